This is an optimization exercise on Yosys and OpenROAD, whose aim is small area, not a production implementation. Where RTL was checked, it was by simulation tests only, not by an equivalence proof against the original. Runs are listed by start time; runs that overlapped did not see each other's results, and the first one shown may already differ from the original design. Not every run is shown, and edits may drop behaviour that the tests do not exercise. The RTL of run 2 was laid out without a check of its function. Power and IR drop assume default switching activity.

$ cat flow/config.mk
export PLATFORM = sky130hd
export DESIGN_NAME = fg_multi_waveform_gen
export DESIGN_NICKNAME = fg_multi_waveform_gen
export VERILOG_FILES = /design/flow/design.v
export SDC_FILE = /design/flow/constraint.sdc
export NUM_CORES = 4
export LEC_CHECK = 0
export CAP_MARGIN = 20
export CORE_MARGIN = 2
export CORE_UTILIZATION = 40
export SLEW_MARGIN = 20
$ cat flow/constraint.sdc
create_clock -name core_clock -period 6.0 [get_ports {clk_i}]
set_input_delay 1.2000 -clock core_clock [delete_from_list [all_inputs] [get_ports {clk_i}]]
set_output_delay 1.2000 -clock core_clock [all_outputs]
set_load 0.01 [all_outputs]
$ cat flow/design.v
package fg_pkg;
  typedef enum logic [1:0] {
    ST_IDLE = 2'd0,
    ST_RISE = 2'd1,
    ST_ON   = 2'd2,
    ST_FALL = 2'd3
  } fg_state_e;
  function automatic integer ch_idx_w(input integer n);
    ch_idx_w = (n > 1) ? $clog2(n) : 1;
  endfunction
  function automatic integer cfg_w(input integer cb, input integer w);
    cfg_w = 2 * cb + 3 * w + 2;
  endfunction
endpackage
module fg_slope_channel #(
  parameter int CB = 32,
  parameter int W  = 16
) (
  input  logic                  clk_i,
  input  logic                  rst_i,
  input  logic                  clk_en_i,
  input  logic                  sync_i,
  input  logic                  pending_i,
  input  logic [2*CB+3*W+1:0]   shadow_i,
  output logic                  commit_o,
  output logic [W:0]            out_o,
  output logic                  period_start_o,
  output logic [1:0]            state_o
);
  localparam logic [CB-1:0] CNT_ONE = 1;
  fg_pkg::fg_state_e     state_q, state_d;
  logic [CB-1:0] cnt_q, cnt_d, period_q, period_d, on_q, on_d;
  logic [W-1:0]  val_q, val_d, kr_q, kr_d, kf_q, kf_d, amp_q, amp_d;
  logic          en_q, en_d, inv_q, inv_d, ps_q, ps_d;
  logic [W:0]    out_q, out_d;
  logic [W:0]    rise_sum;
  logic          wrap;
  always_comb begin
    period_d = period_q;
    on_d     = on_q;
    kr_d     = kr_q;
    kf_d     = kf_q;
    amp_d    = amp_q;
    en_d     = en_q;
    inv_d    = inv_q;
    state_d  = state_q;
    cnt_d    = cnt_q;
    val_d    = val_q;
    ps_d     = 1'b0;
    wrap     = sync_i || (cnt_q == period_q);
    rise_sum = {1'b0, val_q} + {1'b0, kr_q};
    commit_o = pending_i && (!en_q || (clk_en_i && wrap));
    if (commit_o) begin
      {period_d, on_d, kr_d, kf_d, amp_d, en_d, inv_d} = shadow_i;
    end
    if (!en_q) begin
      cnt_d   = '0;
      state_d = fg_pkg::ST_IDLE;
      val_d   = '0;
    end else if (clk_en_i) begin
      ps_d  = wrap;
      cnt_d = wrap ? '0 : cnt_q + CNT_ONE;
      case (state_q)
        fg_pkg::ST_IDLE: if (cnt_q == '0) state_d = fg_pkg::ST_RISE;
        fg_pkg::ST_RISE: begin
          if (cnt_q == on_q)          state_d = fg_pkg::ST_FALL;
          else if (val_q == amp_q)    state_d = fg_pkg::ST_ON;
          else if (cnt_q == period_q) state_d = fg_pkg::ST_IDLE;
        end
        fg_pkg::ST_ON: begin
          if (cnt_q == '0)        state_d = fg_pkg::ST_RISE;
          else if (cnt_q == on_q) state_d = fg_pkg::ST_FALL;
        end
        fg_pkg::ST_FALL: begin
          if (cnt_q == '0)      state_d = fg_pkg::ST_RISE;
          else if (val_q == '0) state_d = fg_pkg::ST_IDLE;
        end
        default: state_d = fg_pkg::ST_IDLE;
      endcase
      case (state_d)
        fg_pkg::ST_IDLE: val_d = '0;
        fg_pkg::ST_RISE: val_d = (rise_sum > {1'b0, amp_q}) ? amp_q : rise_sum[W-1:0];
        fg_pkg::ST_ON:   val_d = amp_q;
        fg_pkg::ST_FALL: val_d = (val_q < kf_q) ? '0 : val_q - kf_q;
        default: val_d = '0;
      endcase
    end
    out_d          = {1'b0, inv_q ? amp_q - val_q : val_q};
    out_o          = out_q;
    period_start_o = ps_q;
    state_o        = state_q;
  end
  always_ff @(posedge clk_i) begin
    if (rst_i) begin
      state_q  <= fg_pkg::ST_IDLE;
      cnt_q    <= '0;
      val_q    <= '0;
      period_q <= '0;
      on_q     <= '0;
      kr_q     <= '0;
      kf_q     <= '0;
      amp_q    <= '0;
      en_q     <= 1'b0;
      inv_q    <= 1'b0;
      ps_q     <= 1'b0;
      out_q    <= '0;
    end else begin
      state_q  <= state_d;
      cnt_q    <= cnt_d;
      val_q    <= val_d;
      period_q <= period_d;
      on_q     <= on_d;
      kr_q     <= kr_d;
      kf_q     <= kf_d;
      amp_q    <= amp_d;
      en_q     <= en_d;
      inv_q    <= inv_d;
      ps_q     <= ps_d;
      out_q    <= out_d;
    end
  end
endmodule
module fg_multi_waveform_gen #(
  parameter int CHANNELS          = 4,
  parameter int COUNTER_BITWIDTH  = 32,
  parameter int WAVEFORM_BITWIDTH = 16
) (
  input  logic                                         clk_i,
  input  logic                                         rst_i,
  input  logic                                         clk_en_i,
  input  logic                                         sync_i,
  input  logic                                         cfg_valid_i,
  output logic                                         cfg_ready_o,
  input  logic [fg_pkg::ch_idx_w(CHANNELS)-1:0]                cfg_ch_i,
  input  logic [COUNTER_BITWIDTH-1:0]                  cfg_period_i,
  input  logic [COUNTER_BITWIDTH-1:0]                  cfg_on_i,
  input  logic [WAVEFORM_BITWIDTH-1:0]                 cfg_k_rise_i,
  input  logic [WAVEFORM_BITWIDTH-1:0]                 cfg_k_fall_i,
  input  logic [WAVEFORM_BITWIDTH-1:0]                 cfg_amp_i,
  input  logic                                         cfg_en_i,
  input  logic                                         cfg_invert_i,
  output logic [CHANNELS*(WAVEFORM_BITWIDTH+1)-1:0]    out_o,
  output logic [CHANNELS-1:0]                          period_start_o
);
  localparam int CB   = COUNTER_BITWIDTH;
  localparam int W    = WAVEFORM_BITWIDTH;
  localparam int CFGW = fg_pkg::cfg_w(CB, W);
  logic [CHANNELS-1:0][CFGW-1:0] shadow_q, shadow_d;
  logic [CHANNELS-1:0]           pending_q, pending_d, commit;
  logic                          ch_ok, accept;
  always_comb begin
    ch_ok       = int'(cfg_ch_i) < CHANNELS;
    cfg_ready_o = 1'b1;
    if (ch_ok) cfg_ready_o = !pending_q[cfg_ch_i];
    accept    = cfg_valid_i && cfg_ready_o && ch_ok;
    shadow_d  = shadow_q;
    pending_d = pending_q & ~commit;
    if (accept) begin
      shadow_d[cfg_ch_i]  = {cfg_period_i, cfg_on_i, cfg_k_rise_i,
                             cfg_k_fall_i, cfg_amp_i, cfg_en_i,
                             cfg_invert_i};
      pending_d[cfg_ch_i] = 1'b1;
    end
  end
  always_ff @(posedge clk_i) begin
    if (rst_i) begin
      shadow_q  <= '0;
      pending_q <= '0;
    end else begin
      shadow_q  <= shadow_d;
      pending_q <= pending_d;
    end
  end
  for (genvar n = 0; n < CHANNELS; n++) begin : g_ch
    fg_slope_channel #(.CB(CB), .W(W)) u_ch (
      .clk_i          (clk_i),
      .rst_i          (rst_i),
      .clk_en_i       (clk_en_i),
      .sync_i         (sync_i),
      .pending_i      (pending_q[n]),
      .shadow_i       (shadow_q[n]),
      .commit_o       (commit[n]),
      .out_o          (out_o[n*(W+1) +: W+1]),
      .period_start_o (period_start_o[n]),
      .state_o        ()
    );
  end
endmodule
$ cat flow/run.sh
#!/bin/bash
# synth_recipe.tcl (not shown) runs the flow's synth.tcl, then flattens the netlist and writes it again
# the make line also repeats each setting of config.mk as NAME=value (left out here)
make -C /OpenROAD-flow-scripts/flow DESIGN_CONFIG=/design/flow/config.mk WORK_HOME=/design/flow/orfs CLKGATE_MAP_FILE= SYNTH_SCRIPT=/design/flow/synth_recipe.tcl finish
==> results of run 1 <==
[layout make-up]
class | count | area (µm²) | share of cell area
multi-input cells | 6029 | 36300 | 0.507
flip-flops and latches | 1184 | 23700 | 0.331
repair buffers | 381 | 3500 | 0.0488
diodes | 6 | 15.0 | 0.000210
inverters | 276 | 1040 | 0.0145
clock buffers | 200 | 4040 | 0.0564
clock inverters | 42 | 465 | 0.00650
well taps | 2058 | 2570 | 0.0360
[cell usage after synthesis (19+ instances only)]
cell type,instances,area share
nand2_1,1411,0.084
dfxtp_1,1184,0.38
nor2_1,1033,0.061
a21oi_1,913,0.072
clkbuf_1,496,0.029
xor2_1,338,0.047
a22oi_1,291,0.035
inv_1,271,0.016
ha_1,266,0.053
o21ai_0,232,0.018
xnor2_1,151,0.021
nor3_1,125,0.0099
nor4_1,111,0.011
nand3_1,104,0.0082
mux2i_1,91,0.014
a221oi_1,85,0.012
nand4_1,83,0.0082
a211oi_1,64,0.0076
mux4_2,59,0.021
nor2b_1,53,0.0053
a222oi_1,51,0.0081
buf_1,51,0.0030
o21a_1,49,0.0058
mux2_2,43,0.0077
and3_1,42,0.0042
a21o_1,37,0.0044
or3_1,34,0.0034
buf_2,28,0.0022
o22ai_1,25,0.0025
a31oi_1,21,0.0021
and2_1,21,0.0021
nand2b_1,19,0.0019
[metrics by stage]
step           total power, mW  hold WS, ns  instances  setup WS [ns]
2_1_floorplan             9.28        0.431       8082          0.989
3_3_place_gp              10.5        0.438       9927          0.752
3_5_place_dp              10.5        0.443       9928          0.740
4_1_cts                   18.9        0.442      10200           1.01
5_1_grt                   19.4        0.468      10200          0.608
6_report                  18.9        0.444      10200          0.932
[state kept, by name (all words and copies together) (netlist names)]
| name | cells |
|---|---|
| g_ch.u_ch.cnt_q | 128 |
| g_ch.u_ch.en_q | 4 |
| g_ch.u_ch.inv_q | 4 |
| g_ch.u_ch.on_q | 128 |
| g_ch.u_ch.amp_q | 64 |
| g_ch.u_ch.val_q | 64 |
| g_ch.u_ch.kf_q | 64 |
| g_ch.u_ch.state_q | 8 |
| g_ch.u_ch.kr_q | 64 |
| g_ch.u_ch.period_q | 128 |
| pending_q | 4 |
| g_ch.u_ch.out_q | 64 |
| g_ch.u_ch.ps_q | 4 |
| shadow_q | 456 |
[tightest hold or removal path, cell delays in order, from the launching register on]
cell and delay [ns]:
dfxtp_1 0.31, nand2_1 0.05, a21oi_1 0.05
[cell families (layout without fill, tap and decap cells)]
| kind of cell | count (synthesis) | count (layout) |
|---|---|---|
| multiplexers | 193 | 193 |
| adder cells (fa/ha/maj) | 278 | 278 |
| XOR/XNOR | 489 | 489 |
| buffers and inverters | 869 | 899 |
| AND/OR/NAND/NOR | 3102 | 3102 |
| AO/OA/AOI/OAI | 1963 | 1963 |
| other | 1 | 10 |
| flip-flops | 1184 | 1184 |
[worst paths after layout]
check        depth (start not counted)                                  to                                from  slack [ns]
min                                  2  g_ch[3].u_ch.on_q[25]$_SDFFE_PP0P_          shadow_q[417]$_SDFFE_PP0P_        0.44
max reg2reg                         19  g_ch[0].u_ch.val_q[4]$_SDFFE_PP0P_  g_ch[0].u_ch.val_q[0]$_SDFFE_PP0P_        0.93
min reg2reg                          2  g_ch[3].u_ch.on_q[25]$_SDFFE_PP0P_          shadow_q[417]$_SDFFE_PP0P_        0.44
max                                 19  g_ch[0].u_ch.val_q[4]$_SDFFE_PP0P_  g_ch[0].u_ch.val_q[0]$_SDFFE_PP0P_        0.93
[where the power goes]
group          internal [mW]  switching, mW
registers               7.97         0.0847
clock network           4.98           3.54
logic                  0.644           1.70
total                   13.6           5.32
[layer usage]
layer | up-vias | track usage
met3 | 564 | 0.0526
li1 | 27900 | -
met5 | - | 0
met2 | 2671 | 0.466
met4 | 10 | 0.141
met1 | 29000 | 0.434
==> flow_metrics.py, run 1 <==
metrics = {
    "outcome": {
        "outcome": "timing/DRC/antenna clean",
    },
    "route": {
        "route.detailed.drc": 0,
        "routed_wl_um": 260000,
        "dr.pass1.iters": 8,
        "wl_met3_um": 21100,
        "viasPerCell": 5.91,
        "wl_met2_um": 111000,
        "ant_nets": 0,
        "top_layer": "met5",
        "route.vias.total": 60200,
        "drtIter0Drc": 7000,
        "wl_met1_um": 114000,
        "post_drt_wl_per_cell_um": 25.5,
    },
    "synthesis": {
        "synth_area_mm2": 0.0632,
        "synth_xor_area_frac": 0.0678,
        "synthSimpleGateAreaFrac": 0.208,
        "synthAdderAreaFrac": 0.0565,
        "synth_compound_area_frac": 0.195,
        "ys_ff_latch": 1184,
        "synthMuxAreaShare": 0.0431,
        "yosys_most_used_dff": "dfxtp_1",
        "synth_comb_area_leader": "simple AND/OR/NAND/NOR gates",
        "avgSynthCellArea_um2": 7.82,
        "ys_warn_count": 2,
        "async_flop_share": 0,
        "ys_types": 90,
        "synth_cells": 8079,
        "synth-seq-area-share": 0.375,
        "synth_edf_count": 0,
    },
    "sta": {
        "min_period_ns": 5.07,
        "finalCritPeriodShare": 0.845,
        "hold_viol_final": 0,
        "rsz0062_at_grt": "false",
        "clock.fmax_mhz": 197,
        "tns_ns": 0,
        "relSlewSlack": 0.178,
        "fin_skew_ns": 0.0286,
        "worstMarginPinSlew_ns": 1.23,
        "setup_viol": 0,
        "finalMaxSlewViolations": 0,
    },
    "critical_path": {
        "crit_type": "reg -> reg",
        "cp.required_ns": 6.67,
        "crit_path_top_delay_cell": "nor4b_4",
        "slowest_delay_ns": 0.60,
        "arrival_ns": 5.74,
        "critPathBufInv": 1,
        "cp_common_cell": "nor2_1",
        "endpoint_kind": "flop",
        "crit_path_cell_trace": "ha_1, fa_1, a211oi_1, nor2_1, o21ai_0, o21ai_0, a211oi_1, nor2_1, ha_1, a211oi_1, nor2_1, nor3_1, nor2_1, o41ai_1, and4b_1, nor4b_4, buf_4, a222oi_1, a221oi_1",
        "crit_family": "compound AO/OA/AOI/OAI gates",
        "critPathMaxFanout": 9,
        "start_kind": "flop",
    },
    "global_routing": {
        "grt_pass1_vias": 55800,
        "grt_max_degree": 205,
        "grt_pass1_wl_um": 377000,
        "grt-ovfl-total": 0,
        "antenna_found_initial": 12,
        "grt_usage": 0.310,
    },
    "placement": {
        "placed_area_mm2": 0.0671,
        "post-dp-hpwl_um": 192000,
        "place.gp.congestion": 1.07,
        "portBuffers": 189,
    },
    "layout": {
        "drive_above_1_share": 0.0720,
        "area_delta_synth_final_pct": 13.4,
        "fin_nets": 8409,
        "fillers": 15600,
        "final_util": 0.457,
        "finalInstanceArea_mm2": 0.0716,
        "layout_common_cells": "1400 x nand2_1, 1184 x dfxtp_1, 1029 x nor2_1",
        "final_common_cell": "nand2_1",
    },
    "clock_tree": {
        "post-cts-setup-buffers": 0,
        "htreeDepth": 4,
        "cts.clk_slew.worst_paths_ns": 0.06,
        "cts_sinks": 1184,
        "clk-insertion-delay-late_ns": 0.79,
        "hold_buffers": 0,
        "cts_buffer_depth": 3,
        "cts_tree": "done",
        "clock-root-buffer": "clkbuf_16",
        "numCtsBuffers": 138,
        "cts_resized": 0,
    },
    "power": {
        "p_per_area_mw_per_mm2": 264,
        "ir_drop_mv": 0.320,
        "p_leak_nw": 27.1,
    },
    "min_path": {
        "hold_path.class": "reg -> reg",
    },
    "die": {
        "die_y_um": 401,
        "dieArea_mm2": 0.161,
        "ios": 194,
        "core-area_mm2": 0.157,
        "rows": 145,
        "fp.dieW_um": 401,
        "initial_core_util": 0.403,
    },
    "run": {
        "cap_violations": 0,
    },
}
==> run 2, diff against run 1 <==
==> flow/design.v (replaced) <==
package fg_pkg;
  typedef enum logic [1:0] {
    ST_IDLE = 2'd0,
    ST_RISE = 2'd1,
    ST_ON   = 2'd2,
    ST_FALL = 2'd3
  } fg_state_e;
  function automatic integer ch_idx_w(input integer n);
    ch_idx_w = (n > 1) ? $clog2(n) : 1;
  endfunction
  function automatic integer cfg_w(input integer cb, input integer w);
    cfg_w = 2 * cb + 3 * w + 2;
  endfunction
endpackage
module fg_slope_channel #(
  parameter int CB = 32,
  parameter int W  = 16
) (
  input  logic                  clk_i,
  input  logic                  rst_i,
  input  logic                  clk_en_i,
  input  logic                  sync_i,
  input  logic                  pending_i,
  input  logic [2*CB+3*W+1:0]   shadow_i,
  output logic                  commit_o,
  output logic [W:0]            out_o,
  output logic                  period_start_o
);
  localparam logic [1:0] ST_IDLE = 2'd0, ST_RISE = 2'd1, ST_ON = 2'd2, ST_FALL = 2'd3;
  logic [1:0]    state_q, state_d;
  logic [CB-1:0] cnt_q, cnt_d, period_q, on_q;
  logic [W-1:0]  val_q, val_d, kr_q, nkf_q, namp_q, out_q;
  logic          en_q, inv_q, ps_q;
  logic          clr, tick, wrap, cnt_zero, cnt_on, cnt_per, kill;
  logic [W:0]    sum_rise;
  logic          val_is_amp, val_is_zero, clamp;
  function automatic logic [W:0] radd(input logic [W-1:0] a, input logic [W-1:0] b,
                                      input logic cin);
    logic c;
    c = cin;
    for (int i = 0; i < W; i++) begin
      radd[i] = a[i] ^ b[i] ^ c;
      c       = (a[i] & b[i]) | (c & (a[i] ^ b[i]));
    end
    radd[W] = c;
  endfunction
  function automatic logic [CB-1:0] rinc(input logic [CB-1:0] a, input logic inc);
    logic c;
    c = inc;
    for (int i = 0; i < CB; i++) begin
      rinc[i] = a[i] ^ c;
      c       = a[i] & c;
    end
  endfunction
  logic [W:0] t_amp, t_fall, t_clamp;
  always_comb begin
    clr      = rst_i | !en_q;
    tick     = clk_en_i;
    cnt_per  = (cnt_q == period_q);
    cnt_on   = (cnt_q == on_q);
    cnt_zero = (cnt_q == '0);
    wrap     = sync_i | cnt_per;
    commit_o = pending_i & (!en_q | (clk_en_i & wrap));
    kill     = clr | (tick & wrap);
    cnt_d    = rinc(cnt_q, tick) & {CB{!kill}};
    t_amp       = radd(val_q, namp_q, 1'b0);
    t_fall      = radd(val_q, nkf_q, 1'b1);
    sum_rise    = radd(val_q, kr_q, 1'b0);
    t_clamp     = radd(sum_rise[W-1:0], namp_q, 1'b0);
    clamp       = sum_rise[W] | t_clamp[W];
    val_is_amp  = &t_amp[W-1:0];
    val_is_zero = (val_q == '0);
    state_d = state_q;
    case (state_q)
      ST_IDLE: if (cnt_zero) state_d = ST_RISE;
      ST_RISE: begin
        if (cnt_on)          state_d = ST_FALL;
        else if (val_is_amp) state_d = ST_ON;
        else if (cnt_per)    state_d = ST_IDLE;
      end
      ST_ON: begin
        if (cnt_zero)    state_d = ST_RISE;
        else if (cnt_on) state_d = ST_FALL;
      end
      default: begin
        if (cnt_zero)         state_d = ST_RISE;
        else if (val_is_zero) state_d = ST_IDLE;
      end
    endcase
    case (state_d)
      ST_IDLE: val_d = '0;
      ST_RISE: val_d = clamp ? ~namp_q : sum_rise[W-1:0];
      ST_ON:   val_d = ~namp_q;
      default: val_d = t_fall[W] ? t_fall[W-1:0] : '0;
    endcase
    if (clr) begin
      state_d = ST_IDLE;
      val_d   = '0;
    end else if (!tick) begin
      state_d = state_q;
      val_d   = val_q;
    end
  end
  always_ff @(posedge clk_i) begin
    if (commit_o)
      {period_q, on_q, kr_q, nkf_q, namp_q} <= shadow_i[2*CB+3*W+1:2];
    if (rst_i) begin
      en_q  <= 1'b0;
      inv_q <= 1'b0;
    end else if (commit_o) begin
      {en_q, inv_q} <= shadow_i[1:0];
    end
    cnt_q   <= cnt_d;
    state_q <= state_d;
    val_q   <= val_d;
    ps_q    <= !clr & tick & wrap;
    out_q   <= rst_i ? '0 : (inv_q ? ~t_amp[W-1:0] : val_q);
  end
  assign out_o          = {1'b0, out_q};
  assign period_start_o = ps_q;
endmodule
module fg_multi_waveform_gen #(
  parameter int CHANNELS          = 4,
  parameter int COUNTER_BITWIDTH  = 32,
  parameter int WAVEFORM_BITWIDTH = 16
) (
  input  logic                                         clk_i,
  input  logic                                         rst_i,
  input  logic                                         clk_en_i,
  input  logic                                         sync_i,
  input  logic                                         cfg_valid_i,
  output logic                                         cfg_ready_o,
  input  logic [fg_pkg::ch_idx_w(CHANNELS)-1:0]        cfg_ch_i,
  input  logic [COUNTER_BITWIDTH-1:0]                  cfg_period_i,
  input  logic [COUNTER_BITWIDTH-1:0]                  cfg_on_i,
  input  logic [WAVEFORM_BITWIDTH-1:0]                 cfg_k_rise_i,
  input  logic [WAVEFORM_BITWIDTH-1:0]                 cfg_k_fall_i,
  input  logic [WAVEFORM_BITWIDTH-1:0]                 cfg_amp_i,
  input  logic                                         cfg_en_i,
  input  logic                                         cfg_invert_i,
  output logic [CHANNELS*(WAVEFORM_BITWIDTH+1)-1:0]    out_o,
  output logic [CHANNELS-1:0]                          period_start_o
);
  localparam int CB   = COUNTER_BITWIDTH;
  localparam int W    = WAVEFORM_BITWIDTH;
  localparam int CFGW = fg_pkg::cfg_w(CB, W);
  logic [CHANNELS-1:0][CFGW-1:0] shadow_q;
  logic [CHANNELS-1:0]           pending_q, commit, accept;
  logic [CFGW-1:0]               cfg_word;
  assign cfg_word    = {cfg_period_i, cfg_on_i, cfg_k_rise_i, ~cfg_k_fall_i,
                        ~cfg_amp_i, cfg_en_i, cfg_invert_i};
  assign cfg_ready_o = !pending_q[cfg_ch_i];
  for (genvar n = 0; n < CHANNELS; n++) begin : g_ch
    assign accept[n] = cfg_valid_i && !pending_q[n] && (cfg_ch_i == n);
    always_ff @(posedge clk_i) begin
      if (accept[n]) shadow_q[n] <= cfg_word;
      if (rst_i) pending_q[n] <= 1'b0;
      else       pending_q[n] <= (pending_q[n] & !commit[n]) | accept[n];
    end
    fg_slope_channel #(.CB(CB), .W(W)) u_ch (
      .clk_i          (clk_i),
      .rst_i          (rst_i),
      .clk_en_i       (clk_en_i),
      .sync_i         (sync_i),
      .pending_i      (pending_q[n]),
      .shadow_i       (shadow_q[n]),
      .commit_o       (commit[n]),
      .out_o          (out_o[n*(W+1) +: W+1]),
      .period_start_o (period_start_o[n])
    );
  end
endmodule
--- a/flow/config.mk
+++ b/flow/config.mk
@@ -8,4 +8,5 @@
 export CAP_MARGIN = 20
 export CORE_MARGIN = 2
-export CORE_UTILIZATION = 40
+export CORE_UTILIZATION = 70
+export CTS_BUF_LIST = sky130_fd_sc_hd__clkbuf_4
 export SLEW_MARGIN = 20
==> flow_metrics.py, run 2 <==
metrics = {
    "synthesis": {
        "synth_xor_area_frac": 0.0491,
        "synthAdderAreaFrac": 0.123,
        "synthMostInstantiatedCell": "edfxtp_1",
        "synth.top_cell.area_share": 0.559,
        "synthSimpleGateAreaFrac": 0.0572,
        "synthMuxAreaShare": 0.0128,
        "avgSynthCellArea_um2": 15.4,
        "synth_edf_count": 904,
        "ys_ff_latch": 1184,
        "synth_area_leaders": "edfxtp_1 56%, dfxtp_1 12%, fa_1 7.3%",
        "synthTopCellsByCount": "904 x edfxtp_1, 363 x inv_1, 280 x dfxtp_1",
        "ys_warn_count": 2,
        "yosys_most_used_dff": "edfxtp_1",
        "synth_comb_area_leader": "adder cells",
        "ys_types": 60,
        "synth-seq-area-share": 0.675,
        "async_flop_share": 0,
        "synth_compound_area_frac": 0.0477,
        "yosysTopAreaCell": "edfxtp_1",
        "synth_cells": 3147,
        "synth_area_mm2": 0.0485,
    },
    "clock_tree": {
        "cts_buffer_depth": 4,
        "cts_sinks": 1184,
        "cts.clk_slew.worst_paths_ns": 0.07,
        "htreeDepth": 5,
        "hold_buffers": 0,
        "cts_tree": "done",
        "clock-root-buffer": "clkbuf_4",
        "numCtsBuffers": 305,
        "clk-insertion-delay-late_ns": 1.20,
    },
    "outcome": {
        "so.violations": "negative setup slack",
        "outcome": "finished with violations",
    },
    "global_routing": {
        "grt_max_degree": 116,
        "grt_usage": 0.441,
        "antenna_found_initial": 17,
        "grt-ovfl-total": 0,
        "grt_pass1_wl_um": 220000,
        "grt_pass1_vias": 33700,
    },
    "power": {
        "p_switching_mw": 4.04,
        "comb_power_share": 0.044,
        "p_per_area_mw_per_mm2": 280,
        "intPower_mw": 12.9,
        "swShare": 0.238,
        "ir_drop_mv": 0.385,
        "p_leak_nw": 21.9,
        "p_seq_frac": 0.533,
        "p_clk_frac": 0.423,
    },
    "critical_path": {
        "cp.required_ns": 6.97,
        "slowest_delay_ns": 0.48,
        "start_kind": "flop",
        "arrival_ns": 8.91,
        "cp_common_cell": "fa_2",
        "crit_path_top_delay_cell": "or3b_4",
        "rr_worst_depth": 24,
        "crit_path_cell_trace": "inv_1, fa_2, fa_2, fa_2, fa_2, fa_2, fa_2, fa_2, fa_2, fa_2, fa_2, fa_2, fa_2, fa_2, fa_2, nor3b_2, nand4_1, nor2_1, nor2_1, a221o_1, or3b_4, buf_12, o221a_1, a221oi_2",
        "critPathMaxFanout": 8,
        "crit_type": "reg -> reg",
        "endpoint_kind": "flop",
    },
    "sta": {
        "worst_slack_ns": -1.94,
        "relSlewSlack": 0.236,
        "setup_viol": 80,
        "min_period_ns": 7.94,
        "rsz0062_at_grt": "true",
        "tns_ns": -122.37,
        "finalCritPeriodShare": 1.32,
        "finalMaxSlewViolations": 0,
        "worstMarginPinSlew_ns": 1.14,
        "hold_viol_final": 0,
        "clock.fmax_mhz": 126,
        "fin_skew_ns": 0.140,
    },
    "layout": {
        "seq_area_mm2": 0.0328,
        "drive_above_1_share": 0.292,
        "largest_reg_flops": 456,
        "final_common_cell": "edfxtp_1",
        "multi_input_area_mm2": 0.0174,
        "area_delta_synth_final_pct": 24.7,
        "fin_nets": 4267,
        "final_util": 0.883,
        "regMostFlops": "shadow_q",
        "layout_common_cells": "904 x edfxtp_1, 464 x clkbuf_4, 347 x inv_1",
        "fillers": 2531,
    },
    "route": {
        "routed_wl_um": 156000,
        "post_drt_wl_per_cell_um": 31.6,
        "viasPerCell": 6.44,
        "ant_nets": 0,
        "route.detailed.drc": 0,
        "drtIter0Drc": 4248,
        "dr.pass1.iters": 6,
        "route.vias.total": 31800,
    },
    "run": {
        "cap_violations": 0,
    },
    "die": {
        "rows": 96,
        "dieArea_mm2": 0.0715,
        "ios": 194,
        "initial_core_util": 0.708,
        "die_y_um": 267,
        "core-area_mm2": 0.0686,
        "fp.dieW_um": 267,
    },
    "placement": {
        "place_ws_ns": -2.07,
        "post-dp-hpwl_um": 97100,
        "place.gp.congestion": 0.976,
        "portBuffers": 189,
    },
    "min_path": {
        "holdPathStages": 0,
        "hold_path.class": "reg -> reg",
    },
}
==> run 2: cell types whose count changed after synthesis, moves of 291 or more <==
cell and change:
nor2_1 -922, a22oi_1 -291, dfxtp_1 -904, edfxtp_1 +904, clkbuf_1 -429, nand2_1 -1359, a21oi_1 -850
==> run 2: timing repair <==
action / CTS / global route
setup buffers: 36 / 22
cloned: 5 / 1
setup endpoints to repair: 80 / 83
pin swaps: 96 / 88
resized for setup: 190 / 94
==> run 2: per-stage QoR <==
stage	cells	cell area, µm²	hold slack (ns)	power, mW
finish	4943	60600	0.374	17.0
CTS	4914	59900	0.372	16.9
global route	4936	60500	0.393	17.3
floorplan	3150	50800	0.400	9.47
detailed placement	4344	54900	0.405	9.85
global placement	4344	54900	0.400	9.82
==> run 2: power groups by stage <==
stage	combinational, mW	clock (mW)	sequential (mW)
final	0.744	7.17	9.04
after global routing	0.756	7.53	9.05
after floorplan	0.273	0	9.20
after global placement	0.615	0	9.20
after CTS	0.691	7.14	9.04
after detailed placement	0.636	0	9.21
==> run 2: metal layers <==
layer | track usage | part of all wire
met5 | 0 | 0.00050
met4 | 0.404 | 0.11
met3 | 0.102 | 0.10
met2 | 0.698 | 0.47
met1 | 0.499 | 0.32
==> run 2: kinds of logic after synthesis <==
logic type / after synthesis
buf+inv: 446
flops: 1184
other cells: 1
simple gates: 505
compound gates: 306
fa+ha+maj: 372
xor+xnor: 272
mux: 61
==> run 2: critical path, delay by kind of cell (launching register included) <==
kind / cells / cell delay (ns)
buffers and inverters: 2 / 0.30
AO/OA/AOI/OAI: 3 / 0.80
AND/OR/NAND/NOR: 5 / 1.18
flip-flops: 1 / 0.43
adder cells (fa/ha/maj): 14 / 5.05
==> run 2: final timing paths <==
path / startpoint / endpoint / slack, ns
setup reg to reg: g_ch[0].u_ch.namp_q[1]$_DFFE_PP_ / g_ch[0].u_ch.val_q[7]$_SDFFE_PP0P_ / -1.94
setup / recovery: g_ch[0].u_ch.namp_q[1]$_DFFE_PP_ / g_ch[0].u_ch.val_q[7]$_SDFFE_PP0P_ / -1.94
hold reg to reg: shadow_q[405]$_DFFE_PP_ / g_ch[3].u_ch.on_q[13]$_DFFE_PP_ / 0.37
hold / removal: shadow_q[405]$_DFFE_PP_ / g_ch[3].u_ch.on_q[13]$_DFFE_PP_ / 0.37
==> run 2: layout make-up <==
type                       instances  area share
antenna                           11    0.000455
clock buffer                     464      0.0575
clock inverter                    70     0.00634
inverter                         363      0.0225
multi-input combinational       1520       0.288
sequential                      1184       0.541
tap                              931      0.0192
timing repair buffer             400      0.0653
==> run 3, diff against run 2 <==
--- a/flow/design.v
+++ b/flow/design.v
@@ -28,33 +28,53 @@
 );
   localparam logic [1:0] ST_IDLE = 2'd0, ST_RISE = 2'd1, ST_ON = 2'd2, ST_FALL = 2'd3;
+  localparam int N = W + 1;
+  function automatic logic [W:0] bkadd(input logic [W-1:0] a, input logic [W-1:0] b,
+                                       input logic cin);
+    logic [N-1:0] g, p, pp;
+    g[0]  = cin;
+    p[0]  = 1'b0;
+    pp[0] = 1'b0;
+    for (int i = 0; i < W; i++) begin
+      g[i+1]  = a[i] & b[i];
+      p[i+1]  = a[i] ^ b[i];
+      pp[i+1] = a[i] ^ b[i];
+    end
+    for (int d = 1; d < N; d = d * 2)
+      for (int i = 2 * d - 1; i < N; i = i + 2 * d) begin
+        g[i] = g[i] | (p[i] & g[i-d]);
+        p[i] = p[i] & p[i-d];
+      end
+    for (int d = N / 2; d >= 1; d = d / 2)
+      for (int i = 3 * d - 1; i < N; i = i + 2 * d) begin
+        g[i] = g[i] | (p[i] & g[i-d]);
+        p[i] = p[i] & p[i-d];
+      end
+    for (int i = 0; i < W; i++) bkadd[i] = pp[i+1] ^ g[i];
+    bkadd[W] = g[W];
+  endfunction
+  function automatic logic [CB-1:0] cinc(input logic [CB-1:0] a, input logic inc);
+    logic c, cg;
+    cg = inc;
+    for (int k = 0; k < CB / 4; k++) begin
+      c = cg;
+      for (int i = 4 * k; i < 4 * k + 4; i++) begin
+        cinc[i] = a[i] ^ c;
+        c       = a[i] & c;
+      end
+      cg = cg & (&a[4*k +: 4]);
+    end
+  endfunction
   logic [1:0]    state_q, state_d;
   logic [CB-1:0] cnt_q, cnt_d, period_q, on_q;
-  logic [W-1:0]  val_q, val_d, kr_q, nkf_q, namp_q, out_q;
+  logic [W-1:0]  val_q, val_d, kr_q, nkf_q, namp_q, out_q, amp;
   logic          en_q, inv_q, ps_q;
-  logic          clr, tick, wrap, cnt_zero, cnt_on, cnt_per, kill;
-  logic [W:0]    sum_rise;
+  logic          clr, tick, wrap, cnt_zero, cnt_on, cnt_per, kill, upd;
   logic          val_is_amp, val_is_zero, clamp;
-  function automatic logic [W:0] radd(input logic [W-1:0] a, input logic [W-1:0] b,
-                                      input logic cin);
-    logic c;
-    c = cin;
-    for (int i = 0; i < W; i++) begin
-      radd[i] = a[i] ^ b[i] ^ c;
-      c       = (a[i] & b[i]) | (c & (a[i] ^ b[i]));
-    end
-    radd[W] = c;
-  endfunction
-  function automatic logic [CB-1:0] rinc(input logic [CB-1:0] a, input logic inc);
-    logic c;
-    c = inc;
-    for (int i = 0; i < CB; i++) begin
-      rinc[i] = a[i] ^ c;
-      c       = a[i] & c;
-    end
-  endfunction
-  logic [W:0] t_amp, t_fall, t_clamp;
+  logic [W:0]    t_amp, t_sum, t_cmp;
+  logic          to_fall;
   always_comb begin
     clr      = rst_i | !en_q;
     tick     = clk_en_i;
+    upd      = !clr & tick;
     cnt_per  = (cnt_q == period_q);
     cnt_on   = (cnt_q == on_q);
@@ -63,10 +83,7 @@
     commit_o = pending_i & (!en_q | (clk_en_i & wrap));
     kill     = clr | (tick & wrap);
-    cnt_d    = rinc(cnt_q, tick) & {CB{!kill}};
-    t_amp       = radd(val_q, namp_q, 1'b0);
-    t_fall      = radd(val_q, nkf_q, 1'b1);
-    sum_rise    = radd(val_q, kr_q, 1'b0);
-    t_clamp     = radd(sum_rise[W-1:0], namp_q, 1'b0);
-    clamp       = sum_rise[W] | t_clamp[W];
+    cnt_d    = cinc(cnt_q, tick) & {CB{!kill}};
+    amp         = ~namp_q;
+    t_amp       = bkadd(val_q, namp_q, 1'b0);   
     val_is_amp  = &t_amp[W-1:0];
     val_is_zero = (val_q == '0);
@@ -88,9 +105,15 @@
       end
     endcase
+    to_fall = (state_q == ST_RISE & cnt_on) |
+              (state_q == ST_ON & !cnt_zero & cnt_on) |
+              (state_q == ST_FALL & !cnt_zero & !val_is_zero);
+    t_sum   = bkadd(val_q, to_fall ? nkf_q : kr_q, to_fall);
+    t_cmp   = bkadd(kr_q, t_amp[W-1:0], 1'b0);
+    clamp   = t_amp[W] | t_cmp[W];
     case (state_d)
       ST_IDLE: val_d = '0;
-      ST_RISE: val_d = clamp ? ~namp_q : sum_rise[W-1:0];
-      ST_ON:   val_d = ~namp_q;
-      default: val_d = t_fall[W] ? t_fall[W-1:0] : '0;
+      ST_RISE: val_d = clamp ? amp : t_sum[W-1:0];
+      ST_ON:   val_d = amp;
+      default: val_d = t_sum[W] ? t_sum[W-1:0] : '0;
     endcase
     if (clr) begin
@@ -114,5 +137,5 @@
     state_q <= state_d;
     val_q   <= val_d;
-    ps_q    <= !clr & tick & wrap;
+    ps_q    <= upd & wrap;
     out_q   <= rst_i ? '0 : (inv_q ? ~t_amp[W-1:0] : val_q);
   end
--- a/flow/config.mk
+++ b/flow/config.mk
@@ -8,5 +8,7 @@
 export CAP_MARGIN = 20
 export CORE_MARGIN = 2
-export CORE_UTILIZATION = 70
-export CTS_BUF_LIST = sky130_fd_sc_hd__clkbuf_4
+export CORE_UTILIZATION = 65
+export CTS_BUF_LIST = sky130_fd_sc_hd__clkbuf_16
+export CTS_CLUSTER_DIAMETER = 80
+export CTS_CLUSTER_SIZE = 24
 export SLEW_MARGIN = 20
==> flow_metrics.py, run 3 <==
metrics = {
    "outcome": {
        "outcome": "timing/DRC/antenna clean",
    },
    "clock_tree": {
        "htreeDepth": 2,
        "cts.clk_slew.worst_paths_ns": 0.10,
        "cts_buffer_depth": 3,
        "clk-insertion-delay-late_ns": 0.69,
        "numCtsBuffers": 59,
        "cts_sinks": 1184,
        "hold_buffers": 0,
        "cts_tree": "done",
        "clock-root-buffer": "clkbuf_16",
    },
    "die": {
        "ios": 194,
        "core-area_mm2": 0.0744,
        "rows": 100,
        "die_y_um": 278,
        "dieArea_mm2": 0.0773,
        "initial_core_util": 0.656,
        "fp.dieW_um": 278,
    },
    "min_path": {
        "hold_start": "shadow_q[418]$_DFFE_PP_",
        "hold_path.class": "reg -> reg",
    },
    "synthesis": {
        "synth-seq-area-share": 0.671,
        "synth.top_cell.area_share": 0.556,
        "synth_edf_count": 904,
        "yosysTopAreaCell": "edfxtp_1",
        "ys_warn_count": 2,
        "synthMuxAreaShare": 0.0150,
        "synth_area_leaders": "edfxtp_1 56%, dfxtp_1 11%, ha_1 7.0%",
        "yosys_most_used_dff": "edfxtp_1",
        "avgSynthCellArea_um2": 14.9,
        "synthSimpleGateAreaFrac": 0.0777,
        "synthTopCellsByCount": "904 x edfxtp_1, 286 x xor2_1, 280 x dfxtp_1",
        "ys_types": 82,
        "synthAdderAreaFrac": 0.0976,
        "synth_cells": 3286,
        "ys_ff_latch": 1184,
        "synth_comb_area_leader": "adder cells",
        "synth_area_mm2": 0.0488,
        "synthMostInstantiatedCell": "edfxtp_1",
        "synth_compound_area_frac": 0.0589,
        "synth_xor_area_frac": 0.0617,
        "async_flop_share": 0,
    },
    "sta": {
        "worstMarginPinSlew_ns": 1.09,
        "rsz0062_at_grt": "false",
        "finalCritPeriodShare": 0.951,
        "worst_slack_ns": 0.294,
        "min_period_ns": 5.71,
        "setup_viol": 0,
        "finalMaxSlewViolations": 0,
        "clock.fmax_mhz": 175,
        "hold_viol_final": 0,
        "relSlewSlack": 0.265,
        "fin_skew_ns": 0.0418,
    },
    "route": {
        "ant_nets": 0,
        "routed_wl_um": 128000,
        "drtIter0Drc": 3158,
        "route.detailed.drc": 0,
        "post_drt_wl_per_cell_um": 28.3,
        "dr.pass1.iters": 7,
        "viasPerCell": 6.25,
        "route.vias.total": 28300,
    },
    "layout": {
        "largest_reg_flops": 456,
        "area_delta_synth_final_pct": 10.7,
        "fillers": 4744,
        "seq_area_mm2": 0.0328,
        "final_common_cell": "edfxtp_1",
        "drive_above_1_share": 0.0722,
        "multi_input_area_mm2": 0.0154,
        "fin_nets": 3969,
        "layout_common_cells": "904 x edfxtp_1, 286 x xor2_1, 279 x dfxtp_1",
        "final_util": 0.726,
        "regMostFlops": "shadow_q",
    },
    "critical_path": {
        "start_kind": "flop",
        "critical_path.endpoint": "g_ch[3].u_ch.val_q[11]$_SDFFE_PP0P_",
        "arrival_ns": 6.26,
        "rr_endpoint": "g_ch[3].u_ch.val_q[11]$_SDFFE_PP0P_",
        "crit_path_top_delay_cell": "dfxtp_1",
        "cp.required_ns": 6.55,
        "critPathLaunch": "g_ch[3].u_ch.cnt_q[20]$_DFF_P_",
        "rrSetupSlack_ns": 0.29,
        "crit_type": "reg -> reg",
        "crit_path_cell_trace": "xor2_1, nor4_2, nand4_1, buf_4, a211o_1, nand2_1, mux2_2, ha_1, a21o_1, a21o_1, a21o_1, a31o_2, a41oi_1, a211o_1, o21a_1, o21ai_0, fa_1, nand2b_1, nand2_1, o21ai_0, a32o_1",
        "endpoint_kind": "flop",
        "rr_worst_depth": 21,
        "critPathMaxFanout": 7,
        "cp_common_cell": "a21o_1",
        "reg2reg_from": "g_ch[3].u_ch.cnt_q[20]$_DFF_P_",
        "slowest_delay_ns": 0.51,
    },
    "placement": {
        "place_ws_ns": 0.114,
        "portBuffers": 189,
        "place.gp.congestion": 0.965,
        "post-dp-hpwl_um": 93800,
    },
    "global_routing": {
        "gr-usage-met2": 0.553,
        "grt-ovfl-total": 0,
        "grt_use_met1": 0.428,
        "grt_usage": 0.331,
        "grt_pass1_wl_um": 184000,
        "grt_max_degree": 116,
        "grt_pass1_vias": 28100,
        "antenna_found_initial": 6,
        "grt_busiest_layer": "met2",
        "met3_usage": 0.0439,
    },
    "power": {
        "p_per_area_mw_per_mm2": 260,
        "total_power_mw": 14.1,
        "p_leak_nw": 20.6,
        "ir_drop_mv": 0.273,
    },
    "run": {
        "cap_violations": 0,
    },
}
[run 3: cell types whose count changed after synthesis, moves of 29 or more]
cell	previous run	this run
inv_1	363	125
nor2_1	111	185
xor2_1	132	286
nor4_1	91	121
ha_1	196	272
fa_1	176	68
mux2i_1	60	18
a211oi_1	11	50
a21o_1	8	55
nand2_1	52	159
mux2_2	0	47
o221a_1	32	3
xnor2_1	140	58
[run 3: timing repair]
item / in CTS / in global routing
setup buffers: 0 / 1
setup endpoints to repair: 0 / 46
endpoints found under the hold margin: 0 / 0
gates resized for setup: 0 / 16
[run 3: kinds of logic (layout without fill, tap and decap cells)]
kind of cell / Yosys count / after routing
muxes: 66 / 66
other: 1 / 8
adders and majority gates: 340 / 340
DFF: 1184 / 1184
xor gates and xnor gates: 344 / 344
and+or+nand+nor: 749 / 749
buffers and inverters: 215 / 485
AOI/OAI and AO/OA: 387 / 387
[run 3: worst max-delay path, delay by kind of cell, from the launching register on]
family / cells / cell delay [ns]
AO/OA/AOI/OAI: 11 / 2.35
XOR/XNOR: 1 / 0.12
adder cells (fa/ha/maj): 2 / 0.77
buffers and inverters: 1 / 0.20
flip-flops: 1 / 0.51
multiplexers: 1 / 0.40
AND/OR/NAND/NOR: 5 / 1.20
[run 3: worst min-delay path by stage]
| stage | slack, ns | endpoint | depth (start not counted) |
|---|---|---|---|
| 2_1_floorplan | 0.40 | g_ch[0].u_ch.kr_q[0]$_DFFE_PP_ | 0 |
| 3_3_place_gp | 0.40 | g_ch[0].u_ch.on_q[22]$_DFFE_PP_ | 0 |
| 5_1_grt | 0.41 | g_ch[2].u_ch.period_q[12]$_DFFE_PP_ | 0 |
| 6_report | 0.41 | g_ch[3].u_ch.on_q[26]$_DFFE_PP_ | 0 |
| 4_1_cts | 0.41 | g_ch[3].u_ch.period_q[12]$_DFFE_PP_ | 0 |
| 3_5_place_dp | 0.40 | g_ch[0].u_ch.kr_q[10]$_DFFE_PP_ | 0 |
[run 3: routing by layer]
metal,part of all wire,vias up
met1,0.37,14000
met2,0.49,1392
li1,-,12600
met3,0.076,301
met4,0.062,2
met5,0.000094,-
[run 3: per-stage QoR]
step | TNS, ns | hold WS, ns | instance area (µm²) | std cells
after floorplan | -36.50 | 0.400 | 48900 | 3289
after global placement | 0 | 0.400 | 52100 | 4415
after detailed placement | 0 | 0.405 | 52100 | 4415
after CTS | 0 | 0.414 | 54000 | 4527
after global routing | 0 | 0.412 | 54100 | 4528
final | 0 | 0.411 | 54100 | 4532
[run 3: power by group]
group	leakage [nW]	total [mW]	switching [mW]	internal, mW
clock	1.03	4.48	2.59	1.89
sequential	10.5	9.03	0.0665	8.96
combinational	9.07	0.553	0.383	0.170
total	20.6	14.1	3.04	11.0
[run 3: layout make-up]
class	instances	area share
Multi-Input combinational cell	1890	0.284
Tap cell	969	0.0224
Timing Repair Buffer	246	0.0449
Clock inverter	51	0.00548
Antenna cell	4	0.000185
Inverter	127	0.00881
Clock buffer	61	0.0282
Sequential cell	1184	0.606
==> run 4, diff against run 3 <==
--- a/flow/config.mk
+++ b/flow/config.mk
@@ -8,7 +8,7 @@
 export CAP_MARGIN = 20
 export CORE_MARGIN = 2
-export CORE_UTILIZATION = 65
+export CORE_UTILIZATION = 70
 export CTS_BUF_LIST = sky130_fd_sc_hd__clkbuf_16
-export CTS_CLUSTER_DIAMETER = 80
-export CTS_CLUSTER_SIZE = 24
+export CTS_CLUSTER_DIAMETER = 100
+export CTS_CLUSTER_SIZE = 30
 export SLEW_MARGIN = 20
==> flow_metrics.py, run 4 <==
metrics = {
    "layout": {
        "fin_nets": 3946,
        "area_delta_synth_final_pct": 9.35,
        "final_common_cell": "edfxtp_1",
        "layout_common_cells": "904 x edfxtp_1, 286 x xor2_1, 280 x dfxtp_1",
        "finalInstanceArea_mm2": 0.0534,
        "stdcell_count": 4459,
        "regMostFlops": "shadow_q",
        "largest_reg_flops": 456,
        "drive_above_1_share": 0.0633,
    },
    "critical_path": {
        "arrival_ns": 6.33,
        "critPathMaxFanout": 14,
        "crit_path_cell_trace": "xor2_1, nor4_2, nand4_1, buf_4, a211o_1, nand2_2, mux2_2, ha_1, a21o_1, a21o_1, a21o_1, a31o_2, a41oi_1, a211o_1, o21a_1, o21ai_0, fa_1, a2bb2oi_4, o21ai_0, a32o_1",
        "crit_path_top_delay_cell": "dfxtp_1",
        "endpoint_kind": "flop",
        "slowest_delay_ns": 0.50,
        "cp.required_ns": 6.53,
        "start_kind": "flop",
        "cp_common_cell": "a21o_1",
        "critPathBufInv": 1,
        "crit_family": "compound AO/OA/AOI/OAI gates",
        "crit_type": "reg -> reg",
    },
    "clock_tree": {
        "cts_sinks": 1184,
        "cts_buffer_depth": 3,
        "htreeDepth": 2,
        "cts.clk_slew.worst_paths_ns": 0.11,
        "clk-insertion-delay-late_ns": 0.64,
        "cts_tree": "done",
        "numCtsBuffers": 45,
        "clock-root-buffer": "clkbuf_16",
    },
    "synthesis": {
        "synthAdderAreaFrac": 0.0976,
        "synth_comb_area_leader": "adder cells",
        "synth_edf_count": 904,
        "synthMostInstantiatedCell": "edfxtp_1",
        "ys_ff_latch": 1184,
        "yosysTopAreaCell": "edfxtp_1",
        "ys_warn_count": 2,
        "yosys_most_used_dff": "edfxtp_1",
        "synth_cells": 3286,
        "synthSimpleGateAreaFrac": 0.0777,
        "synth_compound_area_frac": 0.0589,
        "synth_xor_area_frac": 0.0617,
        "synth-seq-area-share": 0.671,
        "synth_area_leaders": "edfxtp_1 56%, dfxtp_1 11%, ha_1 7.0%",
        "ys_types": 82,
        "synth.top_cell.area_share": 0.556,
        "synthMuxAreaShare": 0.0150,
        "async_flop_share": 0,
        "synth_area_mm2": 0.0488,
        "synthTopCellsByCount": "904 x edfxtp_1, 286 x xor2_1, 280 x dfxtp_1",
        "avgSynthCellArea_um2": 14.9,
    },
    "sta": {
        "relSlewSlack": 0.230,
        "worstMarginPinSlew_ns": 1.15,
        "clock.fmax_mhz": 172,
        "finalMaxSlewViolations": 0,
        "finalCritPeriodShare": 0.967,
        "rsz0062_at_grt": "false",
        "fin_skew_ns": 0.0278,
        "hold_viol_final": 0,
        "setup_viol": 0,
        "min_period_ns": 5.80,
    },
    "die": {
        "dieArea_mm2": 0.0719,
        "rows": 96,
        "initial_core_util": 0.710,
        "die_y_um": 268,
        "fp.dieW_um": 268,
        "ios": 194,
        "core-area_mm2": 0.0688,
    },
    "min_path": {
        "hold_path.class": "reg -> reg",
    },
    "global_routing": {
        "antenna_found_initial": 7,
        "grt_max_degree": 116,
        "grt_usage": 0.357,
        "grt_pass1_wl_um": 183000,
        "grt_pass1_vias": 28600,
        "grt-ovfl-total": 0,
    },
    "placement": {
        "placed_area_mm2": 0.0520,
        "portBuffers": 189,
        "post-dp-hpwl_um": 94000,
        "post-place-cells": 4367,
        "place.gp.congestion": 0.983,
    },
    "power": {
        "ir_drop_mv": 0.342,
        "p_per_area_mw_per_mm2": 250,
        "p_leak_nw": 20.3,
    },
    "route": {
        "drtIter0Drc": 3185,
        "route.detailed.drc": 0,
        "ant_nets": 0,
        "post_drt_wl_per_cell_um": 28.4,
        "viasPerCell": 6.42,
        "route.vias.total": 28600,
        "dr.pass1.iters": 6,
        "routed_wl_um": 127000,
    },
    "run": {
        "cap_violations": 0,
    },
    "outcome": {
        "outcome": "timing/DRC/antenna clean",
    },
}
## run 4: cell counts after synthesis
No cell type changed its count.
## run 4: cell type report
| class | count | area [µm²] |
|---|---|---|
| Sequential cell | 1184 | 32800 |
| Fill cell | 3971 | 15400 |
| Multi-Input combinational cell | 1890 | 15400 |
| Timing Repair Buffer | 237 | 2340 |
| Tap cell | 931 | 1160 |
| Clock buffer | 45 | 1130 |
| Inverter | 127 | 477 |
| Clock inverter | 38 | 161 |
| Antenna cell | 7 | 17.5 |
## run 4: stage by stage
| stage | power, mW | setup TNS, ns | utilization | hold slack [ns] | worst slack, ns |
|---|---|---|---|---|---|
| floorplan | 9.42 | -36.50 | - | 0.400 | -0.320 |
| global placement | 9.73 | 0 | 0.756 | 0.400 | 0.139 |
| detailed placement | 9.75 | -0.00109 | 0.756 | 0.405 | -0.00109 |
| CTS | 13.4 | 0 | 0.775 | 0.416 | 0.0294 |
| global route | 13.7 | 0 | 0.776 | 0.422 | 0.00132 |
| finish | 13.4 | 0 | 0.776 | 0.416 | 0.199 |
## run 4: final timing paths
kind / startpoint / end / slack, ns / cells past startpoint
setup reg to reg: g_ch[3].u_ch.cnt_q[20]$_DFF_P_ / g_ch[3].u_ch.val_q[7]$_SDFFE_PP0P_ / 0.20 / 20
setup / recovery: g_ch[3].u_ch.cnt_q[20]$_DFF_P_ / g_ch[3].u_ch.val_q[7]$_SDFFE_PP0P_ / 0.20 / 20
hold / removal: shadow_q[455]$_DFFE_PP_ / g_ch[3].u_ch.period_q[31]$_DFFE_PP_ / 0.42 / 0
hold reg to reg: shadow_q[455]$_DFFE_PP_ / g_ch[3].u_ch.period_q[31]$_DFFE_PP_ / 0.42 / 0
## run 4: where the power goes
group,switching (mW),internal (mW),leakage [nW]
clock,2.37,1.40,0.751
sequential,0.0694,8.96,10.5
combinational,0.380,0.169,9.02
## run 4: cells by family (layout without fill, tap and decap cells)
logic type,count (synthesis),count (layout)
compound gates,387,387
simple gates,749,749
flops,1184,1184
fa+ha+maj,340,340
mux,66,66
buf+inv,215,447
other cells,1,11
xor+xnor,344,344
## run 4: metal layers
layer	vias up	share of wire	global-route usage
met4	10	0.078	0.228
met1	14200	0.37	0.454
li1	12500	-	-
met3	364	0.075	0.0492
met2	1492	0.48	0.583
met5	-	0.00050	0
## run 4: timing repair
action | CTS | global route
pin swaps | 0 | 2
setup buffers | 0 | 2
hold buffers | 0 | 0
resized for setup | 1 | 12
endpoints found under the setup margin | 2 | 32
==> run 5, diff against run 4 <==
==> flow/flow/run.sh (new file) <==
#!/bin/bash
# Layout flow: the standard ORFS flow (standard.sh, unchanged synthesis)
# with two layout settings that ORFS reads from the environment:
#  - ports are buffered with the smallest buffer (buf_1) instead of the
#    default clkdlybuf4s50_1; every input and output still gets a buffer;
#  - clock tree: clkbuf_16 leaf clusters of up to 24 sinks within 80 um,
#    without the dummy loads CTS adds for balancing.
# The make output goes to flow_make.log here; ORFS's per-step logs stay in
# orfs/logs/.
set -euo pipefail
export BUFFER_PORTS_ARGS="-buffer_cell sky130_fd_sc_hd__buf_1"
export CTS_ARGS="-sink_clustering_enable -repair_clock_nets -sink_clustering_size 24 -sink_clustering_max_diameter 80 -buf_list sky130_fd_sc_hd__clkbuf_16 -dont_use_dummy_load"
bash standard.sh > flow_make.log 2>&1
==> flow/standard.sh (new file) <==
#!/bin/bash
# synth_recipe.tcl (not shown) runs the flow's synth.tcl, then flattens the netlist and writes it again
# the make line also repeats each setting of config.mk as NAME=value (left out here)
make -C /OpenROAD-flow-scripts/flow DESIGN_CONFIG=/design/flow/config.mk WORK_HOME=/design/flow/orfs CLKGATE_MAP_FILE= SYNTH_SCRIPT=/design/flow/synth_recipe.tcl "${@:-finish}"
--- a/flow/config.mk
+++ b/flow/config.mk
@@ -8,7 +8,4 @@
 export CAP_MARGIN = 20
 export CORE_MARGIN = 2
-export CORE_UTILIZATION = 70
-export CTS_BUF_LIST = sky130_fd_sc_hd__clkbuf_16
-export CTS_CLUSTER_DIAMETER = 100
-export CTS_CLUSTER_SIZE = 30
+export CORE_UTILIZATION = 65
 export SLEW_MARGIN = 20
removed: flow/run.sh
==> flow_metrics.py, run 5 <==
metrics = {
    "die": {
        "dieArea_mm2": 0.0773,
        "die_y_um": 278,
        "core-area_mm2": 0.0744,
        "initial_core_util": 0.656,
        "fp.dieW_um": 278,
        "ios": 194,
        "rows": 100,
    },
    "synthesis": {
        "synth_cells": 3286,
        "ys_ff_latch": 1184,
        "synthTopCellsByCount": "904 x edfxtp_1, 286 x xor2_1, 280 x dfxtp_1",
        "synth-seq-area-share": 0.671,
        "yosys_most_used_dff": "edfxtp_1",
        "async_flop_share": 0,
        "synth_edf_count": 904,
        "synth.top_cell.area_share": 0.556,
        "synth_area_mm2": 0.0488,
        "synth_area_leaders": "edfxtp_1 56%, dfxtp_1 11%, ha_1 7.0%",
        "avgSynthCellArea_um2": 14.9,
        "synthMostInstantiatedCell": "edfxtp_1",
        "ys_types": 82,
        "ys_warn_count": 2,
        "yosysTopAreaCell": "edfxtp_1",
    },
    "clock_tree": {
        "htreeDepth": 2,
        "cts_tree": "done",
        "clock-root-buffer": "clkbuf_16",
        "numCtsBuffers": 59,
        "cts_sinks": 1184,
        "clk-insertion-delay-late_ns": 0.68,
        "cts.clk_slew.worst_paths_ns": 0.10,
        "cts_buffer_depth": 3,
        "hold_buffers": 0,
    },
    "critical_path": {
        "rr_endpoint": "g_ch[3].u_ch.val_q[9]$_SDFFE_PP0P_",
        "start_kind": "flop",
        "crit_type": "reg -> reg",
        "critPathBufInv": 1,
        "endpoint_kind": "flop",
        "cp_common_cell": "a21o_1",
        "cp.required_ns": 6.52,
        "crit_path_top_delay_cell": "fa_1",
        "arrival_ns": 6.24,
        "rr_worst_depth": 21,
        "critPathMaxFanout": 5,
        "slowest_delay_ns": 0.47,
        "crit_family": "compound AO/OA/AOI/OAI gates",
        "rrSetupSlack_ns": 0.28,
        "reg2reg_from": "g_ch[3].u_ch.on_q[25]$_DFFE_PP_",
        "crit_path_cell_trace": "xor2_1, nor4_2, nand4_1, buf_4, a211o_1, nand2_1, mux2_2, ha_1, a21o_1, a21o_1, a21o_1, a31o_2, a41oi_2, a211o_1, o21a_1, o21ai_0, fa_1, nand2b_1, nand2_1, nor2_1, a221o_1",
    },
    "power": {
        "ir_drop_mv": 0.307,
        "p_leak_nw": 19.9,
        "p_per_area_mw_per_mm2": 260,
    },
    "sta": {
        "setup_viol": 0,
        "clock.fmax_mhz": 175,
        "min_period_ns": 5.72,
        "tns_ns": 0,
        "worstMarginPinSlew_ns": 0.968,
        "rsz0062_at_grt": "false",
        "relSlewSlack": 0.353,
        "finalCritPeriodShare": 0.954,
        "fin_hold_ws_ns": 0.384,
        "finalMaxSlewViolations": 0,
        "fin_skew_ns": 0.0667,
        "hold_viol_final": 0,
    },
    "route": {
        "post_drt_wl_per_cell_um": 28.3,
        "ant_nets": 0,
        "drtIter0Drc": 2863,
        "route.vias.total": 28100,
        "route.detailed.drc": 0,
        "routed_wl_um": 127000,
        "dr.pass1.iters": 6,
        "viasPerCell": 6.26,
    },
    "layout": {
        "regMostFlops": "shadow_q",
        "area_delta_synth_final_pct": 7.68,
        "fillers": 4901,
        "seq_area_mm2": 0.0328,
        "multi_input_area_mm2": 0.0154,
        "layout_common_cells": "904 x edfxtp_1, 286 x xor2_1, 276 x dfxtp_1",
        "fin_nets": 3975,
        "final_common_cell": "edfxtp_1",
        "drive_above_1_share": 0.0723,
        "stdcell_count": 4485,
        "largest_reg_flops": 456,
    },
    "min_path": {
        "hold_end": "g_ch[2].u_ch.namp_q[0]$_DFFE_PP_",
        "hold_start": "shadow_q[230]$_DFFE_PP_",
        "holdPathStages": 0,
        "hold_path.class": "reg -> reg",
    },
    "run": {
        "cap_violations": 0,
    },
    "global_routing": {
        "grt_pass1_wl_um": 184000,
        "grt_usage": 0.329,
        "grt_pass1_vias": 27900,
        "grt-ovfl-total": 0,
        "antenna_found_initial": 9,
        "grt_max_degree": 116,
    },
    "placement": {
        "portBuffers": 189,
        "post-place-cells": 4420,
        "place.gp.congestion": 0.946,
        "post-dp-hpwl_um": 94100,
    },
    "outcome": {
        "outcome": "timing/DRC/antenna clean",
    },
}
run 5: cell types whose count changed in the layout (fill, tap and decap cells not counted), sizes merged:
| cell | delta |
|---|---|
| buf | +200 |
| clkdlybuf4s50 | -187 |
| clkbuf | +16 |
| diode | -3 |
| inv | -36 |
| clkinv | -2 |
run 5: repair_timing:
action	4_1_cts	5_1_grt
gates cloned	0	0
pin swaps	1	3
endpoints found under the setup margin	16	44
gates resized for setup	2	16
setup buffers	1	0
run 5: cell type report:
class | count | area share
clock buffer | 59 | 0.0281
multi-input combinational | 1890 | 0.292
inverter | 127 | 0.00907
tap | 969 | 0.0231
timing repair buffer | 252 | 0.0242
antenna | 4 | 0.000190
sequential | 1184 | 0.623
run 5: per-layer routing:
metal	vias up	wire (µm)	global-route usage
li1	12600	-	-
met1	14000	48100	0.419
met2	1209	62500	0.558
met3	283	8760	0.0430
met4	4	7660	0.170
met5	-	23	0
run 5: through the flow:
stage | cell area [µm²] | setup WS, ns | util | total power [mW]
2_1_floorplan | 48900 | -0.320 | - | 9.42
3_3_place_gp | 51000 | -0.136 | 0.685 | 9.68
3_5_place_dp | 51000 | -0.128 | 0.685 | 9.70
4_1_cts | 52500 | 0.0600 | 0.705 | 13.7
5_1_grt | 52600 | 0.00464 | 0.706 | 14.0
6_report | 52600 | 0.278 | 0.706 | 13.7
run 5: logic make-up after synthesis:
kind of cell	count (synthesis)	synth area share
mux	66	0.0150
compound gates	387	0.0589
fa+ha+maj	340	0.0976
flops	1184	0.671
simple gates	749	0.0777
xor+xnor	344	0.0617
other cells	1	0.0000768
buf+inv	215	0.0184
run 5: how the worst max path moves through the flow:
stage                     cells after the start  slack [ns]                             endpoint                       startpoint
final                                        21        0.28   g_ch[3].u_ch.val_q[9]$_SDFFE_PP0P_  g_ch[3].u_ch.on_q[25]$_DFFE_PP_
after global routing                         21       0.005  g_ch[2].u_ch.val_q[10]$_SDFFE_PP0P_    g_ch[2].u_ch.cnt_q[1]$_DFF_P_
after CTS                                    21        0.06  g_ch[3].u_ch.val_q[11]$_SDFFE_PP0P_   g_ch[3].u_ch.cnt_q[25]$_DFF_P_
after detailed placement                     20       -0.13   g_ch[3].u_ch.val_q[1]$_SDFFE_PP0P_   g_ch[3].u_ch.cnt_q[20]$_DFF_P_
after global placement                       20       -0.14   g_ch[3].u_ch.val_q[9]$_SDFFE_PP0P_   g_ch[3].u_ch.cnt_q[20]$_DFF_P_
after floorplan                               2       -0.32              shadow_q[342]$_DFFE_PP_                      cfg_ch_i[0]
run 5: where the power goes:
group / total [mW] / switching [mW] / internal [mW]
Sequential: 9.02 / 0.0641 / 8.96
Combinational: 0.496 / 0.384 / 0.112
Clock: 4.15 / 2.40 / 1.74
Total: 13.7 / 2.85 / 10.8
==> run 6, diff against run 5 <==
==> flow/flow/run.sh (replaced) <==
#!/bin/bash
# Layout flow: the standard ORFS flow (standard.sh, unchanged synthesis)
# with two layout settings that ORFS reads from the environment:
#  - ports are buffered with the smallest buffer (buf_1) instead of the
#    default clkdlybuf4s50_1; every input and output still gets a buffer;
#  - clock tree: clkbuf_16 leaf clusters of up to 28 sinks within 90 um,
#    without the dummy loads CTS adds for balancing.
# The make output goes to flow_make.log here; ORFS's per-step logs stay in
# orfs/logs/.
set -euo pipefail
export BUFFER_PORTS_ARGS="-buffer_cell sky130_fd_sc_hd__buf_1"
export CTS_ARGS="-sink_clustering_enable -repair_clock_nets -sink_clustering_size 28 -sink_clustering_max_diameter 90 -buf_list sky130_fd_sc_hd__clkbuf_16 -dont_use_dummy_load"
bash standard.sh > flow_make.log 2>&1
--- a/flow/config.mk
+++ b/flow/config.mk
@@ -8,4 +8,4 @@
 export CAP_MARGIN = 20
 export CORE_MARGIN = 2
-export CORE_UTILIZATION = 65
+export CORE_UTILIZATION = 70
 export SLEW_MARGIN = 20
==> flow_metrics.py, run 6 <==
metrics = {
    "die": {
        "ios": 194,
        "core-area_mm2": 0.0688,
        "dieArea_mm2": 0.0719,
        "die_y_um": 268,
        "initial_core_util": 0.710,
        "fp.dieW_um": 268,
        "rows": 96,
    },
    "power": {
        "p_seq_frac": 0.678,
        "comb_power_share": 0.037,
        "p_clk_frac": 0.286,
        "swShare": 0.207,
        "intPower_mw": 10.6,
        "ir_drop_mv": 0.328,
        "p_leak_nw": 19.7,
        "p_switching_mw": 2.76,
        "p_per_area_mw_per_mm2": 255,
    },
    "synthesis": {
        "ys_warn_count": 2,
        "synth_xor_area_frac": 0.0617,
        "synth-seq-area-share": 0.671,
        "synth_area_leaders": "edfxtp_1 56%, dfxtp_1 11%, ha_1 7.0%",
        "ys_types": 82,
        "synth_area_mm2": 0.0488,
        "ys_ff_latch": 1184,
        "async_flop_share": 0,
        "avgSynthCellArea_um2": 14.9,
        "synthMostInstantiatedCell": "edfxtp_1",
        "synthAdderAreaFrac": 0.0976,
        "yosysTopAreaCell": "edfxtp_1",
        "synth_edf_count": 904,
        "synth_comb_area_leader": "adder cells",
        "synthTopCellsByCount": "904 x edfxtp_1, 286 x xor2_1, 280 x dfxtp_1",
        "yosys_most_used_dff": "edfxtp_1",
        "synth.top_cell.area_share": 0.556,
        "synthMuxAreaShare": 0.0150,
        "synth_cells": 3286,
        "synth_compound_area_frac": 0.0589,
        "synthSimpleGateAreaFrac": 0.0777,
    },
    "critical_path": {
        "crit_type": "reg -> reg",
        "critPathMaxFanout": 7,
        "crit_family": "compound AO/OA/AOI/OAI gates",
        "critical_path.endpoint": "g_ch[3].u_ch.val_q[3]$_SDFFE_PP0P_",
        "start_kind": "flop",
        "reg2reg_from": "g_ch[3].u_ch.cnt_q[18]$_DFF_P_",
        "rr_endpoint": "g_ch[3].u_ch.val_q[3]$_SDFFE_PP0P_",
        "critPathBufInv": 1,
        "endpoint_kind": "flop",
        "arrival_ns": 6.25,
        "crit_path_cell_trace": "xor2_1, nor4_1, nand4_1, buf_4, a211o_1, nand2_2, mux2_2, ha_1, a21o_1, a21o_1, a21o_1, a31o_2, a41oi_1, a211o_1, o21a_1, o21ai_0, fa_1, nand2b_1, nand2_1, o21ai_0, a32o_1",
        "cp.depth": 21,
        "rrSetupSlack_ns": 0.24,
        "cp.required_ns": 6.49,
        "critPathLaunch": "g_ch[3].u_ch.cnt_q[18]$_DFF_P_",
        "crit_path_top_delay_cell": "nor4_1",
        "slowest_delay_ns": 0.48,
        "rr_worst_depth": 21,
        "cp_common_cell": "a21o_1",
    },
    "route": {
        "post_drt_wl_per_cell_um": 28.2,
        "ant_nets": 0,
        "route.vias.total": 28400,
        "dr.pass1.iters": 7,
        "routed_wl_um": 125000,
        "drtIter0Drc": 3157,
        "route.detailed.drc": 0,
        "viasPerCell": 6.41,
    },
    "placement": {
        "post-dp-hpwl_um": 92400,
        "place.gp.congestion": 0.965,
        "placed_area_mm2": 0.0508,
        "portBuffers": 189,
        "place_ws_ns": -0.0281,
    },
    "run": {
        "cap_violations": 0,
    },
    "layout": {
        "drive_above_1_share": 0.0645,
        "fin_nets": 3950,
        "layout_common_cells": "904 x edfxtp_1, 286 x xor2_1, 279 x dfxtp_1",
        "final_common_cell": "edfxtp_1",
        "largest_reg_flops": 456,
        "final_util": 0.758,
        "regMostFlops": "shadow_q",
        "finalInstanceArea_mm2": 0.0522,
        "area_delta_synth_final_pct": 6.88,
    },
    "sta": {
        "fin_skew_ns": 0.0668,
        "min_period_ns": 5.76,
        "worstMarginPinSlew_ns": 1.10,
        "hold_viol_final": 0,
        "finalMaxSlewViolations": 0,
        "relSlewSlack": 0.264,
        "setup_viol": 0,
        "rsz0062_at_grt": "false",
        "worst_slack_ns": 0.238,
        "finalCritPeriodShare": 0.960,
        "clock.fmax_mhz": 174,
    },
    "clock_tree": {
        "cts.clk_slew.worst_paths_ns": 0.11,
        "cts_buffer_depth": 3,
        "cts_tree": "done",
        "hold_buffers": 0,
        "clk-insertion-delay-late_ns": 0.66,
        "clock-root-buffer": "clkbuf_16",
        "htreeDepth": 2,
        "numCtsBuffers": 50,
        "cts_sinks": 1184,
    },
    "global_routing": {
        "antenna_found_initial": 5,
        "grt-ovfl-total": 0,
        "grt_usage": 0.351,
        "grt_pass1_wl_um": 180000,
        "grt_max_degree": 116,
        "grt_pass1_vias": 27800,
    },
    "min_path": {
        "hold_path.class": "reg -> reg",
    },
    "outcome": {
        "outcome": "timing/DRC/antenna clean",
    },
}
## run 6: power by group through the flow
stage	registers, mW	clock network, mW	logic [mW]
final	9.03	3.81	0.486
after global placement	9.21	0	0.463
after floorplan	9.20	0	0.215
after detailed placement	9.21	0	0.476
after global routing	9.04	4.09	0.509
after CTS	9.03	3.85	0.478
## run 6: kinds of logic after synthesis
logic type / count (synthesis)
compound gates: 387
xor+xnor: 344
fa+ha+maj: 340
buf+inv: 215
flops: 1184
mux: 66
other cells: 1
simple gates: 749
## run 6: worst min-delay path by stage
| stage | slack, ns | end | cells past startpoint | startpoint |
|---|---|---|---|---|
| after floorplan | 0.40 | g_ch[0].u_ch.kr_q[0]$_DFFE_PP_ | 0 | shadow_q[34]$_DFFE_PP_ |
| after global placement | 0.40 | g_ch[2].u_ch.period_q[23]$_DFFE_PP_ | 0 | shadow_q[333]$_DFFE_PP_ |
| after detailed placement | 0.40 | g_ch[0].u_ch.namp_q[12]$_DFFE_PP_ | 0 | shadow_q[14]$_DFFE_PP_ |
| after CTS | 0.34 | g_ch[2].u_ch.on_q[18]$_DFFE_PP_ | 0 | shadow_q[296]$_DFFE_PP_ |
| after global routing | 0.36 | g_ch[2].u_ch.on_q[18]$_DFFE_PP_ | 0 | shadow_q[296]$_DFFE_PP_ |
| final | 0.35 | g_ch[2].u_ch.on_q[18]$_DFFE_PP_ | 0 | shadow_q[296]$_DFFE_PP_ |
## run 6: area by class of cell
type / instances / area [µm²]
diodes: 9 / 22.5
clock buffers: 50 / 1250
fillers: 4152 / 16600
inverters: 127 / 477
multi-input cells: 1890 / 15400
flip-flops and latches: 1184 / 32800
well taps: 931 / 1160
repair buffers: 236 / 1160
## run 6: repair_timing
item	in CTS	in global routing
setup buffers	0	2
resized for setup	1	16
endpoints found under the setup margin	9	46
pin swaps	0	2
## run 6: layer usage
layer | GRT usage | wire length (µm) | part of all wire | up-vias
met5 | 0 | 41 | 0.00033 | -
met1 | 0.451 | 46500 | 0.37 | 14100
li1 | - | - | - | 12500
met2 | 0.571 | 60200 | 0.48 | 1414
met3 | 0.0477 | 9370 | 0.075 | 356
met4 | 0.220 | 8780 | 0.070 | 6
## run 6: metrics by stage
stage	cells	TNS [ns]	power, mW	hold WS, ns
3_5_place_dp	4366	-0.113	9.69	0.405
3_3_place_gp	4365	0	9.67	0.401
4_1_cts	4416	0	13.4	0.344
5_1_grt	4418	0	13.6	0.358
6_report	4427	0	13.3	0.347
2_1_floorplan	3289	-36.50	9.42	0.400
==> run 7, diff against run 6 <==
==> flow/flow/run.sh (replaced) <==
#!/bin/bash
# Layout flow: the standard ORFS flow (standard.sh, unchanged synthesis)
# with two layout settings that ORFS reads from the environment:
#  - ports are buffered with the smallest buffer (buf_1) instead of the
#    default clkdlybuf4s50_1; every input and output still gets a buffer;
#  - clock tree: clkbuf_16 leaf clusters of up to 28 sinks within 90 um,
#    a clkbuf_8 root, without the dummy loads CTS adds for balancing.
# The make output goes to flow_make.log here; ORFS's per-step logs stay in
# orfs/logs/.
set -euo pipefail
export BUFFER_PORTS_ARGS="-buffer_cell sky130_fd_sc_hd__buf_1"
export CTS_ARGS="-sink_clustering_enable -repair_clock_nets -sink_clustering_size 28 -sink_clustering_max_diameter 90 -buf_list sky130_fd_sc_hd__clkbuf_16 -root_buf sky130_fd_sc_hd__clkbuf_8 -dont_use_dummy_load"
bash standard.sh > flow_make.log 2>&1
==> flow_metrics.py, run 7 <==
metrics = {
    "placement": {
        "place.gp.congestion": 0.965,
        "post-place-cells": 4366,
        "post-dp-hpwl_um": 92400,
        "portBuffers": 189,
        "place_ws_ns": -0.0281,
        "placed_area_mm2": 0.0508,
    },
    "layout": {
        "area_delta_synth_final_pct": 6.80,
        "largest_reg_flops": 456,
        "final_util": 0.758,
        "seq_area_mm2": 0.0328,
        "drive_above_1_share": 0.0654,
        "multi_input_area_mm2": 0.0154,
        "layout_common_cells": "904 x edfxtp_1, 286 x xor2_1, 277 x dfxtp_1",
        "finalInstanceArea_mm2": 0.0522,
        "fin_nets": 3951,
        "final_common_cell": "edfxtp_1",
        "fillers": 4152,
        "regMostFlops": "shadow_q",
        "stdcell_count": 4425,
    },
    "sta": {
        "rsz0062_at_grt": "false",
        "worstMarginPinSlew_ns": 1.08,
        "hold_viol_final": 0,
        "finalMaxSlewViolations": 0,
        "relSlewSlack": 0.280,
        "clock.fmax_mhz": 174,
        "fin_skew_ns": 0.0967,
        "tns_ns": 0,
        "worst_slack_ns": 0.258,
        "min_period_ns": 5.74,
        "setup_viol": 0,
        "fin_hold_ws_ns": 0.347,
        "finalCritPeriodShare": 0.957,
    },
    "clock_tree": {
        "cts.clk_slew.worst_paths_ns": 0.11,
        "htreeDepth": 2,
        "clk-insertion-delay-late_ns": 0.79,
        "numCtsBuffers": 50,
        "clock-root-buffer": "clkbuf_8",
        "hold_buffers": 0,
        "cts_buffer_depth": 3,
        "cts_tree": "done",
        "cts_sinks": 1184,
    },
    "die": {
        "initial_core_util": 0.710,
        "core-area_mm2": 0.0688,
        "rows": 96,
        "dieArea_mm2": 0.0719,
        "fp.dieW_um": 268,
        "ios": 194,
        "die_y_um": 268,
    },
    "route": {
        "route.detailed.drc": 0,
        "dr.pass1.iters": 6,
        "routed_wl_um": 125000,
        "wl_met2_um": 59700,
        "wl_met1_um": 46700,
        "ant_nets": 0,
        "top_layer": "met5",
        "viasPerCell": 6.39,
        "route.vias.total": 28300,
        "drtIter0Drc": 3221,
        "wl_met3_um": 9170,
        "post_drt_wl_per_cell_um": 28.2,
    },
    "critical_path": {
        "critPathBufInv": 1,
        "critPathMaxFanout": 7,
        "rr_worst_depth": 21,
        "crit_path_top_delay_cell": "nor4_1",
        "crit_type": "reg -> reg",
        "endpoint_kind": "flop",
        "rrSetupSlack_ns": 0.26,
        "slowest_delay_ns": 0.47,
        "crit_path_cell_trace": "xor2_1, nor4_1, nand4_1, buf_4, a211o_1, nand2_2, mux2_2, ha_1, a21o_1, a21o_1, a21o_1, a31o_2, a41oi_1, a211o_1, o21a_1, o21ai_0, fa_1, nand2b_1, nand2_1, o21ai_0, a32o_1",
        "start_kind": "flop",
        "cp_common_cell": "a21o_1",
        "arrival_ns": 6.34,
        "cp.required_ns": 6.60,
        "crit_family": "compound AO/OA/AOI/OAI gates",
        "rr_endpoint": "g_ch[3].u_ch.val_q[3]$_SDFFE_PP0P_",
        "reg2reg_from": "g_ch[3].u_ch.on_q[25]$_DFFE_PP_",
    },
    "power": {
        "p_per_area_mw_per_mm2": 254,
        "intPower_mw": 10.5,
        "swShare": 0.208,
        "p_clk_frac": 0.281,
        "p_leak_nw": 19.7,
        "ir_drop_mv": 0.326,
        "p_switching_mw": 2.75,
        "p_seq_frac": 0.682,
        "total_power_mw": 13.2,
        "comb_power_share": 0.037,
    },
    "run": {
        "cap_violations": 0,
    },
    "min_path": {
        "holdPathStages": 0,
        "hold_start": "shadow_q[296]$_DFFE_PP_",
        "hold_path.class": "reg -> reg",
        "hold_end": "g_ch[2].u_ch.on_q[18]$_DFFE_PP_",
    },
    "synthesis": {
        "synth_edf_count": 904,
        "synth.top_cell.area_share": 0.556,
        "ys_types": 82,
        "avgSynthCellArea_um2": 14.9,
        "yosys_most_used_dff": "edfxtp_1",
        "synthTopCellsByCount": "904 x edfxtp_1, 286 x xor2_1, 280 x dfxtp_1",
        "ys_ff_latch": 1184,
        "synth_area_mm2": 0.0488,
        "synth_cells": 3286,
        "ys_warn_count": 2,
        "async_flop_share": 0,
        "synthMostInstantiatedCell": "edfxtp_1",
        "yosysTopAreaCell": "edfxtp_1",
        "synth_area_leaders": "edfxtp_1 56%, dfxtp_1 11%, ha_1 7.0%",
        "synth-seq-area-share": 0.671,
    },
    "outcome": {
        "outcome": "timing/DRC/antenna clean",
    },
    "global_routing": {
        "grt_usage": 0.350,
        "grt_pass1_vias": 27700,
        "grt_pass1_wl_um": 179000,
        "grt_max_degree": 116,
        "antenna_found_initial": 6,
        "grt-ovfl-total": 0,
    },
}
## run 7: how the worst max path moves through the flow
stage | start | end | cells past startpoint
detailed placement | g_ch[3].u_ch.namp_q[1]$_DFFE_PP_ | g_ch[3].u_ch.val_q[0]$_SDFFE_PP0P_ | 19
finish | g_ch[3].u_ch.on_q[25]$_DFFE_PP_ | g_ch[3].u_ch.val_q[3]$_SDFFE_PP0P_ | 21
global placement | g_ch[3].u_ch.namp_q[1]$_DFFE_PP_ | g_ch[3].u_ch.val_q[0]$_SDFFE_PP0P_ | 19
floorplan | cfg_ch_i[0] | shadow_q[342]$_DFFE_PP_ | 2
global route | g_ch[2].u_ch.cnt_q[17]$_DFF_P_ | g_ch[2].u_ch.val_q[4]$_SDFFE_PP0P_ | 21
CTS | g_ch[3].u_ch.cnt_q[16]$_DFF_P_ | g_ch[3].u_ch.val_q[9]$_SDFFE_PP0P_ | 20
## run 7: layout make-up
cell class,instances,share of cell area
Sequential cell,1184,0.628
Multi-Input combinational cell,1890,0.295
Clock buffer,50,0.0229
Timing Repair Buffer,237,0.0226
Tap cell,931,0.0223
Inverter,127,0.00914
Antenna cell,6,0.000288
## run 7: metal layers
metal,global-route usage,up-vias
met5,0,-
met4,0.218,6
met3,0.0467,337
met2,0.570,1364
met1,0.452,14100
li1,-,12500
## run 7: power groups by stage
stage               logic (mW)  registers, mW  clock network [mW]
global route             0.509           9.04                3.99
global placement         0.463           9.21                   0
floorplan                0.215           9.20                   0
detailed placement       0.476           9.21                   0
finish                   0.487           9.03                3.71
CTS                      0.479           9.03                3.75
## run 7: logic make-up (layout without fill, tap and decap cells)
family          after synthesis  after routing  share of synthesized area
other cells                   1             10                  0.0000768
mux                          66             66                     0.0150
simple gates                749            749                     0.0777
compound gates              387            387                     0.0589
flops                      1184           1184                      0.671
xor+xnor                    344            344                     0.0617
buf+inv                     215            414                     0.0184
fa+ha+maj                   340            340                     0.0976
## run 7: what timing repair did
action / in CTS / in global routing
pin swaps: 0 / 3
setup buffers: 0 / 3
resized for setup: 2 / 17
endpoints found under the setup margin: 9 / 46

-- re-timing with driven ports --
The results above use ideal ports. As a check the final layouts listed here were re-extracted and re-timed, cells and wires unchanged.
Step 1, drivers: a clkbuf_16 drives clk_i and a buf_2 each remaining input, both assumed.
Step 2 adds t to the input delays and takes it off the output delays; t is the mean of the earliest and latest rising clock arrival at the registers after step 1. Input paths then give back, and output paths get back, about the clock's delay inside the block.
a / b / c = ideal ports / drivers / drivers and shift; a / b = the first two.
run	t, ns	setup slack, ns	cell pins on the clock port's net
run 1	0.861	0.932 / 0.932 / 0.507	1
run 2	1.191	-1.942 / -1.942 / -1.942	1
run 3	0.744	0.294 / 0.294 / 0.294	1
run 4	0.705	0.199 / 0.199 / 0.199	1
run 5	0.712	0.278 / 0.278 / 0.278	1
run 6	0.696	0.238 / 0.238 / 0.238	1
run 7	0.819	0.258 / 0.258 / 0.258	1
The setup slack of run 1, which loses most, moves by 0.000 ns with the drivers and by -0.425 ns with both steps.
